What follows belongs to an exercise in optimizing a design on an open flow for small area, a short achievable clock period and few clock cycles per item; a production flow would make more cautious choices.
RTL that was checked went through simulation tests only; none was proved equivalent to the original.
Runs are listed by start time; runs that overlapped did not see each other's results, and the first one shown may already differ from the original design.
Not every run is shown, and edits may drop behaviour that the tests do not exercise.
The RTL of run 2 was laid out without a check of its function.

==> flow/design.v <==
`default_nettype none
package spq_pkg;
    localparam int DEPTH  = 16;
    localparam int IDX_W  = $clog2(DEPTH);
    localparam int CNT_W  = $clog2(DEPTH + 1);
    localparam int TAG_W  = 16;
    localparam int PRIO_W = 16;
    typedef logic [IDX_W-1:0] idx_t;
    typedef logic [CNT_W-1:0] cnt_t;
    typedef enum logic [2:0] {
        FN_ENQ    = 3'd0,
        FN_DEQ    = 3'd1,
        FN_PEEK   = 3'd2,
        FN_GET    = 3'd3,
        FN_CHANGE = 3'd4,
        FN_RANGE  = 3'd5,
        FN_CLEAR  = 3'd6
    } func_t;
    typedef enum logic [2:0] {
        ST_OK       = 3'd0,
        ST_TAKEN    = 3'd1,
        ST_EMPTY    = 3'd2,
        ST_NOTFOUND = 3'd3,
        ST_FULL     = 3'd4,
        ST_AMBIG    = 3'd5
    } status_t;
    typedef enum logic [2:0] {
        S_IDLE,
        S_SCAN,
        S_MOVE,
        S_PLACE,
        S_RESP
    } state_t;
    typedef struct packed {
        logic [TAG_W-1:0]  tag;
        logic [PRIO_W-1:0] prio;
    } entry_t;
    typedef struct packed {
        logic [TAG_W-1:0]  tag;
        logic [PRIO_W-1:0] prio;
        logic [PRIO_W-1:0] hi;
    } key_t;
    typedef struct packed {
        logic prio_eq;
        logic prio_gt;
        logic tag_eq;
        logic in_range;
    } cmp_t;
    typedef struct packed {
        logic   we;
        idx_t   waddr;
        entry_t wdata;
        idx_t   raddr;
    } mem_req_t;
endpackage
`default_nettype wire
`default_nettype none
module spq_store (
    input  logic              clk,
    input  spq_pkg::mem_req_t req,
    output spq_pkg::entry_t   rdata
);
    logic [spq_pkg::TAG_W+spq_pkg::PRIO_W-1:0] store_mem [0:spq_pkg::DEPTH-1];
    spq_pkg::entry_t rdata_reg;
    always_ff @(posedge clk)
    begin
        if (req.we)
        begin
            store_mem[req.waddr] <= req.wdata;
        end
        rdata_reg <= store_mem[req.raddr];
    end
    assign rdata = rdata_reg;
endmodule
`default_nettype wire
`default_nettype none
module spq_cmp (
    input  spq_pkg::entry_t entry,
    input  spq_pkg::key_t   key,
    output spq_pkg::cmp_t   res
);
    assign res.prio_eq  = (entry.prio == key.prio);
    assign res.prio_gt  = (entry.prio > key.prio);
    assign res.tag_eq   = (entry.tag == key.tag);
    assign res.in_range = (entry.prio >= key.prio) && (entry.prio <= key.hi);
endmodule
`default_nettype wire
`default_nettype none
module spq_ctrl (
    input  logic                        clk,
    input  logic                        rst_n,
    input  logic                        in_valid,
    output logic                        in_ready,
    input  logic [2:0]                  func,
    input  logic [spq_pkg::TAG_W-1:0]   tag,
    input  logic [spq_pkg::PRIO_W-1:0]  prio,
    input  logic [spq_pkg::PRIO_W-1:0]  high_bound,
    output logic                        out_valid,
    input  logic                        out_ready,
    output logic [2:0]                  status,
    output logic [spq_pkg::TAG_W-1:0]   out_tag,
    output logic [spq_pkg::PRIO_W-1:0]  out_prio,
    output logic [spq_pkg::CNT_W-1:0]   removed,
    output logic [spq_pkg::CNT_W-1:0]   count,
    output spq_pkg::mem_req_t           mem_req,
    input  spq_pkg::entry_t             rdata,
    output spq_pkg::key_t               key,
    input  spq_pkg::cmp_t               cmp
);
    spq_pkg::state_t state_reg, state_next;
    spq_pkg::cnt_t   fill_reg, fill_next;
    logic            dv_reg, dv_next;
    logic            out_valid_reg, out_valid_next;
    logic [2:0]      op_reg, op_next;
    spq_pkg::key_t   key_reg, key_next;
    spq_pkg::idx_t   rd_idx_reg, rd_idx_next;
    spq_pkg::cnt_t   rd_left_reg, rd_left_next;
    spq_pkg::idx_t   dat_idx_reg, dat_idx_next;
    spq_pkg::cnt_t   wr_ptr_reg, wr_ptr_next;
    logic            down_reg, down_next;
    logic            place_reg, place_next;
    spq_pkg::idx_t   place_idx_reg, place_idx_next;
    logic                        taken_reg, taken_next;
    spq_pkg::cnt_t               pos_reg, pos_next;
    logic [1:0]                  hits_reg, hits_next;
    spq_pkg::idx_t               at_reg, at_next;
    logic [spq_pkg::PRIO_W-1:0]  at_prio_reg, at_prio_next;
    spq_pkg::entry_t             head_reg, head_next;
    spq_pkg::cnt_t               rem_cnt_reg, rem_cnt_next;
    spq_pkg::status_t            res_status_reg, res_status_next;
    logic [spq_pkg::TAG_W-1:0]   res_tag_reg, res_tag_next;
    logic [spq_pkg::PRIO_W-1:0]  res_prio_reg, res_prio_next;
    spq_pkg::status_t            status_reg, status_next;
    logic [spq_pkg::TAG_W-1:0]   out_tag_reg, out_tag_next;
    logic [spq_pkg::PRIO_W-1:0]  out_prio_reg, out_prio_next;
    spq_pkg::cnt_t               removed_reg, removed_next;
    spq_pkg::cnt_t               count_reg, count_next;
    spq_pkg::status_t            dec_status;
    logic [spq_pkg::TAG_W-1:0]   dec_tag;
    logic [spq_pkg::PRIO_W-1:0]  dec_prio;
    spq_pkg::cnt_t               dec_fill;
    logic                        dec_move;
    logic                        dec_down;
    spq_pkg::idx_t               dec_rd_idx;
    spq_pkg::cnt_t               dec_rd_left;
    spq_pkg::cnt_t               dec_wr;
    logic                        dec_place;
    spq_pkg::idx_t               dec_place_idx;
    spq_pkg::cnt_t               pos_new;
    spq_pkg::cnt_t               at_ext;
    logic accept;
    logic pass_done;
    logic resp_go;
    assign accept    = in_valid && (state_reg == spq_pkg::S_IDLE);
    assign pass_done = (rd_left_reg == '0) && !dv_reg;
    assign resp_go   = !out_valid_reg || out_ready;
    assign key       = key_reg;
    assign in_ready  = (state_reg == spq_pkg::S_IDLE);
    assign out_valid = out_valid_reg;
    assign status    = status_reg;
    assign out_tag   = out_tag_reg;
    assign out_prio  = out_prio_reg;
    assign removed   = removed_reg;
    assign count     = count_reg;
    always_comb
    begin
        dec_status    = spq_pkg::ST_OK;
        dec_tag       = '0;
        dec_prio      = '0;
        dec_fill      = fill_reg;
        dec_move      = 1'b0;
        dec_down      = 1'b0;
        dec_rd_idx    = '0;
        dec_rd_left   = '0;
        dec_wr        = '0;
        dec_place     = 1'b0;
        dec_place_idx = '0;
        at_ext        = spq_pkg::cnt_t'(at_reg);
        pos_new       = pos_reg - spq_pkg::cnt_t'(at_prio_reg > key_reg.prio);
        unique case (op_reg)
            spq_pkg::FN_ENQ:
            begin
                if (taken_reg)
                begin
                    dec_status = spq_pkg::ST_TAKEN;
                end
                else if (fill_reg == spq_pkg::cnt_t'(spq_pkg::DEPTH))
                begin
                    dec_status = spq_pkg::ST_FULL;
                end
                else
                begin
                    dec_fill      = fill_reg + spq_pkg::cnt_t'(1);
                    dec_place     = 1'b1;
                    dec_place_idx = spq_pkg::idx_t'(pos_reg);
                    if (pos_reg < fill_reg)
                    begin
                        dec_move    = 1'b1;
                        dec_down    = 1'b1;
                        dec_rd_idx  = spq_pkg::idx_t'(fill_reg - spq_pkg::cnt_t'(1));
                        dec_rd_left = fill_reg - pos_reg;
                        dec_wr      = fill_reg;
                    end
                end
            end
            spq_pkg::FN_DEQ, spq_pkg::FN_PEEK:
            begin
                if (fill_reg == '0)
                begin
                    dec_status = spq_pkg::ST_EMPTY;
                end
                else
                begin
                    dec_tag  = head_reg.tag;
                    dec_prio = head_reg.prio;
                    if (op_reg == spq_pkg::FN_DEQ)
                    begin
                        dec_fill = fill_reg - spq_pkg::cnt_t'(1);
                        if (fill_reg > spq_pkg::cnt_t'(1))
                        begin
                            dec_move    = 1'b1;
                            dec_rd_idx  = spq_pkg::idx_t'(1);
                            dec_rd_left = fill_reg - spq_pkg::cnt_t'(1);
                            dec_wr      = '0;
                        end
                    end
                end
            end
            spq_pkg::FN_GET:
            begin
                if (hits_reg == '0)
                begin
                    dec_status = spq_pkg::ST_NOTFOUND;
                end
                else
                begin
                    dec_prio = at_prio_reg;
                end
            end
            spq_pkg::FN_CHANGE:
            begin
                if (taken_reg)
                begin
                    dec_status = spq_pkg::ST_TAKEN;
                end
                else if (hits_reg[1])
                begin
                    dec_status = spq_pkg::ST_AMBIG;
                end
                else if (hits_reg == '0)
                begin
                    dec_status = spq_pkg::ST_NOTFOUND;
                end
                else
                begin
                    dec_place     = 1'b1;
                    dec_place_idx = spq_pkg::idx_t'(pos_new);
                    if (at_ext < pos_new)
                    begin
                        dec_move    = 1'b1;
                        dec_rd_idx  = at_reg + spq_pkg::idx_t'(1);
                        dec_rd_left = pos_new - at_ext;
                        dec_wr      = at_ext;
                    end
                    else if (at_ext > pos_new)
                    begin
                        dec_move    = 1'b1;
                        dec_down    = 1'b1;
                        dec_rd_idx  = at_reg - spq_pkg::idx_t'(1);
                        dec_rd_left = at_ext - pos_new;
                        dec_wr      = at_ext;
                    end
                end
            end
            spq_pkg::FN_RANGE:
            begin
                dec_fill = wr_ptr_reg;
            end
            default:
            begin
                dec_status = spq_pkg::ST_OK;
            end
        endcase
    end
    always_comb
    begin
        state_next = state_reg;
        unique case (state_reg)
            spq_pkg::S_IDLE:
            begin
                if (accept)
                begin
                    unique case (func)
                        spq_pkg::FN_ENQ, spq_pkg::FN_DEQ, spq_pkg::FN_PEEK,
                        spq_pkg::FN_GET, spq_pkg::FN_CHANGE, spq_pkg::FN_RANGE:
                            state_next = spq_pkg::S_SCAN;
                        default:
                            state_next = spq_pkg::S_RESP;
                    endcase
                end
            end
            spq_pkg::S_SCAN:
            begin
                if (pass_done)
                begin
                    if (dec_move)
                    begin
                        state_next = spq_pkg::S_MOVE;
                    end
                    else if (dec_place)
                    begin
                        state_next = spq_pkg::S_PLACE;
                    end
                    else
                    begin
                        state_next = spq_pkg::S_RESP;
                    end
                end
            end
            spq_pkg::S_MOVE:
            begin
                if (pass_done)
                begin
                    state_next = place_reg ? spq_pkg::S_PLACE : spq_pkg::S_RESP;
                end
            end
            spq_pkg::S_PLACE:
            begin
                state_next = spq_pkg::S_RESP;
            end
            spq_pkg::S_RESP:
            begin
                if (resp_go)
                begin
                    state_next = spq_pkg::S_IDLE;
                end
            end
            default:
            begin
                state_next = spq_pkg::S_IDLE;
            end
        endcase
    end
    always_comb
    begin
        fill_next       = fill_reg;
        dv_next         = 1'b0;
        out_valid_next  = out_valid_reg && !out_ready;
        op_next         = op_reg;
        key_next        = key_reg;
        rd_idx_next     = rd_idx_reg;
        rd_left_next    = rd_left_reg;
        dat_idx_next    = dat_idx_reg;
        wr_ptr_next     = wr_ptr_reg;
        down_next       = down_reg;
        place_next      = place_reg;
        place_idx_next  = place_idx_reg;
        taken_next      = taken_reg;
        pos_next        = pos_reg;
        hits_next       = hits_reg;
        at_next         = at_reg;
        at_prio_next    = at_prio_reg;
        head_next       = head_reg;
        rem_cnt_next    = rem_cnt_reg;
        res_status_next = res_status_reg;
        res_tag_next    = res_tag_reg;
        res_prio_next   = res_prio_reg;
        status_next     = status_reg;
        out_tag_next    = out_tag_reg;
        out_prio_next   = out_prio_reg;
        removed_next    = removed_reg;
        count_next      = count_reg;
        mem_req.we      = 1'b0;
        mem_req.waddr   = spq_pkg::idx_t'(wr_ptr_reg);
        mem_req.wdata   = rdata;
        mem_req.raddr   = rd_idx_reg;
        if ((state_reg == spq_pkg::S_SCAN) || (state_reg == spq_pkg::S_MOVE))
        begin
            if (rd_left_reg != '0)
            begin
                dv_next      = 1'b1;
                dat_idx_next = rd_idx_reg;
                rd_left_next = rd_left_reg - spq_pkg::cnt_t'(1);
                rd_idx_next  = down_reg ? (rd_idx_reg - spq_pkg::idx_t'(1))
                                        : (rd_idx_reg + spq_pkg::idx_t'(1));
            end
        end
        unique case (state_reg)
            spq_pkg::S_IDLE:
            begin
                if (accept)
                begin
                    op_next         = func;
                    key_next.tag    = tag;
                    key_next.prio   = prio;
                    key_next.hi     = high_bound;
                    rd_idx_next     = '0;
                    rd_left_next    = fill_reg;
                    wr_ptr_next     = '0;
                    down_next       = 1'b0;
                    place_next      = 1'b0;
                    taken_next      = 1'b0;
                    pos_next        = '0;
                    hits_next       = '0;
                    rem_cnt_next    = '0;
                    res_status_next = spq_pkg::ST_OK;
                    res_tag_next    = '0;
                    res_prio_next   = '0;
                    if (func == spq_pkg::FN_CLEAR)
                    begin
                        rem_cnt_next = fill_reg;
                        fill_next    = '0;
                    end
                end
            end
            spq_pkg::S_SCAN:
            begin
                if (dv_reg)
                begin
                    taken_next = taken_reg || cmp.prio_eq;
                    pos_next   = pos_reg + spq_pkg::cnt_t'(cmp.prio_gt);
                    if (cmp.tag_eq)
                    begin
                        if (hits_reg == '0)
                        begin
                            at_next      = dat_idx_reg;
                            at_prio_next = rdata.prio;
                        end
                        if (!hits_reg[1])
                        begin
                            hits_next = hits_reg + 2'd1;
                        end
                    end
                    if (dat_idx_reg == '0)
                    begin
                        head_next = rdata;
                    end
                    if (op_reg == spq_pkg::FN_RANGE)
                    begin
                        if (cmp.in_range)
                        begin
                            rem_cnt_next = rem_cnt_reg + spq_pkg::cnt_t'(1);
                        end
                        else
                        begin
                            mem_req.we  = 1'b1;
                            wr_ptr_next = wr_ptr_reg + spq_pkg::cnt_t'(1);
                        end
                    end
                end
                if (pass_done)
                begin
                    res_status_next = dec_status;
                    res_tag_next    = dec_tag;
                    res_prio_next   = dec_prio;
                    fill_next       = dec_fill;
                    rd_idx_next     = dec_rd_idx;
                    rd_left_next    = dec_rd_left;
                    wr_ptr_next     = dec_wr;
                    down_next       = dec_down;
                    place_next      = dec_place;
                    place_idx_next  = dec_place_idx;
                end
            end
            spq_pkg::S_MOVE:
            begin
                if (dv_reg)
                begin
                    mem_req.we  = 1'b1;
                    wr_ptr_next = down_reg ? (wr_ptr_reg - spq_pkg::cnt_t'(1))
                                           : (wr_ptr_reg + spq_pkg::cnt_t'(1));
                end
            end
            spq_pkg::S_PLACE:
            begin
                mem_req.we         = 1'b1;
                mem_req.waddr      = place_idx_reg;
                mem_req.wdata.tag  = key_reg.tag;
                mem_req.wdata.prio = key_reg.prio;
            end
            spq_pkg::S_RESP:
            begin
                if (resp_go)
                begin
                    out_valid_next = 1'b1;
                    status_next    = res_status_reg;
                    out_tag_next   = res_tag_reg;
                    out_prio_next  = res_prio_reg;
                    removed_next   = rem_cnt_reg;
                    count_next     = fill_reg;
                end
            end
            default:
            begin
                dv_next = 1'b0;
            end
        endcase
    end
    always_ff @(posedge clk or negedge rst_n)
    begin
        if (!rst_n)
        begin
            state_reg     <= spq_pkg::S_IDLE;
            fill_reg      <= '0;
            dv_reg        <= 1'b0;
            out_valid_reg <= 1'b0;
        end
        else
        begin
            state_reg     <= state_next;
            fill_reg      <= fill_next;
            dv_reg        <= dv_next;
            out_valid_reg <= out_valid_next;
        end
    end
    always_ff @(posedge clk)
    begin
        op_reg         <= op_next;
        key_reg        <= key_next;
        rd_idx_reg     <= rd_idx_next;
        rd_left_reg    <= rd_left_next;
        dat_idx_reg    <= dat_idx_next;
        wr_ptr_reg     <= wr_ptr_next;
        down_reg       <= down_next;
        place_reg      <= place_next;
        place_idx_reg  <= place_idx_next;
        taken_reg      <= taken_next;
        pos_reg        <= pos_next;
        hits_reg       <= hits_next;
        at_reg         <= at_next;
        at_prio_reg    <= at_prio_next;
        head_reg       <= head_next;
        rem_cnt_reg    <= rem_cnt_next;
        res_status_reg <= res_status_next;
        res_tag_reg    <= res_tag_next;
        res_prio_reg   <= res_prio_next;
        status_reg     <= status_next;
        out_tag_reg    <= out_tag_next;
        out_prio_reg   <= out_prio_next;
        removed_reg    <= removed_next;
        count_reg      <= count_next;
    end
endmodule
`default_nettype wire
`default_nettype none
module sorted_priority_queue (
    input  logic                        clk,
    input  logic                        rst_n,
    input  logic                        in_valid,
    output logic                        in_ready,
    input  logic [2:0]                  func,
    input  logic [spq_pkg::TAG_W-1:0]   tag,
    input  logic [spq_pkg::PRIO_W-1:0]  prio,
    input  logic [spq_pkg::PRIO_W-1:0]  high_bound,
    output logic                        out_valid,
    input  logic                        out_ready,
    output logic [2:0]                  status,
    output logic [spq_pkg::TAG_W-1:0]   out_tag,
    output logic [spq_pkg::PRIO_W-1:0]  out_prio,
    output logic [spq_pkg::CNT_W-1:0]   removed,
    output logic [spq_pkg::CNT_W-1:0]   count
);
    spq_pkg::mem_req_t mem_req;
    spq_pkg::entry_t   rdata;
    spq_pkg::key_t     key;
    spq_pkg::cmp_t     cmp;
    spq_store u_store (
        .clk   (clk),
        .req   (mem_req),
        .rdata (rdata)
    );
    spq_cmp u_cmp (
        .entry (rdata),
        .key   (key),
        .res   (cmp)
    );
    spq_ctrl u_ctrl (
        .clk        (clk),
        .rst_n      (rst_n),
        .in_valid   (in_valid),
        .in_ready   (in_ready),
        .func       (func),
        .tag        (tag),
        .prio       (prio),
        .high_bound (high_bound),
        .out_valid  (out_valid),
        .out_ready  (out_ready),
        .status     (status),
        .out_tag    (out_tag),
        .out_prio   (out_prio),
        .removed    (removed),
        .count      (count),
        .mem_req    (mem_req),
        .rdata      (rdata),
        .key        (key),
        .cmp        (cmp)
    );
endmodule
`default_nettype wire
==> flow/run.sh <==
#!/bin/bash
# synth_recipe.tcl (not shown) runs the flow's synth.tcl, then flattens the netlist and writes it again
# the make line also repeats each setting of config.mk as NAME=value (left out here)
make -C /OpenROAD-flow-scripts/flow DESIGN_CONFIG=/design/flow/config.mk WORK_HOME=/design/flow/orfs CLKGATE_MAP_FILE= SYNTH_SCRIPT=/design/flow/synth_recipe.tcl finish
==> flow/config.mk <==
export PLATFORM = sky130hd
export DESIGN_NAME = sorted_priority_queue
export DESIGN_NICKNAME = sorted_priority_queue
export VERILOG_FILES = /design/flow/design.v
export SDC_FILE = /design/flow/constraint.sdc
export NUM_CORES = 4
export LEC_CHECK = 0
export CAP_MARGIN = 20
export CORE_MARGIN = 2
export CORE_UTILIZATION = 40
export SLEW_MARGIN = 20
==> flow/constraint.sdc <==
create_clock -name core_clock -period 6.0 [get_ports {clk}]
set_input_delay 1.2000 -clock core_clock [delete_from_list [all_inputs] [get_ports {clk}]]
set_output_delay 1.2000 -clock core_clock [all_outputs]
set_load 0.01 [all_outputs]
==> metrics.md, run 1 <==
| Metric | Value |
|---|---|
| Hold Crit Class | flip-flop to flip-flop |
| Synth Register Bits | 774 |
| Drt pass-1 iters | 5 |
| WP data arrival | 4.91 ns |
| CP Data Required Time | 6.36 ns |
| Register area share after synthesis | 72.0% |
| Instance count on the critical path | 17 |
| Synthesized area | 0.0316 mm² |
| RSZ-0062 raised after global routing | no |
| R2R depth | 17 |
| CP Capture Point | u_ctrl.wr_ptr_reg[1] |
| # resized after CTS | 0 |
| Clock Skew | 0.0202 ns |
| Yosys warning count | 2 |
| Top post-synthesis cells by area | edfxtp_1, mux4_2, ha_1 |
| Clock transition at path regs | 0.06 ns |
| # DRC | 0 |
| Largest net degree at the start of global routing | 122 |
| Final Critical Period | 4.55 ns |
| DRT Wirelength | 73700 µm |
| Commonest cells in the netlist | edfxtp_1, mux4_2, ha_1 |
| Async SR Flop Fraction | 1.29% |
| Mapped Cells | 1727 |
| Postcts setup bufs | 0 |
| Area share of the largest cell type after synthesis | 68.7% |
| CTS tree | built |
| WL per Instance | 24.5 µm |
| Chip height | 285 µm |
| First-pass GRT wire length | 110000 µm |
| Routed vias/inst | 5.47 |
| Max-cap viol count | 0 |
| CP startpoint | u_ctrl.at_prio_reg[7] |
| CTS buffer count | 81 |
| CP endpoint kind | flip-flop |
| Worst slew margin | 31.3% |
| Status | complete, no violations |
| CP Class | flip-flop to flip-flop |
| Final Core Density | 46.9% |
| Worst r2r dst | u_ctrl.wr_ptr_reg[1] |
| Final hold vios | 0 |
| I/O pin total | 102 |
| Starting Density | 40.2% |
| Synth Flop Type | edfxtp_1 |
| Die extent in x | 285 µm |
| Cells along the critical path | ha_1 -> and4_1 -> nand3_1 -> or4_1 -> o21ai_0 -> a31oi_1 -> ha_1 -> and3_1 -> xnor2_1 -> inv_1 -> ha_1 -> o21a_1 -> o31a_1 -> o21ai_0 -> o21ai_0 -> nor3_1 -> a221o_1 |
| Routability Congestion | 0.905 |
| Share of the cycle needed by the critical path after routing | 75.9% |
| Final Max Slew Viols | 0 |
| CTS Sinks | 774 |
| # hold bufs at CTS | 0 |
| Vias in the first global route | 16742 |
| Area Overhead vs Synth | 16.6% |
| Top-count cell post-synth | edfxtp_1 |
| Starting DRT DRC Count | 1337 |
| Synthesized area per cell | 18.3 µm² |
| GRT overflow | 0 |
| Max FFs per register | 512 |
| Placed cell count | 2857 |
| Post-route insts no fill | 3013 |
| DP HPWL | 44900 µm |
| H-tree depth reported by CTS | 3 |
| Rows | 103 |
| Reg2Reg Setup Slack | 1.45 ns |
| Root buffer selected by CTS | clkbuf_16 |
| Initial antenna violation count | 1 |
| Syn_nets | 1863 |
| Layout cell share with drive strength beyond 1 | 20.1% |
| Crit path max-delay family | compound AO/OA/AOI/OAI gates |
| Post-synth top area cell | edfxtp_1 |
| Skew-Pair Late Insertion Delay | 0.62 ns |
| Crit start category | flip-flop |
| Slew of the pin with the lowest slew margin | 1.03 ns |
| Synth unique cells | 80 |
| FMAX | 220 MHz |
| Slowest CP cell | or4_1 |
| Final worst slack | 1.45 ns |
| Core Footprint | 0.0786 mm² |
| CP peak stage delay | 0.47 ns |
| GRT Util Overall | 18.3% |
| Count of final setup violators | 0 |
| Die Area | 0.0813 mm² |
| DP Worst Slack | 1.46 ns |
| Setup TNS | 0 ns |
| PortBufs | 101 |
| EDFF count, synth | 723 |
| Worst path bufs/invs | 1 |
| Routed Antenna Nets | 0 |
| Worst r2r src | u_ctrl.at_prio_reg[7] |
| # nets final | 2028 |
| Via count | 16468 |
| Max FO, Critical Path | 6 |
| Clock buffer depth | 3 |
-- per-stage QoR --
stage	instance area, µm²	hold slack, ns
after floorplan	31600	0.400
after global placement	34200	0.401
after detailed placement	34200	0.405
after CTS	36800	0.420
after global routing	36900	0.423
final	36900	0.417
-- worst min-delay path by stage --
| stage | startpoint | endpoint | slack (ns) | depth (start not counted) |
|---|---|---|---|---|
| floorplan | u_ctrl.res_prio_reg[0] | u_ctrl.out_prio_reg[0] | 0.40 | 0 |
| global placement | u_ctrl.res_tag_reg[15] | u_ctrl.out_tag_reg[15] | 0.40 | 0 |
| global route | u_ctrl.res_status_reg[1] | u_ctrl.status_reg[1] | 0.42 | 0 |
| CTS | u_ctrl.res_prio_reg[4] | u_ctrl.out_prio_reg[4] | 0.42 | 0 |
| finish | u_ctrl.res_status_reg[0] | u_ctrl.status_reg[0] | 0.42 | 0 |
| detailed placement | u_ctrl.res_prio_reg[1] | u_ctrl.out_prio_reg[1] | 0.40 | 0 |
-- cell type report --
class,count,area [µm²]
flip-flops and latches,774,22800
inverters,71,267
well taps,1050,1310
fillers,6646,41800
clock buffers,104,2160
multi-input cells,813,8440
diodes,2,5.00
repair buffers,151,1440
clock inverters,48,440
-- routing by layer --
| metal | vias up | global-route usage [%] | wire length [µm] |
|---|---|---|---|
| met4 | 0 | 5.18 | 1470 |
| met3 | 93 | 2.40 | 3860 |
| li1 | 7293 | - | - |
| met1 | 8598 | 25.8 | 32500 |
| met5 | - | 0 | 0 |
| met2 | 484 | 29.8 | 35900 |
-- logic make-up after synthesis --
logic type,share of synthesized area [%]
XOR/XNOR,1.22
AO/OA/AOI/OAI,4.78
AND/OR/NAND/NOR,4.70
buffers and inverters,1.79
multiplexers,12.2
adder cells (fa/ha/maj),3.30
flip-flops,72.0
-- layout by cell type, fill, tap and decap left out, types with 18 or more instances in the layout --
master           count
dfxtp_1             38
nand3_1             29
and2_1              19
nand2_1             70
inv_1               70
ha_1                77
a22o_1              19
clkdlybuf4s50_1    101
o21ai_0             66
mux4_2             160
mux2_2              18
edfxtp_1           723
nor2_1              42
clkbuf_16           82
a21oi_1             35
buf_4               47
xor2_1              27
clkbuf_1            19
Testbench counts, summed over its fixed seeds: cycles 277,932, ops 16,000.
Power of run 1 is not shown: the default activity estimate is doubtful for this run.
==> run 2, diff against run 1 <==
==> flow/design.v (replaced) <==
`default_nettype none
module sorted_priority_queue (
    input  logic        clk,
    input  logic        rst_n,
    input  logic        in_valid,
    output logic        in_ready,
    input  logic [2:0]  func,
    input  logic [15:0] tag,
    input  logic [15:0] prio,
    input  logic [15:0] high_bound,
    output logic        out_valid,
    input  logic        out_ready,
    output logic [2:0]  status,
    output logic [15:0] out_tag,
    output logic [15:0] out_prio,
    output logic [4:0]  removed,
    output logic [4:0]  count
);
    localparam int N = 16;
    localparam logic [2:0] FN_ENQ    = 3'd0;
    localparam logic [2:0] FN_DEQ    = 3'd1;
    localparam logic [2:0] FN_PEEK   = 3'd2;
    localparam logic [2:0] FN_GET    = 3'd3;
    localparam logic [2:0] FN_CHANGE = 3'd4;
    localparam logic [2:0] FN_RANGE  = 3'd5;
    localparam logic [2:0] FN_CLEAR  = 3'd6;
    localparam logic [2:0] ST_OK       = 3'd0;
    localparam logic [2:0] ST_TAKEN    = 3'd1;
    localparam logic [2:0] ST_EMPTY    = 3'd2;
    localparam logic [2:0] ST_NOTFOUND = 3'd3;
    localparam logic [2:0] ST_FULL     = 3'd4;
    localparam logic [2:0] ST_AMBIG    = 3'd5;
    function automatic logic [1:0] cmp16(input logic [15:0] a, input logic [15:0] b);
        logic [15:0] g1, e1;
        logic [7:0]  g2, e2;
        logic [3:0]  g3, e3;
        logic [1:0]  g4, e4;
        g1 = a & ~b;
        e1 = ~(a ^ b);
        for (int j = 0; j < 8; j++)
        begin
            g2[j] = g1[2*j+1] | (e1[2*j+1] & g1[2*j]);
            e2[j] = e1[2*j+1] & e1[2*j];
        end
        for (int j = 0; j < 4; j++)
        begin
            g3[j] = g2[2*j+1] | (e2[2*j+1] & g2[2*j]);
            e3[j] = e2[2*j+1] & e2[2*j];
        end
        for (int j = 0; j < 2; j++)
        begin
            g4[j] = g3[2*j+1] | (e3[2*j+1] & g3[2*j]);
            e4[j] = e3[2*j+1] & e3[2*j];
        end
        cmp16 = {g4[1] | (e4[1] & g4[0]), e4[1] & e4[0]};
    endfunction
    function automatic logic [4:0] therm_count(input logic [N-1:0] t);
        logic [4:0] c;
        c[4] = t[15];
        c[3] = t[7] & ~t[15];
        c[2] = (t[3] & ~t[7]) | (t[11] & ~t[15]);
        c[1] = '0;
        c[0] = '0;
        for (int j = 0; j < 4; j++)
            c[1] = c[1] | (t[4*j+1] & ~t[4*j+3]);
        for (int j = 0; j < 8; j++)
            c[0] = c[0] | (t[2*j] & ~t[2*j+1]);
        therm_count = c;
    endfunction
    logic         e_v, e_ph;
    logic [2:0]   e_f;
    logic [15:0]  e_t, e_p, e_h;
    logic [N-1:0] c_gt, c_eq, c_te;
    logic [15:0]  st [N];
    logic [15:0]  sp [N];
    logic [N-1:0] sv;
    logic [4:0]   cnt;
    logic [N-1:0] rmask;
    logic [4:0]   e_bin, ce;
    logic [3:0]   kleft;
    logic        o_v;
    logic [2:0]  o_st;
    logic [15:0] o_t, o_p;
    logic [4:0]  o_rem, o_cnt;
    assign out_valid = o_v;
    assign status    = o_st;
    assign out_tag   = o_t;
    assign out_prio  = o_p;
    assign removed   = o_rem;
    assign count     = o_cnt;
    logic is_enq, is_deq, is_get, is_chg, is_rng, is_clr;
    logic busy, run, ex0, ex, rng1, acc;
    assign is_enq   = (e_f == FN_ENQ);
    assign is_deq   = (e_f == FN_DEQ);
    assign is_get   = (e_f == FN_GET);
    assign is_chg   = (e_f == FN_CHANGE);
    assign is_rng   = (e_f == FN_RANGE);
    assign is_clr   = (e_f == FN_CLEAR);
    assign busy     = |kleft;
    assign run      = e_v && !busy;
    assign ex0      = run && is_rng && !e_ph;
    assign ex       = run && !(is_rng && !e_ph) && (!o_v || out_ready);
    assign rng1     = is_rng && e_ph;
    assign in_ready = !e_v || ex;
    assign acc      = in_valid && in_ready;
    logic [N-1:0] gt, eq, te, bef, fm;
    always_comb
    begin
        gt = c_gt & sv;
        eq = c_eq & sv;
        te = c_te & sv;
        bef[0] = 1'b0;
        for (int i = 1; i < N; i++)
            bef[i] = bef[i-1] | te[i-1];
        fm = te & ~bef;
    end
    logic taken, multi, none, full, empty;
    assign taken = |eq;
    assign multi = |(te & bef);
    assign none  = ~|te;
    assign full  = sv[N-1];
    assign empty = ~sv[0];
    logic [15:0] lk_p;
    always_comb
    begin
        lk_p = '0;
        for (int i = 0; i < N; i++)
            lk_p = lk_p | (sp[i] & {16{fm[i]}});
    end
    logic [N-1:0] ge, inr;
    logic [4:0]   s_bin, k, rng_cnt;
    logic [5:0]   k6;
    logic         delf;
    always_comb
    begin
        ge      = gt | eq;
        inr     = rmask & ~gt;
        delf    = |inr;
        s_bin   = therm_count(gt);
        k6      = {1'b0, e_bin} - {1'b0, s_bin};
        k       = k6[5] ? 5'd0 : k6[4:0];
        rng_cnt = k6[5] ? cnt : 5'(ce + s_bin);
    end
    logic ok_enq, ok_chg, ins, sh;
    assign ok_enq = !taken && !full;
    assign ok_chg = !taken && !multi && !none;
    assign ins    = ex && ((is_enq && ok_enq) || (is_chg && ok_chg));
    assign sh     = is_chg && |(fm & gt);
    logic [N-1:0] A, G;
    always_comb
    begin
        for (int i = 0; i < N; i++)
        begin
            A[i] = (busy && !rmask[i])
                || (ex && rng1 && delf && !gt[i])
                || (ex && is_deq && !empty)
                || (ex && is_chg && ok_chg && (bef[i] || te[i]));
            G[i] = sh ? ((i < N-1) ? gt[(i+1)%N] : 1'b0) : gt[i];
        end
    end
    logic [N-1:0] up, nw, dn, hd;
    always_comb
    begin
        for (int i = 0; i < N; i++)
        begin
            up[i] = (!ins || G[i]) && A[i];
            nw[i] = ins && !G[i] && ((i == 0) || G[(i+N-1)%N]);
            dn[i] = ins && !G[i] && (i > 0) && !G[(i+N-1)%N] && !A[(i+N-1)%N];
            hd[i] = !(up[i] || nw[i] || dn[i]);
        end
    end
    logic [15:0]  key_p;
    logic [N-1:0] k_gt, k_eq, k_te;
    logic [1:0]   f_pc;
    logic         f_te;
    always_comb
    begin
        key_p = ex0 ? e_h : prio;
        for (int i = 0; i < N; i++)
        begin
            logic [1:0] r;
            r       = cmp16(sp[i], key_p);
            k_gt[i] = r[1];
            k_eq[i] = r[0];
            k_te[i] = (st[i] == tag);
        end
        f_pc = cmp16(e_p, prio);
        f_te = (e_t == tag);
    end
    logic [N-1:0] s_gt, s_eq, s_te;
    assign s_gt = (acc || ex0) ? k_gt : c_gt;
    assign s_eq = (acc || ex0) ? k_eq : c_eq;
    assign s_te = (acc || ex0) ? k_te : c_te;
    logic [15:0]  st_n [N];
    logic [15:0]  sp_n [N];
    logic [N-1:0] sv_n, gt_n, eq_n, te_n;
    always_comb
    begin
        for (int i = 0; i < N; i++)
        begin
            st_n[i] = ({16{nw[i]}} & e_t)
                    | ({16{up[i]}} & ((i < N-1) ? st[(i+1)%N] : st[i]))
                    | ({16{dn[i]}} & st[(i+N-1)%N])
                    | ({16{hd[i]}} & st[i]);
            sp_n[i] = ({16{nw[i]}} & e_p)
                    | ({16{up[i]}} & ((i < N-1) ? sp[(i+1)%N] : sp[i]))
                    | ({16{dn[i]}} & sp[(i+N-1)%N])
                    | ({16{hd[i]}} & sp[i]);
            sv_n[i] = nw[i]
                    | (up[i] & ((i < N-1) ? sv[(i+1)%N] : 1'b0))
                    | (dn[i] & sv[(i+N-1)%N])
                    | (hd[i] & sv[i]);
            gt_n[i] = (nw[i] & f_pc[1])
                    | (up[i] & ((i < N-1) ? s_gt[(i+1)%N] : 1'b0))
                    | (dn[i] & s_gt[(i+N-1)%N])
                    | (hd[i] & s_gt[i]);
            eq_n[i] = (nw[i] & f_pc[0])
                    | (up[i] & ((i < N-1) ? s_eq[(i+1)%N] : 1'b0))
                    | (dn[i] & s_eq[(i+N-1)%N])
                    | (hd[i] & s_eq[i]);
            te_n[i] = (nw[i] & f_te)
                    | (up[i] & ((i < N-1) ? s_te[(i+1)%N] : 1'b0))
                    | (dn[i] & s_te[(i+N-1)%N])
                    | (hd[i] & s_te[i]);
        end
        if (ex && is_clr)
            sv_n = '0;
    end
    logic [2:0]  res_st;
    logic [15:0] res_t, res_p;
    logic [4:0]  res_rem, cnt_n;
    always_comb
    begin
        res_st  = ST_OK;
        res_t   = '0;
        res_p   = '0;
        res_rem = '0;
        cnt_n   = cnt;
        unique case (e_f)
            FN_ENQ:
            begin
                if (taken)
                    res_st = ST_TAKEN;
                else if (full)
                    res_st = ST_FULL;
                else
                    cnt_n = cnt + 5'd1;
            end
            FN_DEQ, FN_PEEK:
            begin
                if (empty)
                    res_st = ST_EMPTY;
                else
                begin
                    res_t = st[0];
                    res_p = sp[0];
                    if (is_deq)
                        cnt_n = cnt - 5'd1;
                end
            end
            FN_GET:
            begin
                if (none)
                    res_st = ST_NOTFOUND;
                else
                    res_p = lk_p;
            end
            FN_CHANGE:
            begin
                if (taken)
                    res_st = ST_TAKEN;
                else if (multi)
                    res_st = ST_AMBIG;
                else if (none)
                    res_st = ST_NOTFOUND;
            end
            FN_RANGE:
            begin
                res_rem = k;
                cnt_n   = rng_cnt;
            end
            FN_CLEAR:
            begin
                res_rem = cnt;
                cnt_n   = '0;
            end
            default:
            begin
                res_st = ST_OK;
            end
        endcase
    end
    always_ff @(posedge clk or negedge rst_n)
    begin
        if (!rst_n)
        begin
            e_v   <= 1'b0;
            e_ph  <= 1'b0;
            sv    <= '0;
            cnt   <= '0;
            kleft <= '0;
            o_v   <= 1'b0;
        end
        else
        begin
            if (acc)
                e_v <= 1'b1;
            else if (ex)
                e_v <= 1'b0;
            if (ex)
                e_ph <= 1'b0;
            else if (ex0)
                e_ph <= 1'b1;
            sv <= sv_n;
            if (ex)
                cnt <= cnt_n;
            if (ex && rng1)
                kleft <= (k == '0) ? 4'd0 : 4'(k - 5'd1);
            else if (busy)
                kleft <= kleft - 4'd1;
            if (ex)
                o_v <= 1'b1;
            else if (out_ready)
                o_v <= 1'b0;
        end
    end
    always_ff @(posedge clk)
    begin
        if (acc)
        begin
            e_f <= func;
            e_t <= tag;
            e_p <= prio;
            e_h <= high_bound;
        end
        c_gt <= gt_n;
        c_eq <= eq_n;
        c_te <= te_n;
        if (ex0)
        begin
            rmask <= ge;
            e_bin <= therm_count(ge);
            ce    <= cnt - therm_count(ge);
        end
        else if (ex && rng1)
        begin
            rmask <= gt;
        end
        for (int i = 0; i < N; i++)
        begin
            st[i] <= st_n[i];
            sp[i] <= sp_n[i];
        end
        if (ex)
        begin
            o_st  <= res_st;
            o_t   <= res_t;
            o_p   <= res_p;
            o_rem <= res_rem;
            o_cnt <= cnt_n;
        end
    end
endmodule
`default_nettype wire
==> metrics.md, run 2 <==
| Metric | Value |
|---|---|
| FMAX | 191 MHz (-13%) |
| Max FO, Critical Path | 16 (+10) |
| Chip height | 334 µm (+17%) |
| CTS Sinks | 710 (-8.3%) |
| Mux contribution to synthesized area | 1.56% (-11 points) |
| Starting DRT DRC Count | 5506 (+310%) |
| Fill cell count | 10191 (+53%) |
| CP endpoint kind | flip-flop |
| Worst r2r dst | c_gt[10] |
| Final Critical Period | 5.23 ns (+0.684 ns) |
| # resized after CTS | 0 (unchanged) |
| Synth Flop Type | dfxtp_1 |
| CTS buffer count | 85 (+4.9%) |
| Area share of the largest cell type after synthesis | 25.7% (-43 points) |
| Ant diodes | 0 (-2) |
| Starting Density | 40.2% (about the same) |
| CP Data Required Time | 6.59 ns (+0.23 ns) |
| PortBufs | 101 (unchanged) |
| Rows | 121 (+17%) |
| Routed Antenna Nets | 0 (unchanged) |
| Hold path endpoint | st[15][9] |
| CP Class | flip-flop to flip-flop |
| Count of final setup violators | 0 (unchanged) |
| Cells along the critical path | buf_4 -> nand3b_1 -> nor2_1 -> nand3_1 -> inv_2 -> mux2i_2 -> buf_12 -> ha_1 -> a41oi_1 -> o21ai_0 -> a21o_1 -> a2111oi_0 -> nor3_1 -> o22ai_1 -> o22ai_1 -> a211o_1 |
| Clock Skew | 0.0356 ns (+0.0154 ns) |
| I/O pin total | 102 (unchanged) |
| Top-count cell post-synth | dfxtp_1 |
| Reg2Reg Setup Slack | 0.77 ns (-0.68 ns) |
| GRT overflow | 0 (unchanged) |
| EDFF count, synth | 122 (-83%) |
| Final hold vios | 0 (unchanged) |
| Clock buffer depth | 3 (unchanged) |
| RSZ-0062 raised after global routing | no |
| GRT met2 Usage | 50.6% (+21 points) |
| WL per Instance | 31.6 µm (+29%) |
| Post-synth top area cell | dfxtp_1 |
| Drt pass-1 iters | 8 (+3) |
| Final Max Slew Viols | 0 (unchanged) |
| Min-delay src | st[15][9] |
| Most frequent cells in the layout | dfxtp_1, a22o_1, a221o_1 |
| Max-cap viol count | 0 (unchanged) |
| Synthesized area per cell | 9.70 µm² (-47%) |
| CTS tree | built |
| Crit path max-delay family | compound AO/OA/AOI/OAI gates |
| Layout cell share with drive strength beyond 1 | 10.2% (-9.9 points) |
| Die extent in x | 334 µm (+17%) |
| Met3 Use GR | 6.40% (+4.0 points) |
| WP data arrival | 5.83 ns (+0.92 ns) |
| # DRC | 0 (unchanged) |
| Via count | 41423 (+150%) |
| Vias in the first global route | 39251 (+130%) |
| Mapped Cells | 4496 (+160%) |
| Post-route insts no fill | 5964 (+98%) |
| Largest family of logic cells by synthesized area | compound AO/OA/AOI/OAI gates |
| Initial antenna violation count | 1 (unchanged) |
| Synth unique cells | 91 (+14%) |
| Die Area | 0.112 mm² (+37%) |
| Min-Delay Path Depth | 2 (+2) |
| Register area share after synthesis | 35.7% (-36 points) |
| Slew of the pin with the lowest slew margin | 1.24 ns (+0.210 ns) |
| Simple logic cell fraction of the synthesized area | 11.1% (+6.4 points) |
| # hold bufs at CTS | 0 (unchanged) |
| Share of the cycle needed by the critical path after routing | 87.2% (+11 points) |
| DRT Wirelength | 188000 µm (+160%) |
| Core Footprint | 0.109 mm² (+38%) |
| DP HPWL | 138000 µm (+210%) |
| Yosys warning count | 5 (+3) |
| Setup TNS | 0 ns (unchanged) |
| FF+latch area | 0.0156 mm² (-32%) |
| Area Overhead vs Synth | 13.9% |
| Clock transition at path regs | 0.06 ns (about the same) |
| Routability Congestion | 1.00 (+11%) |
| Area of the multi-input gates | 0.0265 mm² (+210%) |
| First-pass GRT wire length | 275000 µm (+150%) |
| Worst slew margin | 17.3% (-14 points) |
| Compound-Gate Fraction of Synth Area | 32.9% (+28 points) |
| Hold Crit Class | flip-flop to flip-flop |
| Commonest non-fill, non-tap cell in the layout | dfxtp_1 |
| Slowest CP cell | o22ai_1 |
| GRT Util Overall | 32.6% (+14 points) |
| Commonest cells in the netlist | dfxtp_1, a22o_1, a221o_1 |
| Synthesized area | 0.0436 mm² (+38%) |
| H-tree depth reported by CTS | 3 (unchanged) |
| Postcts setup bufs | 0 (unchanged) |
| CP dominant cell by count | o22ai_1 |
| Syn_nets | 4844 (+160%) |
| Placed cell count | 5803 (+100%) |
| Async SR Flop Fraction | 3.94% (+2.7 points) |
| Busiest grt layer | met2 |
| # nets final | 4826 (+140%) |
| Synth Register Bits | 710 (-8.3%) |
| Skew-Pair Late Insertion Delay | 0.70 ns (+0.08 ns) |
| Global-route met1 utilization | 42.9% (+17 points) |
| Worst r2r src | e_f[2] |
| Adder-Cell Fraction of Synth Area | 8.46% (+5.2 points) |
| R2R depth | 16 (-1) |
| Xor and xnor area share after synthesis | 5.76% (+4.5 points) |
| Status | complete, no violations |
| Crit start category | flip-flop |
| Worst path bufs/invs | 3 (+2) |
| Largest net degree at the start of global routing | 54 (-56%) |
| Top post-synthesis cells by area | dfxtp_1, a221o_1, a22o_1 |
| CP peak stage delay | 0.63 ns (+0.16 ns) |
| Root buffer selected by CTS | clkbuf_16 |
| Routed vias/inst | 6.95 (+27%) |
run 2: logic make-up after synthesis:
group                    Yosys count
adder cells (fa/ha/maj)          293
buffers and inverters            485
AO/OA/AOI/OAI                   1724
XOR/XNOR                         287
flip-flops                       710
multiplexers                      67
AND/OR/NAND/NOR                  930
run 2: worst reg2reg max path: stages, from the launching register on:
cell	delay, ns
edfxtp_1	0.32
buf_4	0.21
nand3b_1	0.26
nor2_1	0.40
nand3_1	0.23
inv_2	0.24
mux2i_2	0.32
buf_12	0.20
ha_1	0.31
a41oi_1	0.20
o21ai_0	0.16
a21o_1	0.21
a2111oi_0	0.48
nor3_1	0.23
o22ai_1	0.63
o22ai_1	0.39
a211o_1	0.36
run 2: worst max path at each step:
stage,endpoint,slack [ns],cells after the start,from
after floorplan,st[12][10],0.16,11,out_ready
after global placement,c_gt[11],0.93,13,prio[3]
after CTS,c_gt[10],0.93,16,e_f[2]
final,c_gt[10],0.77,16,e_f[2]
after detailed placement,sp[8][9],0.98,12,out_ready
after global routing,c_gt[10],0.64,16,e_f[2]
run 2: metrics by stage:
stage               area [µm²]  hold WS [ns]  worst slack [ns]  utilization (%)
finish                   49700         0.464             0.765             45.8
global route             49700         0.492             0.641             45.8
CTS                      49700         0.465             0.933             45.8
detailed placement       46700         0.457             0.975             43.0
global placement         46700         0.454             0.932             43.0
floorplan                43600         0.443             0.162                -
run 2: layout make-up:
type / count / area share (%)
well taps: 1414 / 3.56
multi-input cells: 3301 / 53.3
clock buffers: 125 / 5.08
inverters: 81 / 0.612
flip-flops and latches: 710 / 31.3
repair buffers: 299 / 5.23
clock inverters: 34 / 0.921
run 2: per-layer routing:
| layer | part of all wire [%] | wire (µm) |
|---|---|---|
| met4 | 5.6 | 10500 |
| met3 | 9.1 | 17200 |
| met2 | 44 | 83700 |
| met1 | 41 | 76700 |
| met5 | 0 | 0 |
Power of run 2 is not shown: the default activity estimate is doubtful for this run.
==> run 3, diff against run 2 <==
--- a/flow/design.v
+++ b/flow/design.v
@@ -68,7 +68,7 @@
         therm_count = c;
     endfunction
-    logic         e_v, e_ph;
-    logic [2:0]   e_f;
-    logic [15:0]  e_t, e_p, e_h;
+    logic         e_v, e_r0;
+    logic         d_enq, d_deq, d_pk, d_get, d_chg, d_rng, d_clr;
+    logic [15:0]  e_t, e_p;     
     logic [N-1:0] c_gt, c_eq, c_te;
     logic [15:0]  st [N];
@@ -79,4 +79,5 @@
     logic [4:0]   e_bin, ce;
     logic [3:0]   kleft;
+    logic         busy;
     logic        o_v;
     logic [2:0]  o_st;
@@ -89,34 +90,55 @@
     assign removed   = o_rem;
     assign count     = o_cnt;
-    logic is_enq, is_deq, is_get, is_chg, is_rng, is_clr;
-    logic busy, run, ex0, ex, rng1, acc;
-    assign is_enq   = (e_f == FN_ENQ);
-    assign is_deq   = (e_f == FN_DEQ);
-    assign is_get   = (e_f == FN_GET);
-    assign is_chg   = (e_f == FN_CHANGE);
-    assign is_rng   = (e_f == FN_RANGE);
-    assign is_clr   = (e_f == FN_CLEAR);
-    assign busy     = |kleft;
-    assign run      = e_v && !busy;
-    assign ex0      = run && is_rng && !e_ph;
-    assign ex       = run && !(is_rng && !e_ph) && (!o_v || out_ready);
-    assign rng1     = is_rng && e_ph;
+    logic ex0, ex, exb, acc;
+    logic e_v_n, e_r0_n, busy_n, exb_n;
+    assign ex0      = e_r0 && !busy;
+    assign ex       = exb && (!o_v || out_ready);
     assign in_ready = !e_v || ex;
     assign acc      = in_valid && in_ready;
-    logic [N-1:0] gt, eq, te, bef, fm;
     always_comb
     begin
-        gt = c_gt & sv;
-        eq = c_eq & sv;
-        te = c_te & sv;
-        bef[0] = 1'b0;
+        e_v_n  = acc ? 1'b1 : (ex ? 1'b0 : e_v);
+        e_r0_n = acc ? (func == FN_RANGE) : (ex0 ? 1'b0 : e_r0);
+        if (ex && d_rng)
+            busy_n = (k > 5'd1);
+        else if (busy)
+            busy_n = (kleft != 4'd1);
+        else
+            busy_n = 1'b0;
+        exb_n = e_v_n && !busy_n && !e_r0_n;
+    end
+    logic [N-1:0] pre, fm;
+    logic         none, one;
+    always_comb
+    begin
+        logic [7:0] a1, o1;
+        logic [3:0] a2, o2;
+        logic [1:0] a3, o3;
+        pre[0] = c_te[0];
+        for (int i = 1; i < N; i++)
+            pre[i] = pre[i-1] | c_te[i];
+        fm[0] = c_te[0];
         for (int i = 1; i < N; i++)
-            bef[i] = bef[i-1] | te[i-1];
-        fm = te & ~bef;
+            fm[i] = c_te[i] & ~pre[i-1];
+        for (int j = 0; j < 8; j++)
+        begin
+            a1[j] = c_te[2*j] | c_te[2*j+1];
+            o1[j] = c_te[2*j] ^ c_te[2*j+1];
+        end
+        for (int j = 0; j < 4; j++)
+        begin
+            a2[j] = a1[2*j] | a1[2*j+1];
+            o2[j] = (o1[2*j] & ~a1[2*j+1]) | (o1[2*j+1] & ~a1[2*j]);
+        end
+        for (int j = 0; j < 2; j++)
+        begin
+            a3[j] = a2[2*j] | a2[2*j+1];
+            o3[j] = (o2[2*j] & ~a2[2*j+1]) | (o2[2*j+1] & ~a2[2*j]);
+        end
+        none = ~(a3[0] | a3[1]);
+        one  = (o3[0] & ~a3[1]) | (o3[1] & ~a3[0]);
     end
-    logic taken, multi, none, full, empty;
-    assign taken = |eq;
-    assign multi = |(te & bef);
-    assign none  = ~|te;
+    logic taken, full, empty;
+    assign taken = |c_eq;
     assign full  = sv[N-1];
     assign empty = ~sv[0];
@@ -128,5 +150,5 @@
             lk_p = lk_p | (sp[i] & {16{fm[i]}});
     end
-    logic [N-1:0] ge, inr;
+    logic [N-1:0] ge;
     logic [4:0]   s_bin, k, rng_cnt;
     logic [5:0]   k6;
@@ -134,17 +156,16 @@
     always_comb
     begin
-        ge      = gt | eq;
-        inr     = rmask & ~gt;
-        delf    = |inr;
-        s_bin   = therm_count(gt);
+        ge      = c_gt | c_eq;
+        delf    = |(rmask & ~c_gt);
+        s_bin   = therm_count(c_gt);
         k6      = {1'b0, e_bin} - {1'b0, s_bin};
         k       = k6[5] ? 5'd0 : k6[4:0];
         rng_cnt = k6[5] ? cnt : 5'(ce + s_bin);
     end
-    logic ok_enq, ok_chg, ins, sh;
+    logic ok_enq, ok_chg, ins, clr;
     assign ok_enq = !taken && !full;
-    assign ok_chg = !taken && !multi && !none;
-    assign ins    = ex && ((is_enq && ok_enq) || (is_chg && ok_chg));
-    assign sh     = is_chg && |(fm & gt);
+    assign ok_chg = !taken && one;
+    assign ins    = ex && ((d_enq && ok_enq) || (d_chg && ok_chg));
+    assign clr    = ex && d_clr;
     logic [N-1:0] A, G;
     always_comb
@@ -153,8 +174,8 @@
         begin
             A[i] = (busy && !rmask[i])
-                || (ex && rng1 && delf && !gt[i])
-                || (ex && is_deq && !empty)
-                || (ex && is_chg && ok_chg && (bef[i] || te[i]));
-            G[i] = sh ? ((i < N-1) ? gt[(i+1)%N] : 1'b0) : gt[i];
+                || (ex && d_rng && delf && !c_gt[i])
+                || (ex && d_deq && !empty)
+                || (ex && d_chg && ok_chg && pre[i]);
+            G[i] = (d_chg && pre[i]) ? ((i < N-1) ? c_gt[(i+1)%N] : 1'b0) : c_gt[i];
         end
     end
@@ -176,12 +197,12 @@
     always_comb
     begin
-        key_p = ex0 ? e_h : prio;
+        key_p = e_r0 ? e_t : prio;
         for (int i = 0; i < N; i++)
         begin
             logic [1:0] r;
             r       = cmp16(sp[i], key_p);
-            k_gt[i] = r[1];
-            k_eq[i] = r[0];
-            k_te[i] = (st[i] == tag);
+            k_gt[i] = sv[i] & r[1];
+            k_eq[i] = sv[i] & r[0];
+            k_te[i] = sv[i] & (st[i] == tag);
         end
         f_pc = cmp16(e_p, prio);
@@ -207,23 +228,21 @@
                     | ({16{dn[i]}} & sp[(i+N-1)%N])
                     | ({16{hd[i]}} & sp[i]);
-            sv_n[i] = nw[i]
+            sv_n[i] = !clr & (nw[i]
                     | (up[i] & ((i < N-1) ? sv[(i+1)%N] : 1'b0))
                     | (dn[i] & sv[(i+N-1)%N])
-                    | (hd[i] & sv[i]);
-            gt_n[i] = (nw[i] & f_pc[1])
+                    | (hd[i] & sv[i]));
+            gt_n[i] = !clr & ((nw[i] & f_pc[1])
                     | (up[i] & ((i < N-1) ? s_gt[(i+1)%N] : 1'b0))
                     | (dn[i] & s_gt[(i+N-1)%N])
-                    | (hd[i] & s_gt[i]);
-            eq_n[i] = (nw[i] & f_pc[0])
+                    | (hd[i] & s_gt[i]));
+            eq_n[i] = !clr & ((nw[i] & f_pc[0])
                     | (up[i] & ((i < N-1) ? s_eq[(i+1)%N] : 1'b0))
                     | (dn[i] & s_eq[(i+N-1)%N])
-                    | (hd[i] & s_eq[i]);
-            te_n[i] = (nw[i] & f_te)
+                    | (hd[i] & s_eq[i]));
+            te_n[i] = !clr & ((nw[i] & f_te)
                     | (up[i] & ((i < N-1) ? s_te[(i+1)%N] : 1'b0))
                     | (dn[i] & s_te[(i+N-1)%N])
-                    | (hd[i] & s_te[i]);
+                    | (hd[i] & s_te[i]));
         end
-        if (ex && is_clr)
-            sv_n = '0;
     end
     logic [2:0]  res_st;
@@ -237,57 +256,51 @@
         res_rem = '0;
         cnt_n   = cnt;
-        unique case (e_f)
-            FN_ENQ:
-            begin
-                if (taken)
-                    res_st = ST_TAKEN;
-                else if (full)
-                    res_st = ST_FULL;
-                else
-                    cnt_n = cnt + 5'd1;
-            end
-            FN_DEQ, FN_PEEK:
-            begin
-                if (empty)
-                    res_st = ST_EMPTY;
-                else
-                begin
-                    res_t = st[0];
-                    res_p = sp[0];
-                    if (is_deq)
-                        cnt_n = cnt - 5'd1;
-                end
-            end
-            FN_GET:
-            begin
-                if (none)
-                    res_st = ST_NOTFOUND;
-                else
-                    res_p = lk_p;
-            end
-            FN_CHANGE:
-            begin
-                if (taken)
-                    res_st = ST_TAKEN;
-                else if (multi)
-                    res_st = ST_AMBIG;
-                else if (none)
-                    res_st = ST_NOTFOUND;
-            end
-            FN_RANGE:
-            begin
-                res_rem = k;
-                cnt_n   = rng_cnt;
-            end
-            FN_CLEAR:
-            begin
-                res_rem = cnt;
-                cnt_n   = '0;
-            end
-            default:
+        if (d_enq)
+        begin
+            if (taken)
+                res_st = ST_TAKEN;
+            else if (full)
+                res_st = ST_FULL;
+            else
+                cnt_n = cnt + 5'd1;
+        end
+        if (d_deq || d_pk)
+        begin
+            if (empty)
+                res_st = ST_EMPTY;
+            else
             begin
-                res_st = ST_OK;
+                res_t = st[0];
+                res_p = sp[0];
+                if (d_deq)
+                    cnt_n = cnt - 5'd1;
             end
-        endcase
+        end
+        if (d_get)
+        begin
+            if (none)
+                res_st = ST_NOTFOUND;
+            else
+                res_p = lk_p;
+        end
+        if (d_chg)
+        begin
+            if (taken)
+                res_st = ST_TAKEN;
+            else if (!none && !one)
+                res_st = ST_AMBIG;
+            else if (none)
+                res_st = ST_NOTFOUND;
+        end
+        if (d_rng)
+        begin
+            res_rem = k;
+            cnt_n   = rng_cnt;
+        end
+        if (d_clr)
+        begin
+            res_rem = cnt;
+            cnt_n   = '0;
+        end
     end
     always_ff @(posedge clk or negedge rst_n)
@@ -296,24 +309,22 @@
         begin
             e_v   <= 1'b0;
-            e_ph  <= 1'b0;
+            e_r0  <= 1'b0;
             sv    <= '0;
             cnt   <= '0;
             kleft <= '0;
+            busy  <= 1'b0;
+            exb   <= 1'b0;
             o_v   <= 1'b0;
         end
         else
         begin
-            if (acc)
-                e_v <= 1'b1;
-            else if (ex)
-                e_v <= 1'b0;
-            if (ex)
-                e_ph <= 1'b0;
-            else if (ex0)
-                e_ph <= 1'b1;
+            e_v  <= e_v_n;
+            busy <= busy_n;
+            exb  <= exb_n;
+            e_r0 <= e_r0_n;
             sv <= sv_n;
             if (ex)
                 cnt <= cnt_n;
-            if (ex && rng1)
+            if (ex && d_rng)
                 kleft <= (k == '0) ? 4'd0 : 4'(k - 5'd1);
             else if (busy)
@@ -329,8 +340,13 @@
         if (acc)
         begin
-            e_f <= func;
-            e_t <= tag;
+            d_enq <= (func == FN_ENQ);
+            d_deq <= (func == FN_DEQ);
+            d_pk  <= (func == FN_PEEK);
+            d_get <= (func == FN_GET);
+            d_chg <= (func == FN_CHANGE);
+            d_rng <= (func == FN_RANGE);
+            d_clr <= (func == FN_CLEAR);
+            e_t <= (func == FN_RANGE) ? high_bound : tag;
             e_p <= prio;
-            e_h <= high_bound;
         end
         c_gt <= gt_n;
@@ -343,7 +359,7 @@
             ce    <= cnt - therm_count(ge);
         end
-        else if (ex && rng1)
+        else if (ex && d_rng)
         begin
-            rmask <= gt;
+            rmask <= c_gt;
         end
         for (int i = 0; i < N; i++)
--- a/flow/config.mk
+++ b/flow/config.mk
@@ -8,4 +8,5 @@
 export CAP_MARGIN = 20
 export CORE_MARGIN = 2
-export CORE_UTILIZATION = 40
+export CORE_UTILIZATION = 50
+export SETUP_SLACK_MARGIN = 2.7
 export SLEW_MARGIN = 20
==> metrics.md, run 3 <==
| Metric | Value |
|---|---|
| Status | complete, no violations |
| Largest net degree at the start of global routing | 70 (+30%) |
| Initial antenna violation count | 8 (+7) |
| Starting Density | 50.3% (+10 points) |
| Share of the cycle needed by the critical path after routing | 56.6% (-31 points) |
| Vias in the first global route | 40622 (+3.5%) |
| DP HPWL | 149000 µm (+7.5%) |
| H-tree depth reported by CTS | 3 (unchanged) |
| Chip height | 296 µm (-11%) |
| Register area share after synthesis | 35.8% (+0.055 points) |
| Area Overhead vs Synth | 23.5% |
| Max FO, Critical Path | 9 (-7) |
| Synth Register Bits | 700 (-1.4%) |
| Final Max Slew Viols | 0 (unchanged) |
| CP Class | flip-flop to flip-flop |
| Largest family of logic cells by synthesized area | compound AO/OA/AOI/OAI gates |
| CP peak stage delay | 0.60 ns (-0.03 ns) |
| First-pass GRT wire length | 303000 µm (+10%) |
| # DRC | 0 (unchanged) |
| Compound-Gate Fraction of Synth Area | 32.1% (-0.71 points) |
| Crit start category | flip-flop |
| Min-delay src | st[15][6] |
| I/O pin total | 102 (unchanged) |
| Clock Skew | 0.0224 ns (-0.0132 ns) |
| Routability Congestion | 1.08 (+7.6%) |
| Area share of the largest cell type after synthesis | 26.3% (+0.56 points) |
| WP data arrival | 3.95 ns (-1.88 ns) |
| WL per Instance | 37.2 µm (+18%) |
| Met1 wire length | 80300 µm (+4.7%) |
| Hold Crit Class | flip-flop to flip-flop |
| Starting DRT DRC Count | 7043 (+28%) |
| Top-count cell post-synth | dfxtp_1 |
| Synthesized area per cell | 9.53 µm² (-1.7%) |
| Root buffer selected by CTS | clkbuf_16 |
| GRT overflow | 0 (unchanged) |
| Core Footprint | 0.0849 mm² (-22%) |
| Clock buffer depth | 3 (unchanged) |
| Worst r2r src | e_r0 |
| Adder-Cell Fraction of Synth Area | 8.93% (+0.48 points) |
| CP endpoint kind | flip-flop |
| Fill cell count | 7208 (-29%) |
| Layout cell share with drive strength beyond 1 | 19.5% (+9.3 points) |
| Worst path bufs/invs | 5 (+2) |
| Cells along the critical path | buf_6 -> clkbuf_16 -> mux2i_4 -> buf_8 -> buf_6 -> ha_1 -> nand3_1 -> o22ai_1 -> nor2_1 -> o211ai_1 -> nor3_2 -> buf_4 -> o22ai_4 -> a22oi_2 -> a31oi_1 |
| FF+latch area | 0.0153 mm² (-1.6%) |
| Final hold vios | 0 (unchanged) |
| Count of final setup violators | 0 (unchanged) |
| CTS Sinks | 700 (-1.4%) |
| Routed Antenna Nets | 0 (unchanged) |
| Highest metal used | met5 |
| Skew-Pair Late Insertion Delay | 0.69 ns (about the same) |
| Top post-synthesis cells by area | dfxtp_1, a221o_1, a22o_1 |
| Final Critical Period | 3.40 ns (-1.84 ns) |
| RSZ-0062 raised after global routing | yes |
| Xor and xnor area share after synthesis | 5.85% (+0.085 points) |
| Commonest non-fill, non-tap cell in the layout | dfxtp_1 |
| Mapped Cells | 4478 (-0.40%) |
| Synth Flop Type | dfxtp_1 |
| Clock transition at path regs | 0.06 ns (about the same) |
| Synthesized area | 0.0427 mm² (-2.1%) |
| FMAX | 294 MHz (+54%) |
| Area of the multi-input gates | 0.0278 mm² (+5.1%) |
| Simple logic cell fraction of the synthesized area | 11.6% (+0.57 points) |
| CP dominant cell by count | buf_6 |
| Met3 wire length | 29700 µm (+73%) |
| Routed vias/inst | 7.52 (+8.3%) |
| CTS tree | built |
| Crit path max-delay family | buffers and inverters |
| Synth unique cells | 97 (+6.6%) |
| PortBufs | 101 (unchanged) |
| # hold bufs at CTS | 0 (unchanged) |
| Post-synth top area cell | dfxtp_1 |
| CP Data Required Time | 6.56 ns (-0.03 ns) |
| Worst slew margin | 15.5% (-1.8 points) |
| Via count | 44324 (+7.0%) |
| Max-cap viol count | 0 (unchanged) |
| Slowest CP cell | dfrtp_4 |
| Slew of the pin with the lowest slew margin | 1.27 ns (+0.0283 ns) |
| Drt pass-1 iters | 11 (+3) |
| CP startpoint | e_r0 |
| Rows | 107 (-12%) |
| # nets final | 5039 (+4.4%) |
| EDFF count, synth | 110 (-9.8%) |
| Die extent in x | 296 µm (-11%) |
| Mux contribution to synthesized area | 1.12% (-0.44 points) |
| DRT Wirelength | 219000 µm (+17%) |
| Async SR Flop Fraction | 4.29% (+0.34 points) |
| Setup TNS | 0 ns (unchanged) |
| Most frequent cells in the layout | dfxtp_1, a22o_1, a221o_1 |
| Syn_nets | 4836 (-0.17%) |
| CTS buffer count | 84 (-1.2%) |
| Yosys warning count | 5 (unchanged) |
| Die Area | 0.0877 mm² (-21%) |
| Commonest cells in the netlist | dfxtp_1, a22o_1, a221o_1 |
| Met2 WL | 88200 µm (+5.4%) |
| GRT Util Overall | 47.9% (+15 points) |
-- run 3: kinds of logic (layout without fill, tap and decap cells) --
kind of cell,Yosys count,in the layout
AOI/OAI and AO/OA,1657,1657
xor gates and xnor gates,285,285
adders and majority gates,303,303
buffers and inverters,484,747
DFF,700,700
muxes,46,48
other,0,1
and+or+nand+nor,1003,1010
-- run 3: final timing paths --
path                              to  slack [ns]  cells after the start
max reg2reg                 c_gt[14]        2.60                     15
min in group asynchronous     cnt[2]        0.59                      2
max                         c_gt[14]        2.60                     15
min reg2reg                st[15][6]        0.46                      2
max in group asynchronous       e_r0        4.94                      2
min                        st[15][6]        0.46                      2
-- run 3: final cells by class --
type	count	share of cell area [%]
antenna	1	0.00475
clock inverter	30	0.664
multi-input combinational	3303	52.8
sequential	700	29.1
tap	1144	2.71
inverter	93	0.748
timing repair buffer	499	9.36
clock buffer	125	4.66
-- run 3: per-stage QoR --
stage                     instances  utilization (%)  hold WS (ns)  area (µm²)  setup WS (ns)
after floorplan                4478                -         0.443       43700           2.19
after global placement         5520             53.9         0.453       45800           1.13
after detailed placement       5521             54.0         0.458       45800          0.938
after CTS                      5819             60.0         0.465       50900           2.64
after global routing           5895             62.1         0.484       52700           2.55
final                          5895             62.1         0.464       52700           2.60
-- run 3: what timing repair did --
action | in CTS | in global routing
setup buffers | 128 | 68
cloned | 15 | 5
gates resized for setup | 263 | 242
setup endpoints to repair | 613 | 607
pin swaps | 42 | 57
-- run 3: tightest hold or removal path, cell delays in order, from the launching register on --
cell and delay, ns:
dfxtp_1 0.33, nand2_1 0.06, nand2_1 0.04
-- run 3: metal layers --
metal  track usage, %  vias up
met4             36.4        6
met1             59.4    21679
li1                 -    18241
met5                0        -
met3             17.0      958
met2             67.7     3440
Testbench counts for the RTL of run 3, summed over its fixed seeds: cycles 17,117, ops 16,000.
Power of run 3 is not shown: the default activity estimate is doubtful for this run.
==> run 4, diff against run 3 <==
--- a/flow/config.mk
+++ b/flow/config.mk
@@ -9,4 +9,4 @@
 export CORE_MARGIN = 2
 export CORE_UTILIZATION = 50
-export SETUP_SLACK_MARGIN = 2.7
+export SETUP_SLACK_MARGIN = 2.4
 export SLEW_MARGIN = 20
==> metrics.md, run 4 <==
| Metric | Value |
|---|---|
| PortBufs | 101 (unchanged) |
| # nets final | 4913 (-2.5%) |
| Synth Register Bits | 700 (unchanged) |
| CP Class | input pin to flip-flop |
| Largest family of logic cells by synthesized area | compound AO/OA/AOI/OAI gates |
| Post-synth top area cell | dfxtp_1 |
| Core Footprint | 0.0849 mm² (unchanged) |
| Syn_nets | 4836 (unchanged) |
| Worst slew margin | 23.3% (+7.8 points) |
| Via count | 42995 (-3.0%) |
| Simple logic cell fraction of the synthesized area | 11.6% (unchanged) |
| GRT overflow | 0 (unchanged) |
| Starting DRT DRC Count | 6517 (-7.5%) |
| Status | complete, no violations |
| CTS tree | built |
| Fill cell count | 7399 (+2.6%) |
| CTS buffer count | 84 (unchanged) |
| Root buffer selected by CTS | clkbuf_16 |
| Area share of the largest cell type after synthesis | 26.3% (unchanged) |
| Top post-synthesis cells by area | dfxtp_1, a221o_1, a22o_1 |
| Die Area | 0.0877 mm² (unchanged) |
| Adder-Cell Fraction of Synth Area | 8.93% (unchanged) |
| Routability Congestion | 1.00 (-7.2%) |
| Clock Skew | 0.0307 ns (+0.00832 ns) |
| # DRC | 0 (unchanged) |
| WP data arrival | 4.22 ns (+0.27 ns) |
| Die extent in x | 296 µm (unchanged) |
| Initial antenna violation count | 2 (-6) |
| Slew of the pin with the lowest slew margin | 1.15 ns (-0.119 ns) |
| First-pass GRT wire length | 292000 µm (-3.5%) |
| CP Data Required Time | 6.54 ns (-0.02 ns) |
| Commonest cells in the netlist | dfxtp_1, a22o_1, a221o_1 |
| Final Max Slew Viols | 0 (unchanged) |
| Max-cap viol count | 0 (unchanged) |
| DP HPWL | 145000 µm (-2.2%) |
| Async SR Flop Fraction | 4.29% (unchanged) |
| Max FO, Critical Path | 13 (+4) |
| Mux contribution to synthesized area | 1.12% (unchanged) |
| Area Overhead vs Synth | 18.7% |
| Compound-Gate Fraction of Synth Area | 32.1% (unchanged) |
| Clock transition at path regs | 0.06 ns (about the same) |
| # hold bufs at CTS | 0 (unchanged) |
| Xor and xnor area share after synthesis | 5.85% (unchanged) |
| CP endpoint kind | flip-flop |
| CTS Sinks | 700 (unchanged) |
| Cells along the critical path | clkdlybuf4s50_1 -> mux2i_4 -> buf_12 -> buf_12 -> ha_1 -> a21oi_1 -> o22ai_1 -> o21bai_1 -> o211ai_1 -> a221oi_1 -> o21ai_0 -> a221oi_1 -> o32ai_1 |
| GRT Util Overall | 45.8% (-2.1 points) |
| Synth unique cells | 97 (unchanged) |
| Top-count cell post-synth | dfxtp_1 |
| Setup TNS | 0 ns (unchanged) |
| EDFF count, synth | 110 (unchanged) |
| FMAX | 272 MHz (-7.6%) |
| Layout cell share with drive strength beyond 1 | 14.1% (-5.4 points) |
| Most frequent cells in the layout | dfxtp_1, a22o_1, a221o_1 |
| Synth Flop Type | dfxtp_1 |
| Synthesized area per cell | 9.53 µm² (unchanged) |
| Largest net degree at the start of global routing | 70 (unchanged) |
| Routed vias/inst | 7.45 (-0.90%) |
| Vias in the first global route | 39762 (-2.1%) |
| Chip height | 296 µm (unchanged) |
| Register area share after synthesis | 35.8% (unchanged) |
| Share of the cycle needed by the critical path after routing | 61.3% (+4.7 points) |
| Starting Density | 50.3% (unchanged) |
| Mapped Cells | 4478 (unchanged) |
| Clock buffer depth | 3 (unchanged) |
| H-tree depth reported by CTS | 3 (unchanged) |
| Synthesized area | 0.0427 mm² (unchanged) |
| RSZ-0062 raised after global routing | yes |
| WL per Instance | 36.2 µm (-2.8%) |
| Skew-Pair Late Insertion Delay | 0.71 ns (+0.02 ns) |
| Count of final setup violators | 0 (unchanged) |
| Routed Antenna Nets | 0 (unchanged) |
| CP peak stage delay | 0.56 ns (-0.04 ns) |
| Final hold vios | 0 (unchanged) |
| Commonest non-fill, non-tap cell in the layout | dfxtp_1 |
| Hold Crit Class | flip-flop to flip-flop |
| Crit start category | input pin |
| Final Critical Period | 3.68 ns (+0.280 ns) |
| Rows | 107 (unchanged) |
| DRT Wirelength | 209000 µm (-4.8%) |
| I/O pin total | 102 (unchanged) |
| Slowest CP cell | clkdlybuf4s50_1 |
| Drt pass-1 iters | 6 (-5) |
| Yosys warning count | 5 (unchanged) |
-- run 4: final cells by class --
cell class / instances / area [µm²] / share of cell area, %
Sequential cell: 700 / 15300 / 30.2
Antenna cell: 1 / 2.50 / 0.00494
Clock buffer: 116 / 2420 / 4.77
Tap cell: 1144 / 1430 / 2.82
Clock inverter: 40 / 582 / 1.15
Timing Repair Buffer: 366 / 3580 / 7.06
Inverter: 93 / 368 / 0.726
Multi-Input combinational cell: 3310 / 27000 / 53.3
-- run 4: kinds of logic after synthesis --
logic type | after synthesis
buffers and inverters | 484
XOR/XNOR | 285
adder cells (fa/ha/maj) | 303
AND/OR/NAND/NOR | 1003
AO/OA/AOI/OAI | 1657
multiplexers | 46
flip-flops | 700
-- run 4: repair_timing --
action	in CTS	in global routing
pin swaps	26	19
setup buffers	58	39
setup endpoints to repair	596	565
gates cloned	12	5
hold endpoints to repair	0	0
gates resized for setup	120	118
-- run 4: critical path: cells and delay by family --
family                   cells  cell delay (ns)
AO/OA/AOI/OAI                8             1.54
adder cells (fa/ha/maj)      1             0.26
buffers and inverters        3             0.90
multiplexers                 1             0.29
-- run 4: metrics by stage --
stage	utilization [%]	setup WS (ns)	std cells	area (µm²)	hold WS [ns]
final	59.7	2.32	5770	50700	0.471
after floorplan	-	2.19	4478	43300	0.447
after detailed placement	53.5	0.942	5499	45400	0.460
after CTS	58.6	2.12	5725	49700	0.470
after global placement	53.5	0.930	5498	45400	0.459
after global routing	59.7	2.25	5769	50700	0.490
-- run 4: per-layer routing --
metal / GRT usage (%) / share of wire, % / wire [µm] / vias to the layer above
met5: 0 / 0.011 / 23 / -
met4: 31.3 / 8.3 / 17300 / 4
met3: 13.1 / 13 / 26600 / 786
met2: 66.6 / 41 / 86300 / 3204
met1: 58.5 / 38 / 78500 / 21015
li1: - / - / - / 17986
-- run 4: worst paths after layout --
path	slack, ns	cells after the start	to	start
setup / recovery	2.32	13	c_gt[1]	prio[1]
hold / removal	0.47	2	st[15][1]	st[15][1]
setup reg to reg	2.34	11	o_p[4]	c_te[8]
hold reg to reg	0.47	2	st[15][1]	st[15][1]
max in group asynchronous	4.76	1	sv[12]	rst_n
min in group asynchronous	0.64	1	sv[0]	rst_n
Power of run 4 is not shown: the default activity estimate is doubtful for this run.
==> run 5, diff against run 4 <==
--- a/flow/config.mk
+++ b/flow/config.mk
@@ -6,7 +6,7 @@
 export NUM_CORES = 4
 export LEC_CHECK = 0
-export CAP_MARGIN = 20
+export CAP_MARGIN = 10
 export CORE_MARGIN = 2
 export CORE_UTILIZATION = 50
-export SETUP_SLACK_MARGIN = 2.4
-export SLEW_MARGIN = 20
+export SETUP_SLACK_MARGIN = 2.7
+export SLEW_MARGIN = 10
==> metrics.md, run 5 <==
| Metric | Value |
|---|---|
| Status | complete, no violations |
| CP endpoint kind | flip-flop |
| Mapped Cells | 4478 (unchanged) |
| Most frequent cells in the layout | dfxtp_1, a22o_1, a221o_1 |
| # hold bufs at CTS | 0 (unchanged) |
| CTS buffer count | 82 (-2.4%) |
| First-pass GRT wire length | 302000 µm (+3.3%) |
| Max-cap viol count | 0 (unchanged) |
| CTS Sinks | 700 (unchanged) |
| Starting Density | 50.3% (unchanged) |
| Vias in the first global route | 40536 (+1.9%) |
| Area of the multi-input gates | 0.0275 mm² (+1.9%) |
| Top-count cell post-synth | dfxtp_1 |
| Clock buffer depth | 3 (unchanged) |
| CP Class | flip-flop to flip-flop |
| GRT Util Overall | 47.6% (+1.8 points) |
| Layout cell share with drive strength beyond 1 | 18.5% (+4.5 points) |
| Finished layout cell area | 0.0524 mm² (+3.4%) |
| Initial antenna violation count | 9 (+7) |
| Area share of the largest cell type after synthesis | 26.3% (unchanged) |
| Count of final setup violators | 0 (unchanged) |
| Register area share after synthesis | 35.8% (unchanged) |
| WL per Instance | 37.2 µm (+2.9%) |
| DP Worst Slack | 0.936 ns (-0.00671 ns) |
| Top post-synthesis cells by area | dfxtp_1, a221o_1, a22o_1 |
| Post-synth top area cell | dfxtp_1 |
| Async SR Flop Fraction | 4.29% (unchanged) |
| FF+latch area | 0.0153 mm² (+0.23%) |
| Synthesized area per cell | 9.53 µm² (unchanged) |
| Drt pass-1 iters | 10 (+4) |
| Starting DRT DRC Count | 7058 (+8.3%) |
| DP HPWL | 149000 µm (+2.6%) |
| Clock Skew | 0.0313 ns (+0.000601 ns) |
| Synth Flop Type | dfxtp_1 |
| Yosys warning count | 5 (unchanged) |
| Die extent in x | 296 µm (unchanged) |
| Commonest non-fill, non-tap cell in the layout | dfxtp_1 |
| Setup TNS | 0 ns (unchanged) |
| Crit start category | flip-flop |
| Root buffer selected by CTS | clkbuf_16 |
| RSZ-0062 raised after global routing | yes |
| Core Footprint | 0.0849 mm² (unchanged) |
| Chip height | 296 µm (unchanged) |
| H-tree depth reported by CTS | 3 (unchanged) |
| Clock transition at path regs | 0.06 ns (about the same) |
| Synth unique cells | 97 (unchanged) |
| Final worst slack | 2.59 ns (+0.263 ns) |
| Final Max Slew Viols | 0 (unchanged) |
| PortBufs | 101 (unchanged) |
| Final Core Density | 61.7% (+2.0 points) |
| Max FO, Critical Path | 7 (-6) |
| Slew of the pin with the lowest slew margin | 1.24 ns (+0.0926 ns) |
| EDFF count, synth | 110 (unchanged) |
| Skew-Pair Late Insertion Delay | 0.71 ns (about the same) |
| Routability Congestion | 1.08 (+7.7%) |
| Routed Antenna Nets | 0 (unchanged) |
| CP Data Required Time | 6.62 ns (+0.08 ns) |
| Largest net degree at the start of global routing | 70 (unchanged) |
| # DRC | 0 (unchanged) |
| Commonest cells in the netlist | dfxtp_1, a22o_1, a221o_1 |
| FMAX | 293 MHz (+7.7%) |
| CTS tree | built |
| WP data arrival | 4.03 ns (-0.19 ns) |
| Rows | 107 (unchanged) |
| Worst slew margin | 17.0% (-6.3 points) |
| DRT Wirelength | 219000 µm (+5.1%) |
| GRT overflow | 0 (unchanged) |
| Synthesized area | 0.0427 mm² (unchanged) |
| Final Critical Period | 3.41 ns (-0.263 ns) |
| Synth Register Bits | 700 (unchanged) |
| Final hold vios | 0 (unchanged) |
| I/O pin total | 102 (unchanged) |
| Routed vias/inst | 7.54 (+1.2%) |
| Hold Crit Class | flip-flop to flip-flop |
| Syn_nets | 4836 (unchanged) |
| Die Area | 0.0877 mm² (unchanged) |
| Fill cell count | 7305 (-1.3%) |
| Area Overhead vs Synth | 22.8% |
| Area after DPL | 0.0458 mm² (+0.73%) |
| # nets final | 5034 (+2.5%) |
| Via count | 44435 (+3.3%) |
| Share of the cycle needed by the critical path after routing | 56.9% (-4.4 points) |
run 5: cell count changes in the layout (fill, tap and decap cells not counted), sizes merged, moves of 2 or more:
cell,delta
diode,+3
bufinv,-6
dlymetal6s2s,-5
clkbuf,+11
inv,-6
bufbuf,+3
a21oi,-2
clkinvlp,+2
nor2,-4
buf,+124
clkdlybuf4s50,-15
dlygate4sd2,+20
run 5: final timing paths:
path	from	end	slack [ns]	cells past startpoint
worst min register to register	st[15][6]	st[15][6]	0.46	2
worst max register to register	e_r0	c_eq[11]	2.59	13
min in group asynchronous	rst_n	cnt[2]	0.58	2
worst min-delay path	st[15][6]	st[15][6]	0.46	2
max in group asynchronous	rst_n	e_r0	4.96	2
worst max-delay path	e_r0	c_eq[11]	2.59	13
run 5: cell families after synthesis:
| kind of cell | Yosys count | synth area share [%] |
|---|---|---|
| buffers and inverters | 484 | 4.58 |
| adder cells (fa/ha/maj) | 303 | 8.93 |
| AO/OA/AOI/OAI | 1657 | 32.1 |
| XOR/XNOR | 285 | 5.85 |
| flip-flops | 700 | 35.8 |
| multiplexers | 46 | 1.12 |
| AND/OR/NAND/NOR | 1003 | 11.6 |
run 5: what timing repair did:
action	4_1_cts	5_1_grt
endpoints found under the setup margin	613	600
resized for setup	264	184
endpoints found under the hold margin	0	0
gates cloned	12	8
pin swaps	42	65
setup buffers	125	71
run 5: per-stage QoR:
| step | cells | hold slack (ns) |
|---|---|---|
| after detailed placement | 5520 | 0.458 |
| after global routing | 5889 | 0.492 |
| after CTS | 5810 | 0.465 |
| after global placement | 5520 | 0.453 |
| final | 5893 | 0.464 |
| after floorplan | 4478 | 0.443 |
run 5: critical path, stage by stage, from the launching register on:
cell	delay [ns]
dfrtp_4	0.59
buf_12	0.19
buf_4	0.13
mux2i_2	0.16
buf_12	0.20
buf_4	0.18
ha_1	0.32
nand4_1	0.20
nor3_2	0.35
and3_1	0.33
a21oi_1	0.13
o31ai_1	0.27
a22oi_1	0.12
a21oi_1	0.18
run 5: layout make-up:
cell class | instances | area share [%]
Antenna cell | 4 | 0.0191
Clock buffer | 123 | 4.59
Clock inverter | 30 | 0.654
Inverter | 93 | 0.731
Multi-Input combinational cell | 3302 | 52.6
Sequential cell | 700 | 29.2
Tap cell | 1144 | 2.73
Timing Repair Buffer | 497 | 9.50
run 5: metal layers:
metal  part of all wire, %  wire, µm  global-route usage [%]  vias up
met5                 0.041        91                       0        -
met4                   9.1     20000                    34.3       10
met3                    13     29300                    16.1      928
met2                    41     89000                    67.9     3499
met1                    37     80900                    59.8    21777
li1                      -         -                       -    18221
Power of run 5 is not shown: the default activity estimate is doubtful for this run.
==> run 6, diff against run 5 <==
--- a/flow/config.mk
+++ b/flow/config.mk
@@ -6,7 +6,7 @@
 export NUM_CORES = 4
 export LEC_CHECK = 0
-export CAP_MARGIN = 10
+export CAP_MARGIN = 20
 export CORE_MARGIN = 2
-export CORE_UTILIZATION = 50
-export SETUP_SLACK_MARGIN = 2.7
-export SLEW_MARGIN = 10
+export CORE_UTILIZATION = 55
+export SETUP_SLACK_MARGIN = 2.85
+export SLEW_MARGIN = 20
==> metrics.md, run 6 <==
| Metric | Value |
|---|---|
| WP data arrival | 4.00 ns (-0.03 ns) |
| Hold Crit Class | flip-flop to flip-flop |
| Largest family of logic cells by synthesized area | compound AO/OA/AOI/OAI gates |
| Skew-Pair Late Insertion Delay | 0.68 ns (-0.03 ns) |
| Compound-Gate Fraction of Synth Area | 32.1% (unchanged) |
| Yosys warning count | 5 (unchanged) |
| Largest net degree at the start of global routing | 70 (unchanged) |
| CP Data Required Time | 6.54 ns (-0.08 ns) |
| EDFF count, synth | 110 (unchanged) |
| Status | complete, no violations |
| Slowest CP cell | nor4_2 |
| DP HPWL | 144000 µm (-3.1%) |
| Syn_nets | 4836 (unchanged) |
| Max-cap viol count | 0 (unchanged) |
| CTS tree | built |
| Root buffer selected by CTS | clkbuf_16 |
| Core Footprint | 0.0772 mm² (-9.0%) |
| Count of final setup violators | 0 (unchanged) |
| Area Overhead vs Synth | 26.1% |
| I/O pin total | 102 (unchanged) |
| Simple logic cell fraction of the synthesized area | 11.6% (unchanged) |
| Adder-Cell Fraction of Synth Area | 8.93% (unchanged) |
| Max FO, Critical Path | 16 (+9) |
| FMAX | 290 MHz (-1.1%) |
| Synth Register Bits | 700 (unchanged) |
| PortBufs | 101 (unchanged) |
| CTS Sinks | 700 (unchanged) |
| Setup TNS | 0 ns (unchanged) |
| Post-synth top area cell | dfxtp_1 |
| CP endpoint kind | flip-flop |
| Area share of the largest cell type after synthesis | 26.3% (unchanged) |
| GRT met2 Usage | 73.6% (+5.8 points) |
| Final hold vios | 0 (unchanged) |
| Routability Congestion | 1.04 (-3.5%) |
| Starting Density | 55.3% (+5.0 points) |
| Chip height | 283 µm (-4.6%) |
| Register area share after synthesis | 35.8% (unchanged) |
| Global-route met1 utilization | 63.2% (+3.4 points) |
| Share of the cycle needed by the critical path after routing | 57.5% (+0.65 points) |
| Synthesized area per cell | 9.53 µm² (unchanged) |
| Worst path bufs/invs | 4 (unchanged) |
| Most frequent cells in the layout | dfxtp_1, a22o_1, a221o_1 |
| Synth Flop Type | dfxtp_1 |
| Clock buffer depth | 3 (unchanged) |
| Xor and xnor area share after synthesis | 5.85% (unchanged) |
| WL per Instance | 37.5 µm (+0.67%) |
| GRT overflow | 0 (unchanged) |
| Crit path max-delay family | simple AND/OR/NAND/NOR gates |
| Commonest cells in the netlist | dfxtp_1, a22o_1, a221o_1 |
| Top-count cell post-synth | dfxtp_1 |
| CP Class | flip-flop to flip-flop |
| Initial antenna violation count | 9 (unchanged) |
| # DRC | 0 (unchanged) |
| Async SR Flop Fraction | 4.29% (unchanged) |
| Area of the multi-input gates | 0.0284 mm² (+3.2%) |
| Via count | 45758 (+3.0%) |
| First-pass GRT wire length | 301000 µm (about the same) |
| Met3 Use GR | 19.3% (+3.2 points) |
| Mux contribution to synthesized area | 1.12% (unchanged) |
| DRT Wirelength | 219000 µm (-0.32%) |
| Layout cell share with drive strength beyond 1 | 22.2% (+3.6 points) |
| CP dominant cell by count | buf_4 |
| Final Core Density | 69.7% (+8.0 points) |
| CP peak stage delay | 0.57 ns (-0.02 ns) |
| RSZ-0062 raised after global routing | yes |
| Cells along the critical path | nor4_2 -> nand2_1 -> nor3_2 -> buf_6 -> o211ai_1 -> buf_4 -> nor4_4 -> nor3_4 -> buf_4 -> buf_12 -> a221o_1 |
| Rows | 102 (-4.7%) |
| Final Max Slew Viols | 0 (unchanged) |
| Commonest non-fill, non-tap cell in the layout | dfxtp_1 |
| Crit start category | flip-flop |
| FF+latch area | 0.0154 mm² (+0.24%) |
| Slew of the pin with the lowest slew margin | 1.23 ns (-0.0154 ns) |
| Synthesized area | 0.0427 mm² (unchanged) |
| Routed vias/inst | 7.84 (+4.0%) |
| Busiest grt layer | met2 |
| Routed Antenna Nets | 0 (unchanged) |
| Die Area | 0.0799 mm² (-9.0%) |
| Clock Skew | 0.0302 ns (-0.00109 ns) |
| Fill cell count | 5938 (-19%) |
| Top post-synthesis cells by area | dfxtp_1, a221o_1, a22o_1 |
| Starting DRT DRC Count | 8467 (+20%) |
| Die extent in x | 283 µm (-4.6%) |
| Vias in the first global route | 41468 (+2.3%) |
| CTS buffer count | 79 (-3.7%) |
| Drt pass-1 iters | 11 (+1) |
| Clock transition at path regs | 0.06 ns (about the same) |
| # nets final | 5081 (+0.93%) |
| H-tree depth reported by CTS | 3 (unchanged) |
| Final Critical Period | 3.45 ns (+0.0392 ns) |
| Worst slew margin | 18.3% (+1.2 points) |
| Mapped Cells | 4478 (unchanged) |
| GRT Util Overall | 51.7% (+4.1 points) |
| Synth unique cells | 97 (unchanged) |
## run 6: cell counts after synthesis
Identical to the previous run, type by type.
## run 6: path summary, 6_finish.rpt
check                              to        from  slack (ns)  depth (start not counted)
min in group asynchronous      cnt[2]       rst_n        0.71                          1
setup reg to reg             sp[5][1]    c_eq[13]        2.55                         11
hold / removal             st[15][10]  st[15][10]        0.48                          2
setup / recovery             sp[5][1]    c_eq[13]        2.55                         11
hold reg to reg            st[15][10]  st[15][10]        0.48                          2
max in group asynchronous        e_r0       rst_n        4.51                          1
## run 6: layer usage
layer / wire (µm) / vias to the layer above
li1: - / 18315
met5: 176 / -
met3: 32800 / 1230
met4: 21500 / 8
met1: 76400 / 22010
met2: 87700 / 4195
## run 6: repair_timing
item	4_1_cts	5_1_grt
setup buffers	148	103
hold buffers	0	0
gates resized for setup	356	340
pin swaps	73	117
cloned	12	6
endpoints found under the setup margin	618	600
## run 6: final cells by class
| class | instances | area share [%] |
|---|---|---|
| tap | 1040 | 2.42 |
| clock inverter | 20 | 0.437 |
| sequential | 700 | 28.5 |
| timing repair buffer | 548 | 10.7 |
| antenna | 7 | 0.0325 |
| clock buffer | 126 | 4.32 |
| multi-input combinational | 3301 | 52.8 |
| inverter | 93 | 0.716 |
## run 6: cells by family (layout without fill, tap and decap cells)
| family | count (synthesis) | after routing |
|---|---|---|
| AO/OA/AOI/OAI | 1657 | 1659 |
| AND/OR/NAND/NOR | 1003 | 1007 |
| flip-flops | 700 | 700 |
| buffers and inverters | 484 | 787 |
| adder cells (fa/ha/maj) | 303 | 303 |
| XOR/XNOR | 285 | 285 |
| multiplexers | 46 | 47 |
| other | 0 | 7 |
## run 6: tightest hold or removal path: cells and delay by family (launching register included)
kind	cells	cell delay (ns)
DFF	1	0.33
and+or+nand+nor	2	0.10
## run 6: per-stage QoR
step	std cells	hold WS [ns]	setup WS, ns	instance area [µm²]
floorplan	4478	0.443	2.19	43800
global placement	5411	0.460	1.15	45600
detailed placement	5412	0.463	1.10	45600
CTS	5718	0.473	2.76	51200
global route	5828	0.500	2.63	53800
finish	5835	0.478	2.55	53800
Power of run 6 is not shown: the default activity estimate is doubtful for this run.
==> run 7, diff against run 6 <==
--- a/flow/config.mk
+++ b/flow/config.mk
@@ -6,7 +6,7 @@
 export NUM_CORES = 4
 export LEC_CHECK = 0
-export CAP_MARGIN = 20
+export CAP_MARGIN = 5
 export CORE_MARGIN = 2
-export CORE_UTILIZATION = 55
-export SETUP_SLACK_MARGIN = 2.85
-export SLEW_MARGIN = 20
+export CORE_UTILIZATION = 50
+export SETUP_SLACK_MARGIN = 2.8
+export SLEW_MARGIN = 5
==> metrics.md, run 7 <==
| Metric | Value |
|---|---|
| Area of the multi-input gates | 0.0278 mm² (-2.2%) |
| Die Area | 0.0877 mm² (+9.9%) |
| Max-cap viol count | 0 (unchanged) |
| Synth Flop Type | dfxtp_1 |
| RSZ-0062 raised after global routing | yes |
| DP HPWL | 145000 µm (+0.23%) |
| EDFF count, synth | 110 (unchanged) |
| Simple logic cell fraction of the synthesized area | 11.6% (unchanged) |
| Slew of the pin with the lowest slew margin | 1.33 ns (+0.102 ns) |
| Xor and xnor area share after synthesis | 5.85% (unchanged) |
| Layout cell share with drive strength beyond 1 | 20.7% (-1.5 points) |
| Core Footprint | 0.0849 mm² (+9.9%) |
| Top post-synthesis cells by area | dfxtp_1, a221o_1, a22o_1 |
| Mux contribution to synthesized area | 1.12% (unchanged) |
| Area after DPL | 0.0457 mm² (+0.11%) |
| Commonest non-fill, non-tap cell in the layout | dfxtp_1 |
| Post-synth top area cell | dfxtp_1 |
| Most frequent cells in the layout | dfxtp_1, a22o_1, a221o_1 |
| I/O pin total | 102 (unchanged) |
| Vias in the first global route | 40768 (-1.7%) |
| Routability Congestion | 1.06 (+2.1%) |
| CP endpoint kind | flip-flop |
| Via count | 45061 (-1.5%) |
| GRT Util Overall | 47.5% (-4.2 points) |
| CP Data Required Time | 6.52 ns (-0.02 ns) |
| Status | complete, no violations |
| Largest family of logic cells by synthesized area | compound AO/OA/AOI/OAI gates |
| Syn_nets | 4836 (unchanged) |
| Largest net degree at the start of global routing | 70 (unchanged) |
| WP data arrival | 3.84 ns (-0.16 ns) |
| Hold Crit Class | flip-flop to flip-flop |
| CTS Sinks | 700 (unchanged) |
| Synthesized area per cell | 9.53 µm² (unchanged) |
| Async SR Flop Fraction | 4.29% (unchanged) |
| CP startpoint | e_r0 |
| Final Max Slew Viols | 0 (unchanged) |
| Compound-Gate Fraction of Synth Area | 32.1% (unchanged) |
| PortBufs | 101 (unchanged) |
| Worst r2r src | e_r0 |
| Final Core Density | 63.0% (-6.7 points) |
| Clock transition at path regs | 0.06 ns (about the same) |
| Adder-Cell Fraction of Synth Area | 8.93% (unchanged) |
| CTS buffer count | 83 (+5.1%) |
| Starting DRT DRC Count | 7276 (-14%) |
| WL per Instance | 36.8 µm (-1.7%) |
| Die extent in x | 296 µm (+4.8%) |
| Routed Antenna Nets | 0 (unchanged) |
| Top-count cell post-synth | dfxtp_1 |
| Final hold vios | 0 (unchanged) |
| Count of final setup violators | 0 (unchanged) |
| Yosys warning count | 5 (unchanged) |
| CP Class | flip-flop to flip-flop |
| Area share of the largest cell type after synthesis | 26.3% (unchanged) |
| Initial antenna violation count | 12 (+3) |
| Drt pass-1 iters | 10 (-1) |
| Synthesized area | 0.0427 mm² (unchanged) |
| Commonest cells in the netlist | dfxtp_1, a22o_1, a221o_1 |
| First-pass GRT wire length | 302000 µm (+0.29%) |
| CTS tree | built |
| FF+latch area | 0.0153 mm² (about the same) |
| Crit start category | flip-flop |
| Mapped Cells | 4478 (unchanged) |
| Final Critical Period | 3.31 ns (-0.139 ns) |
| Synth unique cells | 97 (unchanged) |
| Placed cell count | 5511 (+1.8%) |
| Routed vias/inst | 7.55 (-3.8%) |
| Starting Density | 50.3% (-5.0 points) |
| Synth Register Bits | 700 (unchanged) |
| FMAX | 302 MHz (+4.2%) |
| Min-delay src | st[15][15] |
| Post-route insts no fill | 5971 (+2.3%) |
| Finished layout cell area | 0.0535 mm² (-0.64%) |
| Rows | 107 (+4.9%) |
| DRT Wirelength | 220000 µm (+0.61%) |
| H-tree depth reported by CTS | 3 (unchanged) |
| Area Overhead vs Synth | 25.3% |
| GRT overflow | 0 (unchanged) |
| Root buffer selected by CTS | clkbuf_16 |
| Clock buffer depth | 3 (unchanged) |
| Clock Skew | 0.0217 ns (-0.00853 ns) |
| # nets final | 5109 (+0.55%) |
| Setup TNS | 0 ns (unchanged) |
| Share of the cycle needed by the critical path after routing | 55.2% (-2.3 points) |
| Register area share after synthesis | 35.8% (unchanged) |
| # DRC | 0 (unchanged) |
| Worst slew margin | 11.3% (-7.0 points) |
| Chip height | 296 µm (+4.8%) |
| Skew-Pair Late Insertion Delay | 0.68 ns (about the same) |
| Max FO, Critical Path | 10 (-6) |
| Fill cell count | 7075 (+19%) |
==> run 7: cell count changes in the layout (fill, tap and decap cells not counted), sizes merged, moves of 2 or more <==
| cell | delta |
|---|---|
| buf | +13 |
| clkbuf | +10 |
| clkinv | -5 |
| nor2 | +5 |
| diode | +2 |
==> run 7: final cells by class <==
| type | count | share of cell area [%] |
|---|---|---|
| inverters | 93 | 0.732 |
| clock inverters | 18 | 0.433 |
| diodes | 9 | 0.0421 |
| well taps | 1144 | 2.68 |
| repair buffers | 565 | 10.7 |
| multi-input cells | 3308 | 52.0 |
| clock buffers | 134 | 4.72 |
| flip-flops and latches | 700 | 28.7 |
==> run 7: timing repair <==
action	CTS	global route
hold buffers	0	0
endpoints found under the setup margin	616	586
cloned	21	11
pin swaps	63	65
resized for setup	329	213
setup buffers	173	94
==> run 7: routing by layer <==
metal / routed length [µm] / global-route usage [%] / share of wire (%) / vias up
met5: 180 / 0.942 / 0.082 / -
met4: 20600 / 33.2 / 9.4 / 12
met3: 31100 / 15.2 / 14 / 982
met2: 88100 / 67.8 / 40 / 3767
met1: 79900 / 60.3 / 36 / 21893
li1: - / - / - / 18407
==> run 7: worst max-delay path, stage by stage, from the launching register on <==
cell and delay, ns:
dfrtp_1 0.38, buf_12 0.20, buf_4 0.20, mux2i_4 0.37, buf_8 0.17, buf_12 0.14
ha_1 0.24, nand3_1 0.11, o22ai_1 0.10, o21ai_1 0.13, o311ai_1 0.13, o311ai_1 0.40
o21ai_1 0.21, a221oi_2 0.25, o32ai_1 0.11
==> run 7: logic make-up (layout without fill, tap and decap cells) <==
logic type / after synthesis / in the layout
AOI/OAI and AO/OA: 1657 / 1658
and+or+nand+nor: 1003 / 1013
DFF: 700 / 700
buffers and inverters: 484 / 810
adders and majority gates: 303 / 303
xor gates and xnor gates: 285 / 285
muxes: 46 / 49
other: 0 / 9
==> run 7: through the flow <==
step / setup WS, ns / hold WS [ns]
floorplan: 2.19 / 0.443
global placement: 0.952 / 0.455
detailed placement: 0.888 / 0.460
CTS: 2.71 / 0.467
global route: 2.70 / 0.487
finish: 2.69 / 0.471
==> run 7: final timing paths <==
check | endpoint | slack (ns) | depth (start not counted)
min in group asynchronous | cnt[1] | 0.72 | 1
max in group asynchronous | sv[14] | 4.65 | 1
hold reg to reg | st[15][15] | 0.47 | 2
setup reg to reg | c_gt[1] | 2.69 | 14
setup / recovery | c_gt[1] | 2.69 | 14
hold / removal | st[15][15] | 0.47 | 2
Power of run 7 is not shown: the default activity estimate is doubtful for this run.
==> run 8, diff against run 7 <==
--- a/flow/config.mk
+++ b/flow/config.mk
@@ -6,7 +6,7 @@
 export NUM_CORES = 4
 export LEC_CHECK = 0
-export CAP_MARGIN = 5
+export CAP_MARGIN = 10
 export CORE_MARGIN = 2
-export CORE_UTILIZATION = 50
-export SETUP_SLACK_MARGIN = 2.8
-export SLEW_MARGIN = 5
+export CORE_UTILIZATION = 48
+export SETUP_SLACK_MARGIN = 2.6
+export SLEW_MARGIN = 10
==> metrics.md, run 8 <==
| Metric | Value |
|---|---|
| Status | complete, no violations |
| Commonest cells in the netlist | dfxtp_1, a22o_1, a221o_1 |
| Core Footprint | 0.0882 mm² (+4.0%) |
| Min-Delay Path Depth | 2 (unchanged) |
| GRT Util Overall | 45.2% (-2.3 points) |
| CTS tree | built |
| CTS Sinks | 700 (unchanged) |
| Chip height | 302 µm (+2.0%) |
| Clock Skew | 0.0457 ns (+0.0240 ns) |
| FMAX | 284 MHz (-6.0%) |
| Worst r2r dst | sp[3][1] |
| Routability Congestion | 1.01 (-4.9%) |
| Starting Density | 48.4% (-1.9 points) |
| Worst r2r src | sv[15] |
| Vias in the first global route | 40225 (-1.3%) |
| Count of final setup violators | 0 (unchanged) |
| Final hold vios | 0 (unchanged) |
| Synth Flop Type | dfxtp_1 |
| Area of the multi-input gates | 0.0272 mm² (-2.1%) |
| # hold bufs at CTS | 0 (unchanged) |
| GRT met2 Usage | 66.3% (-1.5 points) |
| # DRC | 0 (unchanged) |
| GRT overflow | 0 (unchanged) |
| Top post-synthesis cells by area | dfxtp_1, a221o_1, a22o_1 |
| Area share of the largest cell type after synthesis | 26.3% (unchanged) |
| Final Critical Period | 3.52 ns (+0.211 ns) |
| Layout cell share with drive strength beyond 1 | 16.4% (-4.3 points) |
| CP dominant cell by count | nand4_1 |
| Synth Register Bits | 700 (unchanged) |
| Met3 Use GR | 13.5% (-1.7 points) |
| WP data arrival | 4.12 ns (+0.28 ns) |
| Synthesized area per cell | 9.53 µm² (unchanged) |
| Rows | 109 (+1.9%) |
| Root buffer selected by CTS | clkbuf_16 |
| Worst slew margin | 25.2% (+14 points) |
| Max-cap viol count | 0 (unchanged) |
| Commonest non-fill, non-tap cell in the layout | dfxtp_1 |
| Clock buffer depth | 3 (unchanged) |
| Die Area | 0.0913 mm² (+4.1%) |
| WL per Instance | 37.1 µm (+0.83%) |
| Drt pass-1 iters | 11 (+1) |
| Area Overhead vs Synth | 20.6% |
| DRT Wirelength | 217000 µm (-1.2%) |
| Async SR Flop Fraction | 4.29% (unchanged) |
| I/O pin total | 102 (unchanged) |
| Slowest CP cell | clkdlybuf4s50_1 |
| CP endpoint kind | flip-flop |
| Hold path endpoint | st[15][10] |
| FF+latch area | 0.0153 mm² (-0.22%) |
| First-pass GRT wire length | 300000 µm (-0.60%) |
| Starting DRT DRC Count | 6992 (-3.9%) |
| Mapped Cells | 4478 (unchanged) |
| R2R depth | 9 (-5) |
| DP HPWL | 148000 µm (+2.5%) |
| Setup TNS | 0 ns (unchanged) |
| Die extent in x | 302 µm (+2.0%) |
| RSZ-0062 raised after global routing | yes |
| Crit start category | input pin |
| CTS buffer count | 81 (-2.4%) |
| Fill cell count | 7722 (+9.1%) |
| Synthesized area | 0.0427 mm² (unchanged) |
| Skew-Pair Late Insertion Delay | 0.70 ns (+0.02 ns) |
| # nets final | 4977 (-2.6%) |
| Register area share after synthesis | 35.8% (unchanged) |
| Max FO, Critical Path | 17 (+7) |
| Cells along the critical path | clkdlybuf4s50_1 -> buf_4 -> xnor2_1 -> nand4_1 -> nor4_2 -> nand4_1 -> o21ai_0 -> a22oi_1 -> o22ai_1 |
| Reg2Reg Setup Slack | 2.51 ns (-0.18 ns) |
| Clock transition at path regs | 0.06 ns (about the same) |
| Share of the cycle needed by the critical path after routing | 58.7% (+3.5 points) |
| EDFF count, synth | 110 (unchanged) |
| Post-synth top area cell | dfxtp_1 |
| Largest net degree at the start of global routing | 70 (unchanged) |
| Top-count cell post-synth | dfxtp_1 |
| Syn_nets | 4836 (unchanged) |
| Final Core Density | 58.4% (-4.6 points) |
| Routed vias/inst | 7.47 (-1.0%) |
| Min-delay src | st[15][10] |
| Yosys warning count | 5 (unchanged) |
| CP Data Required Time | 6.60 ns (+0.08 ns) |
| Most frequent cells in the layout | dfxtp_1, a22o_1, a221o_1 |
| PortBufs | 101 (unchanged) |
| Final Max Slew Viols | 0 (unchanged) |
| Via count | 43707 (-3.0%) |
| Synth unique cells | 97 (unchanged) |
| Global-route met1 utilization | 57.1% (-3.2 points) |
| Initial antenna violation count | 9 (-3) |
| Routed Antenna Nets | 0 (unchanged) |
| H-tree depth reported by CTS | 3 (unchanged) |
| CP peak stage delay | 0.57 ns (+0.17 ns) |
| Busiest grt layer | met2 |
| Slew of the pin with the lowest slew margin | 1.12 ns (-0.210 ns) |
| Hold Crit Class | flip-flop to flip-flop |
| CP Class | input pin to flip-flop |
-- run 8: cell counts after synthesis --
No cell type changed its count.
-- run 8: critical path: cells and delay by family --
family	cells	cell delay (ns)
buffers and inverters	2	1.00
AND/OR/NAND/NOR	3	0.99
AO/OA/AOI/OAI	3	0.75
XOR/XNOR	1	0.17
-- run 8: worst max-delay path by stage --
stage	end	from
6_report	c_te[15]	tag[12]
5_1_grt	c_gt[12]	e_r0
4_1_cts	c_eq[4]	c_te[9]
3_5_place_dp	c_gt[1]	prio[6]
3_3_place_gp	c_gt[1]	prio[6]
2_1_floorplan	st[12][10]	out_ready
-- run 8: logic make-up after synthesis --
kind of cell / after synthesis / share of synthesized area [%]
adder cells (fa/ha/maj): 303 / 8.93
AO/OA/AOI/OAI: 1657 / 32.1
multiplexers: 46 / 1.12
flip-flops: 700 / 35.8
AND/OR/NAND/NOR: 1003 / 11.6
XOR/XNOR: 285 / 5.85
buffers and inverters: 484 / 4.58
-- run 8: repair_timing --
item                                    CTS  global route
endpoints found under the hold margin     0             0
endpoints found under the setup margin  605           582
pin swaps                                34            49
setup buffers                            79            80
resized for setup                       181           215
gates cloned                             11             8
-- run 8: area by class of cell --
type / count / area share, %
Multi-Input combinational cell: 3305 / 52.8
Sequential cell: 700 / 29.7
Timing Repair Buffer: 438 / 8.73
Clock buffer: 119 / 4.53
Tap cell: 1165 / 2.83
Inverter: 93 / 0.736
Clock inverter: 28 / 0.600
Antenna cell: 3 / 0.0146
-- run 8: per-stage QoR --
step,std cells,cell area [µm²],setup WS [ns],hold WS [ns]
3_3_place_gp,5523,45500,1.09,0.457
4_1_cts,5760,49800,2.58,0.472
3_5_place_dp,5523,45500,1.07,0.462
2_1_floorplan,4478,43500,2.19,0.447
6_report,5851,51500,2.48,0.477
5_1_grt,5848,51500,2.55,0.491
-- run 8: metal layers --
| metal | share of wire (%) | up-vias |
|---|---|---|
| li1 | - | 18117 |
| met1 | 37 | 21453 |
| met2 | 42 | 3327 |
| met3 | 13 | 802 |
| met4 | 8.4 | 8 |
| met5 | 0.070 | - |
Power of run 8 is not shown: the default activity estimate is doubtful for this run.
==> run 9, diff against run 8 <==
--- a/flow/config.mk
+++ b/flow/config.mk
@@ -6,7 +6,7 @@
 export NUM_CORES = 4
 export LEC_CHECK = 0
-export CAP_MARGIN = 10
+export CAP_MARGIN = 5
 export CORE_MARGIN = 2
-export CORE_UTILIZATION = 48
-export SETUP_SLACK_MARGIN = 2.6
-export SLEW_MARGIN = 10
+export CORE_UTILIZATION = 50
+export SETUP_SLACK_MARGIN = 2.95
+export SLEW_MARGIN = 5
==> metrics.md, run 9 <==
| Metric | Value |
|---|---|
| Post-synth top area cell | dfxtp_1 |
| Min-delay src | st[15][9] |
| Largest net degree at the start of global routing | 70 (unchanged) |
| Share of the cycle needed by the critical path after routing | 57.8% (-0.94 points) |
| Routed vias/inst | 7.65 (+2.4%) |
| Max-cap viol count | 0 (unchanged) |
| Adder-Cell Fraction of Synth Area | 8.93% (unchanged) |
| Layout cell share with drive strength beyond 1 | 27.5% (+11 points) |
| Root buffer selected by CTS | clkbuf_16 |
| Die Area | 0.0877 mm² (-3.9%) |
| I/O pin total | 102 (unchanged) |
| Crit start category | flip-flop |
| Die extent in x | 296 µm (-2.0%) |
| Rows | 107 (-1.8%) |
| Mapped Cells | 4478 (unchanged) |
| Clock buffer depth | 3 (unchanged) |
| Worst slew margin | 22.9% (-2.4 points) |
| Setup TNS | 0 ns (unchanged) |
| Via count | 47106 (+7.8%) |
| Syn_nets | 4836 (unchanged) |
| Synthesized area per cell | 9.53 µm² (unchanged) |
| Simple logic cell fraction of the synthesized area | 11.6% (unchanged) |
| Commonest non-fill, non-tap cell in the layout | dfxtp_1 |
| # hold bufs at CTS | 0 (unchanged) |
| Count of final setup violators | 0 (unchanged) |
| Worst r2r src | e_r0 |
| Status | complete, no violations |
| Skew-Pair Late Insertion Delay | 0.71 ns (about the same) |
| Yosys warning count | 5 (unchanged) |
| Register area share after synthesis | 35.8% (unchanged) |
| GRT overflow | 0 (unchanged) |
| Final hold slack | 0.471 ns (-0.00543 ns) |
| Slew of the pin with the lowest slew margin | 1.16 ns (+0.0391 ns) |
| Synth Flop Type | dfxtp_1 |
| Hold Crit Class | flip-flop to flip-flop |
| EDFF count, synth | 110 (unchanged) |
| First-pass GRT wire length | 313000 µm (+4.3%) |
| FF+latch area | 0.0154 mm² (+0.42%) |
| Cells along the critical path | buf_12 -> buf_12 -> mux2i_2 -> buf_6 -> buf_8 -> ha_4 -> a21oi_2 -> o22ai_1 -> o21bai_1 -> o211ai_1 -> a221oi_1 -> o21ai_1 -> a221oi_2 -> o32ai_1 |
| Synth unique cells | 97 (unchanged) |
| Initial antenna violation count | 18 (+9) |
| Routed Antenna Nets | 0 (unchanged) |
| Starting Density | 50.3% (+1.9 points) |
| Clock Skew | 0.0358 ns (-0.00990 ns) |
| CP endpoint kind | flip-flop |
| Worst path bufs/invs | 4 (+2) |
| Vias in the first global route | 42412 (+5.4%) |
| H-tree depth reported by CTS | 3 (unchanged) |
| Final Max Slew Viols | 0 (unchanged) |
| CP Class | flip-flop to flip-flop |
| Area share of the largest cell type after synthesis | 26.3% (unchanged) |
| RSZ-0062 raised after global routing | yes |
| Final hold vios | 0 (unchanged) |
| CTS Sinks | 700 (unchanged) |
| Most frequent cells in the layout | dfxtp_1, a22o_1, a221o_1 |
| Top post-synthesis cells by area | dfxtp_1, a221o_1, a22o_1 |
| Final Critical Period | 3.47 ns (-0.0566 ns) |
| Drt pass-1 iters | 12 (+1) |
| Crit path max-delay family | compound AO/OA/AOI/OAI gates |
| Xor and xnor area share after synthesis | 5.85% (unchanged) |
| Fill cell count | 6623 (-14%) |
| Synth Register Bits | 700 (unchanged) |
| WP data arrival | 4.02 ns (-0.10 ns) |
| CP dominant cell by count | buf_12 |
| Compound-Gate Fraction of Synth Area | 32.1% (unchanged) |
| CTS buffer count | 82 (+1.2%) |
| DP HPWL | 147000 µm (-0.65%) |
| DRT Wirelength | 237000 µm (+9.1%) |
| PortBufs | 101 (unchanged) |
| Commonest cells in the netlist | dfxtp_1, a22o_1, a221o_1 |
| Top-count cell post-synth | dfxtp_1 |
| GRT Util Overall | 49.4% (+4.2 points) |
| Routability Congestion | 1.04 (+2.5%) |
| Area of the multi-input gates | 0.0293 mm² (+7.6%) |
| CP peak stage delay | 0.59 ns (+0.02 ns) |
| Core Footprint | 0.0849 mm² (-3.8%) |
| Slowest CP cell | dfrtp_4 |
| FMAX | 288 MHz (+1.6%) |
| CTS tree | built |
| Chip height | 296 µm (-2.0%) |
| Max FO, Critical Path | 8 (-9) |
| # DRC | 0 (unchanged) |
| Synthesized area | 0.0427 mm² (unchanged) |
| Clock transition at path regs | 0.06 ns (about the same) |
| Largest family of logic cells by synthesized area | compound AO/OA/AOI/OAI gates |
| Mux contribution to synthesized area | 1.12% (unchanged) |
| CP startpoint | e_r0 |
| WL per Instance | 38.5 µm (+3.7%) |
| CP Data Required Time | 6.55 ns (-0.05 ns) |
| # nets final | 5298 (+6.4%) |
| Area Overhead vs Synth | 35.3% |
| Starting DRT DRC Count | 7739 (+11%) |
| Async SR Flop Fraction | 4.29% (unchanged) |
## run 9: cell count changes in the layout (fill, tap and decap cells not counted), moves of 20 or more
cell	previous run	this run
a22oi_1	81	38
a21oi_2	6	32
buf_4	237	385
ha_4	1	47
nand3_1	95	75
clkbuf_16	87	113
buf_8	7	28
a22oi_2	5	48
ha_1	298	250
a21oi_1	174	145
buf_12	50	98
buf_6	35	96
## run 9: per-stage QoR
stage / utilization [%] / cell area (µm²) / cells / worst slack [ns]
2_1_floorplan: - / 43800 / 4478 / 2.19
3_3_place_gp: 54.0 / 45800 / 5522 / 0.956
3_5_place_dp: 54.0 / 45800 / 5522 / 0.941
4_1_cts: 63.3 / 53700 / 5949 / 2.77
5_1_grt: 68.0 / 57800 / 6153 / 2.54
6_report: 68.1 / 57800 / 6161 / 2.53
## run 9: layout make-up
| type | instances | share of cell area, % |
|---|---|---|
| Inverter | 93 | 0.704 |
| Timing Repair Buffer | 751 | 14.6 |
| Clock buffer | 108 | 4.11 |
| Antenna cell | 9 | 0.0390 |
| Sequential cell | 700 | 26.6 |
| Multi-Input combinational cell | 3312 | 50.7 |
| Clock inverter | 44 | 0.790 |
| Tap cell | 1144 | 2.48 |
## run 9: worst min-delay path, stage by stage (launching register included)
cell	delay [ns]
dfxtp_1	0.33
nand2_1	0.06
nand2_1	0.04
## run 9: repair_timing
| item | in CTS | in global routing |
|---|---|---|
| resized for setup | 569 | 388 |
| setup buffers | 244 | 163 |
| gates cloned | 31 | 40 |
| pin swaps | 135 | 203 |
| endpoints found under the setup margin | 633 | 583 |
## run 9: routing by layer
layer	global-route usage [%]	wire (µm)
met3	18.4	35900
met1	60.8	83800
met5	0	239
met2	69.8	93500
met4	37.5	23800
## run 9: worst paths after layout
check / to / cells after the start / slack, ns
setup reg to reg: c_gt[1] / 14 / 2.53
max in group asynchronous: e_r0 / 1 / 4.55
hold reg to reg: st[15][9] / 2 / 0.47
setup / recovery: c_gt[1] / 14 / 2.53
min in group asynchronous: kleft[1] / 1 / 0.68
hold / removal: st[15][9] / 2 / 0.47
## run 9: cell families (layout without fill, tap and decap cells)
family,after synthesis,count (layout)
AOI/OAI and AO/OA,1657,1659
xor gates and xnor gates,285,285
adders and majority gates,303,303
buffers and inverters,484,996
DFF,700,700
muxes,46,47
other,0,9
and+or+nand+nor,1003,1018
Power of run 9 is not shown: the default activity estimate is doubtful for this run.

## port drivers added, routing unchanged
The flow's constraints put no driver on any port. The routed layouts listed below were extracted and timed again, unchanged, in two steps. Step 1 assumes that a clkbuf_16 drives the clock port and a buf_2 every other input. Step 2 times the ports against the registers' clock, not the clock port: input delays grow and output delays shrink by t, the midpoint of the rising clock arrivals with the driver on. Slacks: ideal / step 1 / step 2; pairs: ideal / step 1.
| run | shift t [ns] | setup slack, ns | worst register clock-pin slew, ns | worst slew at a driven data input, ns |
|---|---|---|---|---|
| run 1 | 0.674 | 1.449 / 1.449 / 1.449 | 0.06 / 0.06 | 0.05 |
| run 2 | 0.756 | 0.765 / 0.765 / 0.765 | 0.07 / 0.07 | 0.06 |
| run 3 | 0.752 | 2.603 / 2.603 / 1.998 | 0.07 / 0.07 | 0.04 |
| run 4 | 0.764 | 2.323 / 2.341 / 1.611 | 0.07 / 0.07 | 0.07 |
| run 5 | 0.768 | 2.586 / 2.586 / 1.970 | 0.07 / 0.07 | 0.04 |
| run 6 | 0.735 | 2.547 / 2.547 / 2.015 | 0.07 / 0.07 | 0.05 |
| run 7 | 0.734 | 2.687 / 2.687 / 2.072 | 0.07 / 0.07 | 0.04 |
| run 8 | 0.757 | 2.476 / 2.509 / 1.752 | 0.07 / 0.07 | 0.07 |
| run 9 | 0.762 | 2.532 / 2.532 / 1.915 | 0.07 / 0.07 | 0.04 |
After both steps every run listed still meets setup and hold. The setup slack of run 8, which loses most, moves by +0.033 ns with the drivers and by -0.724 ns with both steps.
